This design comes from an exercise in tuning for small area, a short achievable clock period and few clock cycles on the open sky130 flow, not from production work. At most, simulation tests tie the RTL to the original design; equivalence was not proved. Runs are listed by start time; runs that overlapped did not see each other's results, and the first one shown may already differ from the original design. Some runs may be left out. An edit can pass the tests and still lose a function that they never use. Function not checked in run 1: the RTL went through the layout flow alone. Power is estimated from default activity; no workload was simulated.

<file path="flow/design.v">
package itps_pkg;
   localparam int MAX_LEN_DEFAULT = 64;
   localparam int SAMPLE_W = 23;
   localparam int RSUM_W   = 29;
   localparam int SWEEP_W  = 10;
   localparam int NENG = 12;
   localparam logic [1:0] MODE_HOLD    = 2'd0;   
   localparam logic [1:0] MODE_FULL    = 2'd1;   
   localparam logic [1:0] MODE_PARTIAL = 2'd2;   
   localparam logic [1:0] MODE_DONE    = 2'd3;   
   localparam int IDX_W = 6;
   localparam int VID_W = 3;
   localparam logic [SWEEP_W-1:0] SWEEP_RESET = 10'd1;
endpackage
import itps_pkg::*;
module itps_ctrl #(
   parameter int NDLY = 4,          
   parameter int LAP  = 66          
) (
   input  logic                          clock,
   input  logic                          reset,
   input  logic                          req_valid,
   output logic                          req_stall,
   input  logic [itps_pkg::SAMPLE_W-1:0] req_sample,
   input  logic                          req_last_in,
   output logic                          rsp_valid,
   input  logic                          rsp_stall,
   output logic [itps_pkg::SAMPLE_W-1:0] rsp_value,
   output logic [itps_pkg::RSUM_W-1:0]   rsp_running_sum,
   output logic                          rsp_overflow,
   output logic                          rsp_last_out,
   input  logic                          csr_we,
   input  logic [itps_pkg::SWEEP_W-1:0]  csr_wdata,
   output logic [3:0]                    m,
   output logic                          e_v,
   output logic                          e_last,
   output logic [1:0]                    e_mode,
   output logic [itps_pkg::IDX_W-1:0]    e_idx,
   output logic [itps_pkg::VID_W-1:0]    e_vid,
   output logic [itps_pkg::SAMPLE_W-1:0] e_d,
   input  logic                          x_v,
   input  logic                          x_last,
   input  logic [1:0]                    x_mode,
   input  logic [itps_pkg::IDX_W-1:0]    x_idx,
   input  logic [itps_pkg::VID_W-1:0]    x_vid,
   input  logic [itps_pkg::SAMPLE_W-1:0] x_d
);
   localparam int TW  = 1 + 2 + IDX_W + VID_W;
   localparam int LPW = $clog2(LAP);
   logic [SWEEP_W-1:0] sweep_cfg;
   logic               loop_mode;      
   logic [3:0]         m_ff;
   logic                t_v   [NDLY+1];
   logic [TW-1:0]       t_tag [NDLY+1];
   logic [SAMPLE_W-1:0] t_d   [NDLY+1];
   assign t_v[0]   = x_v;
   assign t_tag[0] = {x_last, x_mode, x_idx, x_vid};
   assign t_d[0]   = x_d;
   for (genvar i = 1; i <= NDLY; i++) begin : g_dly
      always_ff @(posedge clock) begin
         if (reset) begin
            t_v[i] <= 1'b0;
         end else begin
            t_v[i] <= t_v[i-1];
         end
         t_tag[i] <= t_tag[i-1];
         t_d[i]   <= t_d[i-1];
      end
   end
   logic                tv, tlast;
   logic [1:0]          tmode;
   logic [IDX_W-1:0]    tidx;
   logic [VID_W-1:0]    tvid;
   logic [SAMPLE_W-1:0] td;
   assign tv = t_v[NDLY];
   assign {tlast, tmode, tidx, tvid} = t_tag[NDLY];
   assign td = t_d[NDLY];
   logic [6:0]         count;         
   logic               cur_ovf;       
   logic [VID_W-1:0]   load_vid;      
   logic [VID_W-1:0]   cur_vid;       
   logic [IDX_W-1:0]   e_cnt;         
   logic [7:0]         ovf_tab;       
   logic [SWEEP_W-1:0] rem;           
   logic [1:0]         lapmode;       
   logic [LPW-1:0]     tpos;          
   logic [RSUM_W-1:0]  rs_ff;
   logic               stall_ff;
   logic                r_v;
   logic [TW-1:0]       r_tag;
   logic [SAMPLE_W-1:0] r_d;
   logic [1:0]          q_cnt;
   logic                q_nz, q_wp, q_rp;
   logic [SAMPLE_W-1:0] q_val [2];
   logic [RSUM_W-1:0]   q_sum [2];
   logic                q_ovf [2];
   logic                q_last[2];
   logic cur_done, done, emit, lap_start;
   logic [1:0] new_lap, r_mode_in;
   logic [RSUM_W-1:0] rs_out;
   assign cur_done  = (cur_vid != load_vid);
   assign done      = tmode[1];
   assign emit      = tv && done && (tvid == cur_vid) && (tidx == e_cnt) && cur_done && (q_cnt != 2'd2);
   assign lap_start = tv && !done && (tidx == '0);
   always_comb begin
      if (load_vid == tvid)            new_lap = MODE_HOLD;       
      else if (rem > SWEEP_W'(NENG))   new_lap = MODE_FULL;
      else                             new_lap = MODE_PARTIAL;
   end
   always_comb begin
      if (done)           r_mode_in = MODE_DONE;
      else if (lap_start) r_mode_in = new_lap;
      else                r_mode_in = lapmode;
   end
   assign rs_out = rs_ff + RSUM_W'(td);
   logic accept, drop, store, complete_evt;
   logic [6:0] count_in;
   logic [VID_W-1:0] load_vid_in, cur_vid_in;
   logic [LPW-1:0] tpos_in;
   logic r_v_in;
   assign accept       = req_valid && !stall_ff;
   assign drop         = (count == 7'd64);
   assign store        = accept && !drop;
   assign complete_evt = accept && req_last_in;
   always_comb begin
      count_in = count;
      if (accept) begin
         if (req_last_in)  count_in = '0;
         else if (!drop)   count_in = count + 7'd1;
      end
   end
   assign load_vid_in = load_vid + VID_W'(complete_evt);
   assign cur_vid_in  = cur_vid + VID_W'(emit && tlast);
   assign r_v_in      = tv && !emit;
   assign tpos_in     = store ? '0 : ((tpos == LPW'(LAP - 1)) ? '0 : tpos + LPW'(1));
   always_ff @(posedge clock) begin
      if (reset) begin
         sweep_cfg <= SWEEP_RESET;
         loop_mode <= 1'b0;
         m_ff      <= 4'd1;
         count     <= '0;
         cur_ovf   <= 1'b0;
         load_vid  <= '0;
         cur_vid   <= '0;
         e_cnt     <= '0;
         rs_ff     <= '0;
         stall_ff  <= 1'b0;
         r_v       <= 1'b0;
         e_v       <= 1'b0;
      end else begin
         if (csr_we) begin
            sweep_cfg <= csr_wdata;
            loop_mode <= (csr_wdata > SWEEP_W'(NENG));
            m_ff      <= csr_wdata[3:0];
         end
         if (lap_start && (new_lap == MODE_PARTIAL)) begin
            m_ff <= rem[3:0];
         end
         count <= count_in;
         if (accept) begin
            cur_ovf <= req_last_in ? 1'b0 : (cur_ovf || drop);
         end
         load_vid <= load_vid_in;
         cur_vid  <= cur_vid_in;
         if (emit) begin
            e_cnt <= tlast ? '0 : e_cnt + IDX_W'(1);
            rs_ff <= tlast ? '0 : rs_out;
         end
         if (count_in == 7'd64) begin
            stall_ff <= 1'b0;
         end else begin
            stall_ff <= r_v_in
                     || ((count_in == '0) && (load_vid_in + VID_W'(1) == cur_vid_in))
                     || (loop_mode && ((load_vid_in != cur_vid_in) || ((count_in != '0) && (tpos_in != '0))));
         end
         r_v <= r_v_in;
         e_v <= store || r_v;
      end
      if (complete_evt) ovf_tab[load_vid] <= cur_ovf || drop;
      tpos <= tpos_in;
      if (accept && (count == '0)) rem <= sweep_cfg;
      if (lap_start) begin
         lapmode <= new_lap;
         if (new_lap == MODE_FULL)         rem <= rem - SWEEP_W'(NENG);
         else if (new_lap == MODE_PARTIAL) rem <= '0;
      end
      r_d   <= td;
      r_tag <= {tlast, r_mode_in, tidx, tvid};
      if (store) begin
         e_d    <= req_sample;
         e_last <= req_last_in || (count == 7'd63);
         e_mode <= loop_mode ? MODE_HOLD : MODE_PARTIAL;
         e_idx  <= count[IDX_W-1:0];
         e_vid  <= load_vid;
      end else begin
         e_d <= r_d;
         {e_last, e_mode, e_idx, e_vid} <= r_tag;
      end
   end
   logic pop;
   logic [1:0] q_cnt_in;
   assign pop      = q_nz && !rsp_stall;
   assign q_cnt_in = q_cnt + 2'(emit) - 2'(pop);
   always_ff @(posedge clock) begin
      if (reset) begin
         q_cnt <= '0;
         q_nz  <= 1'b0;
         q_wp  <= 1'b0;
         q_rp  <= 1'b0;
      end else begin
         q_cnt <= q_cnt_in;
         q_nz  <= (q_cnt_in != 2'd0);
         if (emit) q_wp <= !q_wp;
         if (pop)  q_rp <= !q_rp;
      end
      for (int i = 0; i < 2; i++) begin
         if (emit && (q_wp == 1'(i))) begin
            q_val[i]  <= td;
            q_sum[i]  <= rs_out;
            q_ovf[i]  <= ovf_tab[cur_vid];
            q_last[i] <= tlast;
         end
      end
   end
   assign req_stall       = stall_ff;
   assign m               = m_ff;
   assign rsp_valid       = q_nz;
   assign rsp_value       = q_rp ? q_val[1]  : q_val[0];
   assign rsp_running_sum = q_rp ? q_sum[1]  : q_sum[0];
   assign rsp_overflow    = q_rp ? q_ovf[1]  : q_ovf[0];
   assign rsp_last_out    = q_rp ? q_last[1] : q_last[0];
endmodule
import itps_pkg::*;
module itps_dp #(
   parameter int ENG_IDX = 1,      
   parameter int NSTG    = 4       
) (
   input  logic                          clock,
   input  logic                          reset,
   input  logic [3:0]                    m,           
   input  logic                          in_v,
   input  logic                          in_last,
   input  logic [1:0]                    in_mode,
   input  logic [itps_pkg::IDX_W-1:0]    in_idx,
   input  logic [itps_pkg::VID_W-1:0]    in_vid,
   input  logic [itps_pkg::SAMPLE_W-1:0] in_d,
   output logic                          out_v,
   output logic                          out_last,
   output logic [1:0]                    out_mode,
   output logic [itps_pkg::IDX_W-1:0]    out_idx,
   output logic [itps_pkg::VID_W-1:0]    out_vid,
   output logic [itps_pkg::SAMPLE_W-1:0] out_d
);
   localparam int VW  = SAMPLE_W + 2;     
   localparam int NCH = NSTG - 1;         
   localparam int TW  = 1 + 2 + IDX_W + VID_W;
   logic                b_v, b_last, b_first;
   logic [1:0]          b_mode;
   logic [IDX_W-1:0]    b_idx;
   logic [VID_W-1:0]    b_vid;
   logic [SAMPLE_W-1:0] b_d;
   logic [SAMPLE_W:0]   ps;
   logic                in_act, b_act, hold, fire, pass_b, pass_in, take, sweep;
   logic [SAMPLE_W:0]   sum_bi;
   logic [VW-1:0]       sum_pi;
   logic [VW-1:0]       val;
   logic                div3;
   assign in_act  = in_v && (in_mode[0] ^ in_mode[1]);
   assign b_act   = b_v && (b_mode[0] ^ b_mode[1]);
   assign hold    = b_act;
   assign fire    = hold && (in_act || (b_last && !in_v));
   assign pass_in = hold && in_v && !in_act;
   assign pass_b  = !hold && b_v;
   assign take    = !hold || in_act || fire;
   assign sweep   = (b_mode == MODE_FULL) || ((b_mode == MODE_PARTIAL) && (4'(ENG_IDX) <= m));
   assign sum_bi = (SAMPLE_W+1)'(b_d) + (SAMPLE_W+1)'(in_d) + (SAMPLE_W+1)'(1);
   assign sum_pi = VW'(ps) + VW'(in_d);
   always_comb begin
      div3 = 1'b0;
      if (pass_in) begin
         val = VW'(in_d);
      end else if (!fire || !sweep || (b_first && b_last)) begin
         val = VW'(b_d);
      end else if (b_first) begin
         val = VW'(sum_bi[SAMPLE_W:1]);
      end else if (b_last) begin
         val = VW'(ps[SAMPLE_W:1]);
      end else begin
         val  = sum_pi;
         div3 = 1'b1;
      end
   end
   always_ff @(posedge clock) begin
      if (reset) begin
         b_v <= 1'b0;
      end else if (take) begin
         b_v <= in_v && !pass_in;
      end
      if (take) begin
         b_d     <= in_d;
         ps      <= sum_bi;
         b_first <= !hold || b_last;
         b_last  <= in_last;
         b_mode  <= in_mode;
         b_idx   <= in_idx;
         b_vid   <= in_vid;
      end
   end
   logic          s_v    [NSTG];
   logic [TW-1:0] s_tag  [NSTG];
   logic          s_div3 [NSTG];
   logic [1:0]    s_r    [NSTG];
   logic [VW-1:0] s_val  [NSTG];
   always_ff @(posedge clock) begin
      if (reset) begin
         s_v[0] <= 1'b0;
      end else begin
         s_v[0] <= fire || pass_in || pass_b;
      end
      s_tag[0]  <= pass_in ? {in_last, in_mode, in_idx, in_vid} : {b_last, b_mode, b_idx, b_vid};
      s_div3[0] <= div3;
      s_r[0]    <= 2'd0;
      s_val[0]  <= val;
   end
   for (genvar s = 1; s < NSTG; s++) begin : g_stage
      localparam int HI = VW - 1 - ((s - 1) * VW) / NCH;
      localparam int LO = VW - (s * VW) / NCH;
      logic [1:0]    r;
      logic [VW-1:0] v;
      always_comb begin
         r = s_r[s-1];
         v = s_val[s-1];
         for (int i = HI; i >= LO; i--) begin
            if (s_div3[s-1]) begin
               case ({r, v[i]})
                  3'b000:  begin r = 2'd0; v[i] = 1'b0; end
                  3'b001:  begin r = 2'd1; v[i] = 1'b0; end
                  3'b010:  begin r = 2'd2; v[i] = 1'b0; end
                  3'b011:  begin r = 2'd0; v[i] = 1'b1; end
                  3'b100:  begin r = 2'd1; v[i] = 1'b1; end
                  default: begin r = 2'd2; v[i] = 1'b1; end
               endcase
            end
         end
      end
      always_ff @(posedge clock) begin
         if (reset) begin
            s_v[s] <= 1'b0;
         end else begin
            s_v[s] <= s_v[s-1];
         end
         s_tag[s]  <= s_tag[s-1];
         s_div3[s] <= s_div3[s-1];
         s_r[s]    <= r;
         s_val[s]  <= v;
      end
   end
   assign out_v = s_v[NSTG-1];
   assign {out_last, out_mode, out_idx, out_vid} = s_tag[NSTG-1];
   assign out_d = s_val[NSTG-1][SAMPLE_W-1:0];
endmodule
import itps_pkg::*;
module iterated_three_point_smoothing_unit #(
   parameter int MAX_LEN = itps_pkg::MAX_LEN_DEFAULT
) (
   input  logic                          clock,
   input  logic                          reset,
   input  logic                          req_valid,
   output logic                          req_stall,
   input  logic [itps_pkg::SAMPLE_W-1:0] req_sample,
   input  logic                          req_last_in,
   output logic                          rsp_valid,
   input  logic                          rsp_stall,
   output logic [itps_pkg::SAMPLE_W-1:0] rsp_value,
   output logic [itps_pkg::RSUM_W-1:0]   rsp_running_sum,
   output logic                          rsp_overflow,
   output logic                          rsp_last_out,
   input  logic                          csr_we,
   input  logic [itps_pkg::SWEEP_W-1:0]  csr_wdata
);
   localparam int NSTG = 4;
   localparam int NDLY = 4;
   logic [3:0]          m;
   logic                c_v    [NENG+1];
   logic                c_last [NENG+1];
   logic [1:0]          c_mode [NENG+1];
   logic [IDX_W-1:0]    c_idx  [NENG+1];
   logic [VID_W-1:0]    c_vid  [NENG+1];
   logic [SAMPLE_W-1:0] c_d    [NENG+1];
   itps_ctrl #(
      .NDLY (NDLY),
      .LAP  (2 + NENG * (NSTG + 1) + NDLY)
   ) u_ctrl (
      .clock           (clock),
      .reset           (reset),
      .req_valid       (req_valid),
      .req_stall       (req_stall),
      .req_sample      (req_sample),
      .req_last_in     (req_last_in),
      .rsp_valid       (rsp_valid),
      .rsp_stall       (rsp_stall),
      .rsp_value       (rsp_value),
      .rsp_running_sum (rsp_running_sum),
      .rsp_overflow    (rsp_overflow),
      .rsp_last_out    (rsp_last_out),
      .csr_we          (csr_we),
      .csr_wdata       (csr_wdata),
      .m               (m),
      .e_v             (c_v[0]),
      .e_last          (c_last[0]),
      .e_mode          (c_mode[0]),
      .e_idx           (c_idx[0]),
      .e_vid           (c_vid[0]),
      .e_d             (c_d[0]),
      .x_v             (c_v[NENG]),
      .x_last          (c_last[NENG]),
      .x_mode          (c_mode[NENG]),
      .x_idx           (c_idx[NENG]),
      .x_vid           (c_vid[NENG]),
      .x_d             (c_d[NENG])
   );
   for (genvar k = 0; k < NENG; k++) begin : g_eng
      itps_dp #(
         .ENG_IDX (k + 1),
         .NSTG    (NSTG)
      ) u_eng (
         .clock    (clock),
         .reset    (reset),
         .m        (m),
         .in_v     (c_v[k]),
         .in_last  (c_last[k]),
         .in_mode  (c_mode[k]),
         .in_idx   (c_idx[k]),
         .in_vid   (c_vid[k]),
         .in_d     (c_d[k]),
         .out_v    (c_v[k+1]),
         .out_last (c_last[k+1]),
         .out_mode (c_mode[k+1]),
         .out_idx  (c_idx[k+1]),
         .out_vid  (c_vid[k+1]),
         .out_d    (c_d[k+1])
      );
   end
endmodule
</file>
<file path="flow/run.sh">
#!/bin/bash
# synth_recipe.tcl (not shown) runs the flow's synth.tcl, then flattens the netlist and writes it again
# the make line also repeats each setting of config.mk as NAME=value (left out here)
make -C /OpenROAD-flow-scripts/flow DESIGN_CONFIG=/design/flow/config.mk WORK_HOME=/design/flow/orfs CLKGATE_MAP_FILE= SYNTH_SCRIPT=/design/flow/synth_recipe.tcl finish
</file>
<file path="flow/config.mk">
export PLATFORM = sky130hd
export DESIGN_NAME = iterated_three_point_smoothing_unit
export DESIGN_NICKNAME = iterated_three_point_smoothing_unit
export VERILOG_FILES = /design/flow/design.v
export SDC_FILE = /design/flow/constraint.sdc
export NUM_CORES = 4
export LEC_CHECK = 0
export CAP_MARGIN = 20
export CORE_MARGIN = 2
export CORE_UTILIZATION = 40
export PLACE_DENSITY = 0.6
export SLEW_MARGIN = 20
</file>
<file path="flow/constraint.sdc">
create_clock -name core_clock -period 11.0 [get_ports {clock}]
set_input_delay 2.2000 -clock core_clock [delete_from_list [all_inputs] [get_ports {clock}]]
set_output_delay 2.2000 -clock core_clock [all_outputs]
set_load 0.01 [all_outputs]
</file>
==> results of run 1 <==
[final cells by class]
cell class / instances / area, um^2 / area share
Inverter: 487 / 1830 / 0.0122
Multi-Input combinational cell: 9635 / 61700 / 0.412
Clock inverter: 136 / 1520 / 0.0101
Clock buffer: 460 / 9530 / 0.0636
Tap cell: 4387 / 5490 / 0.0366
Sequential cell: 2981 / 68100 / 0.454
Timing Repair Buffer: 201 / 1740 / 0.0116
Antenna cell: 2 / 5.00 / 0.0000334
[power by group]
group	switching [mW]	internal [mW]
Clock	4.47	6.56
Combinational	3.98	3.20
Sequential	1.31	13.1
[synthesized netlist by cell type (all sizes together), types with 220 or more instances]
| library cell | instances | share of area |
|---|---|---|
| a21oi | 964 | 0.036 |
| clkbuf | 569 | 0.016 |
| dfxtp | 2143 | 0.32 |
| edfxtp | 838 | 0.19 |
| ha | 615 | 0.057 |
| inv | 482 | 0.013 |
| nand2 | 1594 | 0.045 |
| nand2b | 220 | 0.010 |
| nand3 | 268 | 0.010 |
| nor2 | 897 | 0.025 |
| nor3 | 280 | 0.011 |
| o21ai | 1044 | 0.039 |
| xnor2 | 414 | 0.027 |
[worst paths after layout]
check / to
setup / recovery: rsp_running_sum[4]
hold / removal: u_ctrl.t_d[1][11]
setup reg to reg: g_eng[5].u_eng.s_val[0][21]
hold reg to reg: u_ctrl.t_d[1][11]
[stage by stage]
step / total power [mW] / utilization / instances
after detailed placement: 21.7 / 0.416 / 17690
after global routing: 34.6 / 0.450 / 18288
after CTS: 33.0 / 0.449 / 18286
after global placement: 21.7 / 0.416 / 17690
final: 32.7 / 0.450 / 18289
after floorplan: 20.0 / - / 13756
[logic make-up (layout without fill, tap and decap cells)]
logic type | count (synthesis) | after routing | share of synthesized area
compound gates | 3983 | 3983 | 0.193
xor+xnor | 613 | 613 | 0.0401
fa+ha+maj | 641 | 641 | 0.0612
buf+inv | 1140 | 1284 | 0.0324
flops | 2981 | 2981 | 0.508
mux | 200 | 200 | 0.0162
other cells | 0 | 2 | 0
simple gates | 4198 | 4198 | 0.149
[layer usage]
layer | GRT usage | part of all wire | up-vias
li1 | - | - | 49719
met1 | 0.235 | 0.48 | 45941
met2 | 0.276 | 0.46 | 1749
met3 | 0.0221 | 0.042 | 410
met4 | 0.0389 | 0.020 | 0
met5 | 0 | 0 | -
[critical path, stage by stage (launching register included)]
cell and delay (ns):
dfxtp_2 0.71, buf_4 0.48, mux2_2 0.39, clkdlybuf4s50_1 0.49
[flip-flops by register name, summed over array words and instances (netlist names), 23 cells and up]
register / flops
u_ctrl.t_tag: 44
g_eng.u_eng.s_tag: 572
g_eng.u_eng.s_v: 48
u_ctrl.rs_ff: 29
g_eng.u_eng.b_d: 276
g_eng.u_eng.s_r: 48
g_eng.u_eng.s_div3: 36
g_eng.u_eng.b_vid: 36
g_eng.u_eng.ps: 288
u_ctrl.r_d: 23
u_ctrl.e_d: 23
u_ctrl.t_d: 92
g_eng.u_eng.b_idx: 72
g_eng.u_eng.s_val: 1128
u_ctrl.q_val: 46
g_eng.u_eng.b_mode: 24
u_ctrl.q_sum: 58
==> results.txt, run 1 <==
Crit Path Category = reg -> out
Resized Gates After CTS = 0
setup TNS = 0 ns
Final period util = 0.474
relative slew slack = 0.292
maxcap violations = 0
area grow syn2layout = 11.9%
nets@finish = 14.3k
final hold slack = 0.275 ns
Post-DP Area = 139000 um^2
top_reg_cell synth = dfxtp_1
Max Clock Skew = 0.0550 ns
Netlist Area Pre-Place = 134000 um^2
cell area after layout = 150000 um^2
Yosys warning count = 87
Setup crit start kind = register
total global-route track usage = 0.168
commonest non-fill, non-tap cell in the layout = dfxtp_1
maximum VDD drop = 0.117 mV
FFs w/ async S/R, synth = 0
Num CTS Buffers = 320
first-pass GRT wire length = 484000 um
most frequent cells in the layout = dfxtp_1 (2141), nand2_1 (1582), o21ai_0 (1013)
Clock Sinks = 2981
Crit path arrival time = 3.02 ns
WL final = 295000 um
number of hold buffers added after cts = 0
H-tree Lvls = 5
r2r worst-path depth = 14
Critical R2R Launch = g_eng[5].u_eng.b_d[0]
port buffer count = 94
CP max FO = 33
register area share after synthesis = 0.508
syn_area_per_cell = 9.74 um^2
Worst Setup SP = u_ctrl.q_rp
number of routed nets with antenna violations = 0
final setup fails = 0
Fmax = 192 MHz
via-per-instance ratio = 5.35
Slew @ Worst Pin = 1.06 ns
Die Span Y = 583 um
run status = finished clean
die width = 583 um
number of global-route vias before repair = 92.5k
ratio of cells with drive above 1 in the final layout = 0.0619
DR pass1 iterations = 8
CTS Root Cell = clkbuf_16
Netlist cell types = 109
hpwl dp = 203000 um
RSZ-0062 raised after global routing = false
Hold Startpoint = g_eng[11].u_eng.s_val[3][11]
Top Ports = 95
clock latency on the worst-skew pair = 0.92 ns
Clock Tree Buf Depth = 4
Worst Slack Setup Final = 5.78 ns
Setup WS pre-CTS = 5.60 ns
Overflow after GRT = 0
Hold Vio Cnt, Final = 0
Slew Viols, Final = 0
Iteration-0 DRC Markers = 6541
CTS tree = done
routed len/inst = 16.1 um
power per cell area = 218 nW/um^2
Clock Pin Slew Worst Setup and Hold Paths = 0.06 ns
Rows = 212
CP required = 8.80 ns
core area = 333000 um^2
Mapped Nets = 14.4k
nature of the critical path endpoint = output port
Worst R2R Setup Slack = 6.98 ns
initial core utilization = 0.402
vias = 97.8k
GP Congestion = 0.860
hold depth = 0
Mapped Cells = 13.8k
worst min-delay path category = reg -> reg
initial antenna violation count = 5
layout filler cell count = 31.3k
Synth Register Bits = 2981
largest net degree at the start of global routing = 61
Post-route DRC = 0
fin crit period = 5.22 ns
Leak = 60.7 nW
Die Footprint = 340000 um^2
Post-synth EDFFs = 838
setup bufs post-CTS = 0
==> run 2: changes to the inputs <==
--- a/flow/design.v
+++ b/flow/design.v
@@ -90,10 +90,9 @@
    logic [TW-1:0]       r_tag;
    logic [SAMPLE_W-1:0] r_d;
-   logic [1:0]          q_cnt;
-   logic                q_nz, q_wp, q_rp;
-   logic [SAMPLE_W-1:0] q_val [2];
-   logic [RSUM_W-1:0]   q_sum [2];
-   logic                q_ovf [2];
-   logic                q_last[2];
+   logic                o_v, k_v;
+   logic [SAMPLE_W-1:0] o_val, k_val;
+   logic [RSUM_W-1:0]   o_sum, k_sum;
+   logic                o_ovf, k_ovf;
+   logic                o_last, k_last;
    logic cur_done, done, emit, lap_start;
    logic [1:0] new_lap, r_mode_in;
@@ -101,5 +100,5 @@
    assign cur_done  = (cur_vid != load_vid);
    assign done      = tmode[1];
-   assign emit      = tv && done && (tvid == cur_vid) && (tidx == e_cnt) && cur_done && (q_cnt != 2'd2);
+   assign emit      = tv && done && (tvid == cur_vid) && (tidx == e_cnt) && cur_done && !k_v;
    assign lap_start = tv && !done && (tidx == '0);
    always_comb begin
@@ -134,4 +133,20 @@
    assign r_v_in      = tv && !emit;
    assign tpos_in     = store ? '0 : ((tpos == LPW'(LAP - 1)) ? '0 : tpos + LPW'(1));
+   function automatic logic stall_calc(input logic [6:0] cnt, input logic [VID_W-1:0] lvid,
+                                       input logic [LPW-1:0] pos, input logic rv,
+                                       input logic [VID_W-1:0] cvid, input logic lm);
+      stall_calc = (cnt != 7'd64)
+                && (rv
+                    || ((cnt == 7'd0) && (lvid + VID_W'(1) == cvid))
+                    || (lm && ((lvid != cvid) || ((cnt != 7'd0) && (pos != LPW'(0))))));
+   endfunction
+   logic [LPW-1:0] tpos_run;
+   logic           stall_idle, stall_acc, stall_acc_last;
+   assign tpos_run       = (tpos == LPW'(LAP - 1)) ? '0 : tpos + LPW'(1);
+   assign stall_idle     = stall_calc(count, load_vid, tpos_run, r_v_in, cur_vid_in, loop_mode);
+   assign stall_acc      = stall_calc(drop ? count : count + 7'd1, load_vid, drop ? tpos_run : LPW'(0),
+                                    r_v_in, cur_vid_in, loop_mode);
+   assign stall_acc_last = stall_calc(7'd0, load_vid + VID_W'(1), drop ? tpos_run : LPW'(0),
+                                    r_v_in, cur_vid_in, loop_mode);
    always_ff @(posedge clock) begin
       if (reset) begin
@@ -167,11 +182,5 @@
             rs_ff <= tlast ? '0 : rs_out;
          end
-         if (count_in == 7'd64) begin
-            stall_ff <= 1'b0;
-         end else begin
-            stall_ff <= r_v_in
-                     || ((count_in == '0) && (load_vid_in + VID_W'(1) == cur_vid_in))
-                     || (loop_mode && ((load_vid_in != cur_vid_in) || ((count_in != '0) && (tpos_in != '0))));
-         end
+         stall_ff <= !accept ? stall_idle : (req_last_in ? stall_acc_last : stall_acc);
          r_v <= r_v_in;
          e_v <= store || r_v;
@@ -198,36 +207,44 @@
       end
    end
-   logic pop;
-   logic [1:0] q_cnt_in;
-   assign pop      = q_nz && !rsp_stall;
-   assign q_cnt_in = q_cnt + 2'(emit) - 2'(pop);
+   logic o_load, e_ovf;
+   assign o_load = !o_v || !rsp_stall;
+   assign e_ovf  = ovf_tab[cur_vid];
    always_ff @(posedge clock) begin
       if (reset) begin
-         q_cnt <= '0;
-         q_nz  <= 1'b0;
-         q_wp  <= 1'b0;
-         q_rp  <= 1'b0;
+         o_v <= 1'b0;
+         k_v <= 1'b0;
+      end else if (o_load) begin
+         o_v <= k_v || emit;
+         k_v <= k_v && emit;
       end else begin
-         q_cnt <= q_cnt_in;
-         q_nz  <= (q_cnt_in != 2'd0);
-         if (emit) q_wp <= !q_wp;
-         if (pop)  q_rp <= !q_rp;
-      end
-      for (int i = 0; i < 2; i++) begin
-         if (emit && (q_wp == 1'(i))) begin
-            q_val[i]  <= td;
-            q_sum[i]  <= rs_out;
-            q_ovf[i]  <= ovf_tab[cur_vid];
-            q_last[i] <= tlast;
+         k_v <= k_v || emit;
+      end
+      if (o_load) begin
+         if (k_v) begin
+            o_val  <= k_val;
+            o_sum  <= k_sum;
+            o_ovf  <= k_ovf;
+            o_last <= k_last;
+         end else begin
+            o_val  <= td;
+            o_sum  <= rs_out;
+            o_ovf  <= e_ovf;
+            o_last <= tlast;
          end
       end
+      if (emit && (k_v || !o_load)) begin
+         k_val  <= td;
+         k_sum  <= rs_out;
+         k_ovf  <= e_ovf;
+         k_last <= tlast;
+      end
    end
    assign req_stall       = stall_ff;
    assign m               = m_ff;
-   assign rsp_valid       = q_nz;
-   assign rsp_value       = q_rp ? q_val[1]  : q_val[0];
-   assign rsp_running_sum = q_rp ? q_sum[1]  : q_sum[0];
-   assign rsp_overflow    = q_rp ? q_ovf[1]  : q_ovf[0];
-   assign rsp_last_out    = q_rp ? q_last[1] : q_last[0];
+   assign rsp_valid       = o_v;
+   assign rsp_value       = o_val;
+   assign rsp_running_sum = o_sum;
+   assign rsp_overflow    = o_ovf;
+   assign rsp_last_out    = o_last;
 endmodule
 import itps_pkg::*;
@@ -274,5 +291,7 @@
    assign take    = !hold || in_act || fire;
    assign sweep   = (b_mode == MODE_FULL) || ((b_mode == MODE_PARTIAL) && (4'(ENG_IDX) <= m));
-   assign sum_bi = (SAMPLE_W+1)'(b_d) + (SAMPLE_W+1)'(in_d) + (SAMPLE_W+1)'(1);
+   logic [SAMPLE_W+1:0] sum_bi2;
+   assign sum_bi2 = {1'b0, b_d, 1'b1} + {1'b0, in_d, 1'b1};
+   assign sum_bi  = sum_bi2[SAMPLE_W+1:1];
    assign sum_pi = VW'(ps) + VW'(in_d);
    always_comb begin
==> run 2 against run 1 <==
  * Clock skew up 0.017 ns
  * Design area up 0.29%
  * Via count up 1.4%
  * Largest power group unchanged
  * Critical endpoint is now req_stall
  * Still clean on timing, DRC and antenna
==> results.txt, run 2 <==
register area share after synthesis = 0.505 (-0.00280)
Top Layer Used = met5
worst min-delay path category = reg -> reg
total global-route track usage = 0.173 (+0.00452)
Netlist Area Pre-Place = 135000 um^2 (+0.46%)
CTS tree = done
maxcap violations = 0 (unchanged)
Crit Path Category = reg -> out
number of routed nets with antenna violations = 0 (unchanged)
hpwl dp = 211000 um (+3.5%)
initial antenna violation count = 5 (unchanged)
initial core utilization = 0.401 (-0.000984)
dominant cell type by area after synthesis = dfxtp_1
Rows = 213 (+0.47%)
commonest non-fill, non-tap cell in the layout = dfxtp_1
Hold Vio Cnt, Final = 0 (unchanged)
power per cell area = 199 nW/um^2 (-8.8%)
Routed met3 length = 11800 um (-4.1%)
maximum VDD drop = 0.140 mV (+19%)
number of global-route vias before repair = 92.8k (+0.29%)
CP max FO = 3 (-91%)
H-tree Lvls = 5 (unchanged)
Num CTS Buffers = 319 (-0.31%)
Clock Pin Slew Worst Setup and Hold Paths = 0.06 ns (about the same)
via-per-instance ratio = 5.39 (+0.71%)
first-pass GRT wire length = 495000 um (+2.4%)
Yosys warning count = 83 (-4.6%)
Post-synth EDFFs = 838 (unchanged)
Netlist cell types = 123 (+13%)
most frequent cells in the layout = dfxtp_1 (2139), nand2_1 (1608), o21ai_0 (1054)
core area = 336000 um^2 (+0.71%)
Post-route DRC = 0 (unchanged)
Setup crit start kind = register
nets@finish = 14.4k (+0.74%)
top_reg_cell synth = dfxtp_1
max FFs per register = 1128 (unchanged)
met2 wire length = 136000 um (+1.6%)
Leak = 61.1 nW (+0.68%)
CP max-delay cell = clkdlybuf4s50_1
setup bufs post-CTS = 0 (unchanged)
critical-path cell list = clkdlybuf4s50_1
relative slew slack = 0.305 (+0.0127)
GP Congestion = 0.853 (-0.85%)
largest net degree at the start of global routing = 61 (unchanged)
top-count cell post-synth = dfxtp_1
Post-DP Area = 139000 um^2 (+0.44%)
Top Ports = 95 (unchanged)
Slew Viols, Final = 0 (unchanged)
CTS Root Cell = clkbuf_16
fin crit period = 4.18 ns (-1.03 ns)
Fmax = 239 MHz (+25%)
layout filler cell count = 31.7k (+1.5%)
post-placement cell count = 17.8k (+0.73%)
number of hold buffers added after cts = 0 (unchanged)
die width = 584 um (+0.23%)
setup TNS = 0 ns (unchanged)
nature of the critical path endpoint = output port
FFs w/ async S/R, synth = 0 (unchanged)
Synth Register Bits = 2978 (-0.10%)
main area contributors after synthesis = dfxtp_1 (32%), edfxtp_1 (19%), ha_1 (5.7%)
ratio of cells with drive above 1 in the final layout = 0.0618 (-0.000157)
Non-Filler Instances = 18.4k (+0.67%)
biggest regs = g_eng.u_eng.s_val: 1128 flops, g_eng.u_eng.s_tag: 572 flops, g_eng.u_eng.ps: 288 flops
Critical Path Max Stage Delay = 0.70 ns (about the same)
port buffer count = 94 (unchanged)
Resized Gates After CTS = 0 (unchanged)
Slew @ Worst Pin = 1.03 ns (-0.0278 ns)
Clock Tree Buf Depth = 4 (unchanged)
CP required = 8.80 ns (about the same)
final setup fails = 0 (unchanged)
Final period util = 0.380 (-0.0937)
area share of the largest cell type after synthesis = 0.318 (-0.00193)
vias = 99.2k (+1.4%)
Largest delay share family, worst path = buffers and inverters
Finished Core Util = 0.448 (-0.00187)
area grow syn2layout = 11.7%
final hold slack = 0.273 ns (-0.00184 ns)
RSZ-0062 raised after global routing = false
syn_area_per_cell = 9.71 um^2 (-0.38%)
clock latency on the worst-skew pair = 0.92 ns (about the same)
Die Span Y = 584 um (+0.23%)
Overflow after GRT = 0 (unchanged)
Mapped Cells = 13.9k (+0.85%)
WL final = 305000 um (+3.4%)
Iteration-0 DRC Markers = 6969 (+6.5%)
Clock Sinks = 2978 (-0.10%)
Max Clock Skew = 0.0721 ns (+0.0171 ns)
Met1 Wirelength = 149000 um (+4.9%)
Mapped Nets = 14.6k (+0.80%)
Crit path arrival time = 1.98 ns (-1.04 ns)
synth cell count leaders = dfxtp_1 (2140), nand2_1 (1621), o21ai_0 (1057)
DR pass1 iterations = 6 (-2)
run status = finished clean
Biggest register = g_eng.u_eng.s_val
Die Footprint = 341000 um^2 (+0.46%)
routed len/inst = 16.5 um (+2.7%)
worst path bufs/invs = 1 (-1)
cell area after layout = 150000 um^2 (+0.29%)
==> run 2: cell type report <==
class,instances,area (um^2),area share
flip-flops and latches,2978,68000,0.452
multi-input cells,9754,62400,0.415
clock buffers,433,9230,0.0614
well taps,4407,5510,0.0367
inverters,478,1790,0.0119
repair buffers,202,1760,0.0117
clock inverters,155,1680,0.0112
diodes,5,12.5,0.0000832
==> run 2: logic make-up (layout without fill, tap and decap cells) <==
family	count (synthesis)	in the layout	share of synthesized area
xor gates and xnor gates	592	592	0.0386
AOI/OAI and AO/OA	4082	4082	0.198
muxes	200	200	0.0159
adders and majority gates	639	639	0.0608
buffers and inverters	1141	1268	0.0327
and+or+nand+nor	4241	4241	0.149
DFF	2978	2978	0.505
other	0	5	0
==> run 2: metal layers <==
layer  vias to the layer above  GRT usage
li1                      50168          -
met1                     46675      0.246
met2                      1878      0.278
met3                       453     0.0186
met4                         4     0.0472
met5                         -          0
==> run 2: stage by stage <==
step / total power [mW] / worst slack [ns]
5_1_grt: 31.5 / 6.69
4_1_cts: 30.2 / 6.75
3_3_place_gp: 19.0 / 6.61
3_5_place_dp: 19.0 / 6.57
2_1_floorplan: 17.8 / 4.67
6_report: 29.9 / 6.82
==> run 2: path summary, 6_finish.rpt <==
kind,slack (ns),start,to,cells past startpoint
max reg2reg,7.02,u_ctrl.load_vid[0],u_ctrl.stall_ff,14
max,6.82,u_ctrl.stall_ff,req_stall,1
min,0.27,g_eng[3].u_eng.s_tag[2][10],g_eng[3].u_eng.s_tag[3][10],0
min reg2reg,0.27,g_eng[3].u_eng.s_tag[2][10],g_eng[3].u_eng.s_tag[3][10],0
==> run 2: power by group <==
| group | total [mW] | leakage [nW] | switching [mW] | internal (mW) |
|---|---|---|---|---|
| logic | 5.37 | 28.4 | 3.01 | 2.36 |
| registers | 13.5 | 27.3 | 0.951 | 12.6 |
| clock network | 10.9 | 5.36 | 4.53 | 6.41 |
Testbench counts for the RTL of run 2, summed over its fixed seeds: cycles 5,891.
==> run 3: changes to the inputs <==
==> flow/flow/run.sh (new file) <==
#!/bin/bash
# Standard layout, with timing repair after clock-tree synthesis and global routing
# aimed below the clock period (the constraints themselves are unchanged).
set -euo pipefail
bash standard.sh SETUP_SLACK_MARGIN=7.4 finish > flow_orfs.log 2>&1
==> flow/standard.sh (new file) <==
#!/bin/bash
# synth_recipe.tcl (not shown) runs the flow's synth.tcl, then flattens the netlist and writes it again
# the make line also repeats each setting of config.mk as NAME=value (left out here)
make -C /OpenROAD-flow-scripts/flow DESIGN_CONFIG=/design/flow/config.mk WORK_HOME=/design/flow/orfs CLKGATE_MAP_FILE= SYNTH_SCRIPT=/design/flow/synth_recipe.tcl "${@:-finish}"
--- a/flow/config.mk
+++ b/flow/config.mk
@@ -9,4 +9,6 @@
 export CORE_MARGIN = 2
 export CORE_UTILIZATION = 40
+export CTS_CLUSTER_DIAMETER = 80
+export CTS_CLUSTER_SIZE = 25
 export PLACE_DENSITY = 0.6
 export SLEW_MARGIN = 20
removed: flow/run.sh
==> run 3 against run 2 <==
  * Still clean on timing, DRC and antenna
  * Non-clock buffer count grew 14
  * Hold slack gained 0.0090 ns
  * Clock skew decreased by 0.0054 ns
  * Sequential cell count unchanged
  * Critical path depth did not move
  * Design area down 3.2%
  * Largest power group unchanged
==> results.txt, run 3 <==
Max Clock Skew = 0.0668 ns (-0.00538 ns)
hpwl dp = 210000 um (about the same)
Clock Power Share = 0.275 (-0.092)
clock latency on the worst-skew pair = 0.88 ns (-0.04 ns)
port buffer count = 94 (unchanged)
Netlist Area Pre-Place = 135000 um^2 (unchanged)
initial core utilization = 0.401 (unchanged)
die width = 584 um (unchanged)
Flop pwr share = 0.518 (+0.064)
CP max-delay cell = edfxtp_1
cell area after layout = 146000 um^2 (-3.2%)
via-per-instance ratio = 5.40 (+0.23%)
Overflow after GRT = 0 (unchanged)
Crit Path Category = reg -> out
max FFs per register = 1128 (unchanged)
Post-DP Area = 139000 um^2 (about the same)
fin crit period = 3.74 ns (-0.443 ns)
Netlist cell types = 123 (unchanged)
Critical Path Max Stage Delay = 0.47 ns (-0.23 ns)
number of global-route vias before repair = 91.4k (-1.4%)
synth cell count leaders = dfxtp_1 (2140), nand2_1 (1621), o21ai_0 (1057)
Biggest register = g_eng.u_eng.s_val
core area = 336000 um^2 (unchanged)
Leak = 58.8 nW (-3.7%)
Comb power frac = 0.207 (+0.027)
power per cell area = 179 nW/um^2 (-9.6%)
Die Span Y = 584 um (unchanged)
maximum VDD drop = 0.130 mV (-7.0%)
area grow syn2layout = 8.09%
number of routed nets with antenna violations = 0 (unchanged)
Clock Pin Slew Worst Setup and Hold Paths = 0.10 ns (+0.04 ns)
FFs w/ async S/R, synth = 0 (unchanged)
Iteration-0 DRC Markers = 6979 (+0.14%)
Top Ports = 95 (unchanged)
NetSw = 7.87 mW (-7.4%)
top-count cell post-synth = dfxtp_1
syn_area_per_cell = 9.71 um^2 (unchanged)
total global-route track usage = 0.171 (-0.00217)
Hold Vio Cnt, Final = 0 (unchanged)
relative slew slack = 0.236 (-0.0689)
CP required = 8.80 ns (about the same)
Slew Viols, Final = 0 (unchanged)
DR pass1 iterations = 8 (+2)
maxcap violations = 0 (unchanged)
H-tree Lvls = 4 (-1)
Final period util = 0.340 (-0.0402)
most frequent cells in the layout = dfxtp_1 (2127), nand2_1 (1608), o21ai_0 (1043)
CTS tree = done
setup TNS = 0 ns (unchanged)
Post-route DRC = 0 (unchanged)
Synth Register Bits = 2978 (unchanged)
Clock Tree Buf Depth = 4 (unchanged)
Mapped Nets = 14.6k (unchanged)
dominant cell type by area after synthesis = dfxtp_1
number of hold buffers added after cts = 0 (unchanged)
post-layout power = 26.1 mW (-13%)
Largest delay share family, worst path = flip-flops
initial antenna violation count = 2 (-3)
Non-Filler Instances = 18.1k (-1.5%)
final hold slack = 0.282 ns (+0.00895 ns)
Die Footprint = 341000 um^2 (unchanged)
final setup fails = 0 (unchanged)
Crit path arrival time = 1.54 ns (-0.44 ns)
Num CTS Buffers = 169 (-47%)
Post-synth EDFFs = 838 (unchanged)
sw frac = 0.301 (+0.0167)
largest net degree at the start of global routing = 67 (+9.8%)
Yosys warning count = 83 (unchanged)
vias = 98.0k (-1.2%)
first-pass GRT wire length = 489000 um (-1.2%)
run status = finished clean
ratio of cells with drive above 1 in the final layout = 0.0553 (-0.00646)
nature of the critical path endpoint = output port
register area share after synthesis = 0.505 (unchanged)
Setup crit start kind = register
Slew @ Worst Pin = 1.14 ns (+0.103 ns)
CP max FO = 1 (-2)
commonest non-fill, non-tap cell in the layout = dfxtp_1
Mapped Cells = 13.9k (unchanged)
worst path bufs/invs = 1 (unchanged)
critical-path cell list = buf_2
nets@finish = 14.3k (-0.94%)
GP Congestion = 0.862 (+1.1%)
internal power = 18.2 mW (-15%)
main area contributors after synthesis = dfxtp_1 (32%), edfxtp_1 (19%), ha_1 (5.7%)
Fmax = 267 MHz (+12%)
top_reg_cell synth = dfxtp_1
area share of the largest cell type after synthesis = 0.318 (unchanged)
Worst Slack Setup Final = 7.26 ns (+0.443 ns)
worst min-delay path category = reg -> reg
biggest regs = g_eng.u_eng.s_val: 1128 flops, g_eng.u_eng.s_tag: 572 flops, g_eng.u_eng.ps: 288 flops
RSZ-0062 raised after global routing = true
post-placement cell count = 17.8k (-0.028%)
Finished Core Util = 0.433 (-0.0143)
CTS Root Cell = clkbuf_16
Setup WS pre-CTS = 6.31 ns (-0.262 ns)
Rows = 213 (unchanged)
WL final = 301000 um (-1.2%)
Clock Sinks = 2978 (unchanged)
routed len/inst = 16.6 um (+0.30%)
[run 3: cell counts after synthesis]
No cell type changed its count.
[run 3: cells by family (layout without fill, tap and decap cells)]
family                     after synthesis  in the layout  share of synthesized area
AOI/OAI and AO/OA                     4082           4082                      0.198
adders and majority gates              639            639                     0.0608
DFF                                   2978           2978                      0.505
and+or+nand+nor                       4241           4241                      0.149
other                                    0              1                          0
buffers and inverters                 1141           1004                     0.0327
xor gates and xnor gates               592            592                     0.0386
muxes                                  200            200                     0.0159
[run 3: layout make-up]
cell class,count,area [um^2]
antenna,1,2.50
clock buffer,238,4790
clock inverter,72,997
fill,32111,190000
inverter,478,1790
multi-input combinational,9754,62800
sequential,2978,68000
tap,4407,5510
timing repair buffer,216,1610
[run 3: timing repair]
action,in CTS,in global routing
resized for setup,246,87
pin swaps,3,30
endpoints found under the setup margin,106,174
gates cloned,0,0
setup buffers,2,16
[run 3: layer usage]
metal	routed length, um	share of wire	vias to the layer above	global-route usage
met1	150000	0.50	46138	0.247
met5	13	0.000043	-	0
li1	-	-	49795	-
met2	134000	0.44	1689	0.274
met4	6270	0.021	2	0.0395
met3	11200	0.037	336	0.0165
[run 3: final timing paths]
check        cells past startpoint  slack [ns]                     endpoint                        start
max                              1        7.26          rsp_running_sum[23]             u_ctrl.o_sum[23]
min reg2reg                      0        0.28  g_eng[9].u_eng.s_val[1][16]  g_eng[9].u_eng.s_val[0][16]
max reg2reg                     11        7.47  g_eng[9].u_eng.s_val[0][18]   g_eng[8].u_eng.s_val[3][5]
min                              0        0.28  g_eng[9].u_eng.s_val[1][16]  g_eng[9].u_eng.s_val[0][16]
[run 3: power by group through the flow]
stage / clock, mW / combinational, mW / sequential (mW)
global route: 7.83 / 6.13 / 13.7
finish: 7.18 / 5.41 / 13.5
global placement: 0 / 5.26 / 13.8
floorplan: 0 / 4.53 / 13.2
detailed placement: 0 / 5.28 / 13.8
CTS: 7.45 / 5.34 / 13.5
==> run 4: changes to the inputs <==
--- a/flow/config.mk
+++ b/flow/config.mk
@@ -6,4 +6,5 @@
 export NUM_CORES = 4
 export LEC_CHECK = 0
+export ABC_AREA = 1
 export CAP_MARGIN = 20
 export CORE_MARGIN = 2
==> run 4 against run 3 <==
  * Largest power group unchanged
  * Largest cell class unchanged
  * Design area is 5.1% lower
  * Maximum frequency grew 2.7%
  * Non-clock buffer count down 50
  * Combinational power fell by 23%
  * Die area decreased by 5.2%
  * Clock skew decreased by 0.0082 ns
==> results.txt, run 4 <==
Critical R2R Launch = u_ctrl.m_ff[3]
Simple-Gate Fraction of Synth Area = 0.181 (+0.0316)
mux share of post-synthesis cell area = 0 (-0.0159)
commonest non-fill, non-tap cell in the layout = nand2_1
cell area after layout = 138000 um^2 (-5.1%)
Biggest register = g_eng.u_eng.s_val
top_reg_cell synth = dfxtp_1
Netlist cell types = 70 (-43%)
number of global-route vias before repair = 88.6k (-3.1%)
Mapped Nets = 15.2k (+4.6%)
die width = 569 um (-2.6%)
largest family of logic cells by synthesized area = simple AND/OR/NAND/NOR gates
post-synthesis compound-gate area fraction = 0.140 (-0.0576)
vias = 94.9k (-3.1%)
layout filler cell count = 30.9k (-3.7%)
Setup crit start kind = register
Fmax = 274 MHz (+2.7%)
multi-input logic area = 53500 um^2 (-15%)
dominant cell type by area after synthesis = dfxtp_1
biggest regs = g_eng.u_eng.s_val: 1128 flops, g_eng.u_eng.s_tag: 572 flops, g_eng.u_eng.ps: 288 flops
Num CTS Buffers = 163 (-3.6%)
syn_area_per_cell = 8.78 um^2 (-9.5%)
first-pass GRT wire length = 493000 um (+0.70%)
max FFs per register = 1128 (unchanged)
Die Span Y = 569 um (-2.6%)
area share of the largest cell type after synthesis = 0.336 (+0.0175)
relative slew slack = 0.290 (+0.0543)
synth cell count leaders = nand2_1 (3321), dfxtp_1 (2140), o21ai_0 (1282)
Slew @ Worst Pin = 1.06 ns (-0.0729 ns)
Post-synth EDFFs = 838 (unchanged)
Hold Vio Cnt, Final = 0 (unchanged)
main area contributors after synthesis = dfxtp_1 (34%), edfxtp_1 (20%), nand2_1 (9.8%)
Overflow after GRT = 0 (unchanged)
Die Footprint = 324000 um^2 (-5.2%)
area grow syn2layout = 8.26%
setup TNS = 0 ns (unchanged)
Iteration-0 DRC Markers = 7393 (+5.9%)
CTS tree = done
post-synthesis xor/xnor area fraction = 0.0321 (-0.00645)
power per cell area = 175 nW/um^2 (-2.6%)
via-per-instance ratio = 5.05 (-6.6%)
area share of fa/ha/maj cells after synthesis = 0.0641 (+0.00334)
Leak = 59.7 nW (+1.6%)
number of routed nets with antenna violations = 0 (unchanged)
port buffer count = 94 (unchanged)
Slew Viols, Final = 0 (unchanged)
clock latency on the worst-skew pair = 0.88 ns (about the same)
Critical Path Max Stage Delay = 0.40 ns (-0.07 ns)
Post-DP Area = 133000 um^2 (-4.6%)
run status = finished clean
Crit path arrival time = 1.44 ns (-0.10 ns)
worst min-delay path category = reg -> reg
Final period util = 0.331 (-0.00892)
nets@finish = 15.2k (+6.4%)
GP Congestion = 0.896 (+3.9%)
number of hold buffers added after cts = 0 (unchanged)
WL final = 314000 um (+4.3%)
Netlist Area Pre-Place = 128000 um^2 (-5.2%)
Worst R2R Setup Slack = 7.60 ns (+0.13 ns)
register area = 68000 um^2 (about the same)
Largest delay share family, worst path = flip-flops
Yosys warning count = 83 (unchanged)
CP required = 8.80 ns (about the same)
core area = 318000 um^2 (-5.4%)
ratio of cells with drive above 1 in the final layout = 0.0448 (-0.0106)
initial core utilization = 0.402 (+0.000644)
FFs w/ async S/R, synth = 0 (unchanged)
CP max-delay cell = edfxtp_1
Hold Startpoint = g_eng[6].u_eng.s_tag[1][0]
most frequent cells in the layout = nand2_1 (3308), dfxtp_1 (2133), o21ai_0 (1278)
critical-path cell list = buf_2
Synth Register Bits = 2978 (unchanged)
register area share after synthesis = 0.533 (+0.0278)
Crit Path Category = reg -> out
routed len/inst = 16.7 um (+0.56%)
Post-route DRC = 0 (unchanged)
Mapped Cells = 14.5k (+4.8%)
Top Ports = 95 (unchanged)
Finished Core Util = 0.435 (+0.00138)
Max Clock Skew = 0.0586 ns (-0.00820 ns)
Clock Sinks = 2978 (unchanged)
nature of the critical path endpoint = output port
total global-route track usage = 0.189 (+0.0180)
maximum VDD drop = 0.175 mV (+34%)
maxcap violations = 0 (unchanged)
largest net degree at the start of global routing = 75 (+12%)
Clock Pin Slew Worst Setup and Hold Paths = 0.10 ns (about the same)
CP max FO = 1 (unchanged)
final setup fails = 0 (unchanged)
top-count cell post-synth = nand2_1
hpwl dp = 231000 um (+10%)
worst path bufs/invs = 1 (unchanged)
final hold slack = 0.294 ns (+0.0119 ns)
H-tree Lvls = 4 (unchanged)
DR pass1 iterations = 6 (-2)
fin crit period = 3.64 ns (-0.0981 ns)
RSZ-0062 raised after global routing = true
Clock Tree Buf Depth = 4 (unchanged)
CTS Root Cell = clkbuf_16
Worst Setup SP = u_ctrl.o_last
Rows = 207 (-2.8%)
initial antenna violation count = 16 (+14)
## run 4: changes by cell type after synthesis, sizes merged, moves of 197 or more
cell / change
nor2b: -197
nand3: +374
nand2b: -246
nor2: +246
inv: +805
o21ai: +354
nand2: +1742
clkbuf: -244
## run 4: area by class of cell
cell class / instances / area share
Antenna cell: 5 / 0.0000906
Clock buffer: 241 / 0.0339
Clock inverter: 46 / 0.00412
Inverter: 1287 / 0.0352
Multi-Input combinational cell: 9910 / 0.387
Sequential cell: 2978 / 0.492
Tap cell: 4180 / 0.0379
Timing Repair Buffer: 166 / 0.00957
Timing Repair inverter: 3 / 0.000109
## run 4: power by group
| part | total [mW] | switching (mW) | internal [mW] |
|---|---|---|---|
| combinational | 4.16 | 2.65 | 1.52 |
| sequential | 13.2 | 0.763 | 12.4 |
| clock | 6.80 | 3.71 | 3.09 |
| total | 24.2 | 7.12 | 17.0 |
## run 4: worst register-to-register path, delay by kind of cell, from the launching register on
kind	cells	cell delay, ns
AOI/OAI and AO/OA	2	0.72
buffers and inverters	3	1.35
DFF	1	0.42
and+or+nand+nor	5	0.78
## run 4: timing repair
item                       in CTS  in global routing
gates cloned                    0                  3
setup endpoints to repair      84                150
resized for setup             257                 29
setup buffers                   2                  1
## run 4: cells by family (layout without fill, tap and decap cells)
family / count (synthesis) / count (layout)
fa+ha+maj: 639 / 639
flops: 2978 / 2978
xor+xnor: 468 / 468
other cells: 0 / 5
buf+inv: 1648 / 1743
compound gates: 3219 / 3219
simple gates: 5584 / 5584
## run 4: stage by stage
stage | instances | total power [mW] | setup slack [ns]
3_3_place_gp | 18518 | 17.5 | 6.33
3_5_place_dp | 18518 | 17.5 | 6.33
2_1_floorplan | 14536 | 16.3 | 7.32
6_report | 18816 | 24.2 | 7.36
5_1_grt | 18812 | 25.5 | 7.29
4_1_cts | 18807 | 24.3 | 7.27
## run 4: metal layers
metal  vias up  share of wire  GRT usage
met5         -              0          0
met4         0          0.023     0.0438
met3       320          0.046     0.0186
met2      1881           0.45      0.308
met1     43812           0.48      0.268
li1      48921              -          -
## run 4: path summary, 6_finish.rpt
path         cells after the start                     endpoint
max                              1                 rsp_last_out
min                              0   g_eng[6].u_eng.s_tag[2][0]
max reg2reg                     10  g_eng[3].u_eng.s_val[0][17]
min reg2reg                      0   g_eng[6].u_eng.s_tag[2][0]
==> run 5: changes to the inputs <==
--- a/flow/config.mk
+++ b/flow/config.mk
@@ -9,7 +9,7 @@
 export CAP_MARGIN = 20
 export CORE_MARGIN = 2
-export CORE_UTILIZATION = 40
+export CORE_UTILIZATION = 55
 export CTS_CLUSTER_DIAMETER = 80
 export CTS_CLUSTER_SIZE = 25
-export PLACE_DENSITY = 0.6
+export PLACE_DENSITY = 0.7
 export SLEW_MARGIN = 20
==> run 5 against run 4 <==
  * Design area shrank 1.1%
  * Worst setup slack gained 0.015 ns
  * Die area shrank 27%
  * Count of clock-buffer cells in the layout shrank 13
  * Global-route usage grew 6.5 points
  * Final cell count shrank 6.1%
  * Routed wire length shrank 2.6%
  * Via count grew 1.4%
  * Sequential share of layout area grew 0.53 points
  * Register-to-register slack lost 0.12 ns
  * Area after synthesis is the same
  * Hold slack lost 0.00083 ns
  * Largest power group unchanged
==> results.txt, run 5 <==
Non-Filler Instances = 17.7k (-6.1%)
Die Span Y = 486 um (-15%)
fin crit period = 3.63 ns (-0.0146 ns)
Setup WS pre-CTS = 6.51 ns (+0.182 ns)
area share of fa/ha/maj cells after synthesis = 0.0641 (unchanged)
routed len/inst = 17.3 um (+3.7%)
Comb power frac = 0.173 (about the same)
area share of the largest cell type after synthesis = 0.336 (unchanged)
Num CTS Buffers = 154 (-5.5%)
relative slew slack = 0.304 (+0.0144)
Overflow after GRT = 0 (unchanged)
DR pass1 iterations = 7 (+1)
area grow syn2layout = 7.11%
main area contributors after synthesis = dfxtp_1 (34%), edfxtp_1 (20%), nand2_1 (9.8%)
post-placement cell count = 17.4k (-6.2%)
port buffer count = 94 (unchanged)
dominant cell type by area after synthesis = dfxtp_1
final setup fails = 0 (unchanged)
Clock Tree Buf Depth = 3 (-1)
worst min-delay path category = reg -> reg
Post-route DRC = 0 (unchanged)
Leak = 59.7 nW (about the same)
layout filler cell count = 20.1k (-35%)
hold depth = 0 (unchanged)
synth cell count leaders = nand2_1 (3321), dfxtp_1 (2140), o21ai_0 (1282)
Biggest register = g_eng.u_eng.s_val
CP max-delay cell = edfxtp_1
Largest delay share family, worst path = flip-flops
CTS Root Cell = clkbuf_16
biggest regs = g_eng.u_eng.s_val: 1128 flops, g_eng.u_eng.s_tag: 572 flops, g_eng.u_eng.ps: 288 flops
via-per-instance ratio = 5.45 (+8.0%)
Crit path arrival time = 1.43 ns (about the same)
setup TNS = 0 ns (unchanged)
CTS tree = done
FFs w/ async S/R, synth = 0 (unchanged)
internal power = 17.0 mW (-0.48%)
Netlist Area Pre-Place = 128000 um^2 (unchanged)
Iteration-0 DRC Markers = 7417 (+0.32%)
die width = 486 um (-15%)
Hold Vio Cnt, Final = 0 (unchanged)
Reg-to-Reg End = u_ctrl.stall_ff
post-synthesis xor/xnor area fraction = 0.0321 (unchanged)
Top Ports = 95 (unchanged)
Slew @ Worst Pin = 1.04 ns (-0.0215 ns)
max FFs per register = 1128 (unchanged)
register area share after synthesis = 0.533 (unchanged)
Crit Path Category = reg -> out
mux share of post-synthesis cell area = 0 (unchanged)
first-pass GRT wire length = 482000 um (-2.1%)
Finished Core Util = 0.594 (+0.159)
Netlist cell types = 70 (unchanged)
Fmax = 276 MHz (+0.40%)
hpwl dp = 226000 um (-2.5%)
commonest non-fill, non-tap cell in the layout = nand2_1
Rows = 176 (-15%)
Post-synth EDFFs = 838 (unchanged)
WL final = 306000 um (-2.6%)
top_reg_cell synth = dfxtp_1
Clock Power Share = 0.279 (-0.003)
top-count cell post-synth = nand2_1
RSZ-0062 raised after global routing = true
vias = 96.2k (+1.4%)
NetSw = 7.10 mW (-0.25%)
Worst Slack Setup Final = 7.37 ns (+0.0146 ns)
CP Depth = 1 (unchanged)
nets@finish = 15.2k (-0.033%)
Slew Viols, Final = 0 (unchanged)
Critical Path Max Stage Delay = 0.42 ns (+0.02 ns)
H-tree Lvls = 4 (unchanged)
post-synthesis compound-gate area fraction = 0.140 (unchanged)
power per cell area = 176 nW/um^2 (+0.65%)
Mapped Nets = 15.2k (unchanged)
critical-path cell list = buf_6
worst path bufs/invs = 1 (unchanged)
GP Congestion = 0.937 (+4.7%)
r2r worst-path depth = 19 (+9)
number of hold buffers added after cts = 0 (unchanged)
run status = finished clean
largest family of logic cells by synthesized area = simple AND/OR/NAND/NOR gates
maximum VDD drop = 0.162 mV (-7.5%)
initial antenna violation count = 8 (-8)
Clock Sinks = 2978 (unchanged)
final hold slack = 0.293 ns (-0.000826 ns)
Yosys warning count = 83 (unchanged)
syn_area_per_cell = 8.78 um^2 (unchanged)
CP max FO = 1 (unchanged)
Endpoint, Worst Hold = g_eng[5].u_eng.s_val[1][16]
Hold Startpoint = g_eng[5].u_eng.s_val[0][16]
sw frac = 0.295 (+0.000478)
clock latency on the worst-skew pair = 0.85 ns (-0.03 ns)
Setup crit start kind = register
CP required = 8.80 ns (about the same)
Die Footprint = 236000 um^2 (-27%)
nature of the critical path endpoint = output port
most frequent cells in the layout = nand2_1 (3308), dfxtp_1 (2131), o21ai_0 (1278)
Simple-Gate Fraction of Synth Area = 0.181 (unchanged)
ratio of cells with drive above 1 in the final layout = 0.0444 (-0.000354)
Critical R2R Launch = u_ctrl.e_cnt[4]
Final period util = 0.330 (-0.00133)
Mapped Cells = 14.5k (unchanged)
number of global-route vias before repair = 89.4k (+0.91%)
Max Clock Skew = 0.0585 ns (-0.000101 ns)
core area = 230000 um^2 (-28%)
Synth Register Bits = 2978 (unchanged)
Worst R2R Setup Slack = 7.48 ns (-0.12 ns)
number of routed nets with antenna violations = 0 (unchanged)
total global-route track usage = 0.253 (+0.0647)
initial core utilization = 0.554 (+0.152)
maxcap violations = 0 (unchanged)
largest net degree at the start of global routing = 64 (-15%)
Clock Pin Slew Worst Setup and Hold Paths = 0.10 ns (about the same)
Flop pwr share = 0.548 (+0.002)
run 5: cell families (layout without fill, tap and decap cells):
kind of cell / Yosys count / after routing
and+or+nand+nor: 5584 / 5584
AOI/OAI and AO/OA: 3219 / 3219
DFF: 2978 / 2978
buffers and inverters: 1648 / 1747
adders and majority gates: 639 / 639
xor gates and xnor gates: 468 / 468
other: 0 / 8
run 5: power groups by stage:
stage	registers, mW	logic [mW]	clock network (mW)
6_report	13.2	4.16	6.71
4_1_cts	13.2	4.11	6.87
2_1_floorplan	13.1	3.23	0
3_3_place_gp	13.4	4.03	0
3_5_place_dp	13.4	4.07	0
5_1_grt	13.3	4.74	7.27
run 5: layout make-up:
class | instances | area (um^2) | share of cell area
tap | 3026 | 3790 | 0.0277
clock inverter | 59 | 965 | 0.00706
sequential | 2978 | 68000 | 0.498
multi-input combinational | 9910 | 53500 | 0.391
clock buffer | 228 | 4250 | 0.0311
timing repair inverter | 5 | 27.5 | 0.000201
inverter | 1287 | 4860 | 0.0355
timing repair buffer | 168 | 1340 | 0.00981
antenna | 8 | 20.0 | 0.000146
run 5: worst max path at each step:
| stage | startpoint | endpoint | slack, ns |
|---|---|---|---|
| 3_5_place_dp | req_valid | u_ctrl.e_idx[3] | 6.51 |
| 3_3_place_gp | req_valid | u_ctrl.e_vid[1] | 6.33 |
| 4_1_cts | u_ctrl.o_val[11] | rsp_value[11] | 7.31 |
| 6_report | u_ctrl.o_sum[25] | rsp_running_sum[25] | 7.37 |
| 5_1_grt | u_ctrl.e_cnt[4] | u_ctrl.stall_ff | 7.21 |
| 2_1_floorplan | rsp_stall | u_ctrl.k_last | 7.32 |
run 5: per-stage QoR:
| step | instance area, um^2 | power (mW) |
|---|---|---|
| after floorplan | 128000 | 16.3 |
| after global placement | 132000 | 17.4 |
| after detailed placement | 132000 | 17.5 |
| after CTS | 137000 | 24.2 |
| after global routing | 137000 | 25.3 |
| final | 137000 | 24.1 |
run 5: routing by layer:
metal	wire (um)	GRT usage	up-vias
li1	-	-	48892
met1	137000	0.339	44507
met5	35	0	-
met2	144000	0.429	2413
met4	10200	0.0823	6
met3	15200	0.0279	423
run 5: repair_timing:
action	in CTS	in global routing
setup endpoints to repair	98	151
cloned	2	3
resized for setup	256	21
setup buffers	0	1
endpoints found under the hold margin	0	0
pin swaps	0	1
==> run 6: changes to the inputs <==
--- a/flow/design.v
+++ b/flow/design.v
@@ -399,5 +399,5 @@
 );
    localparam int NSTG = 4;
-   localparam int NDLY = 4;
+   localparam int NDLY = 3;
    logic [3:0]          m;
    logic                c_v    [NENG+1];
--- a/flow/config.mk
+++ b/flow/config.mk
@@ -9,7 +9,7 @@
 export CAP_MARGIN = 20
 export CORE_MARGIN = 2
-export CORE_UTILIZATION = 55
+export CORE_UTILIZATION = 40
 export CTS_CLUSTER_DIAMETER = 80
 export CTS_CLUSTER_SIZE = 25
-export PLACE_DENSITY = 0.7
+export PLACE_DENSITY = 0.6
 export SLEW_MARGIN = 20
==> run 6 against run 5 <==
  * Critical endpoint is now rsp_value[19]
  * Combinational power increased by 1%
  * Clock skew increased by 0.022 ns
  * Sequential power about the same
  * Global-route usage decreased by 6.5 points
  * Hold slack improved by 0.0013 ns
  * Sequential share of layout area decreased by 0.70 points
  * Maximum frequency increased by 0.15%
  * Design area increased by 0.38%
  * Via count decreased by 1.1%
  * Final cell count increased by 6.2%
  * Power about the same
  * Clock power increased by 0.6%
==> results.txt, run 6 <==
Hold Startpoint = g_eng[2].u_eng.s_val[2][11]
first-pass GRT wire length = 493000 um (+2.2%)
Post-DP Area = 132000 um^2 (+0.54%)
CTS Root Cell = clkbuf_16
final hold slack = 0.294 ns (+0.00133 ns)
Die Span Y = 567 um (+17%)
WL final = 313000 um (+2.3%)
register area share after synthesis = 0.531 (-0.00223)
top_reg_cell synth = dfxtp_1
CP max-delay cell = edfxtp_1
Netlist cell types = 64 (-8.6%)
number of hold buffers added after cts = 0 (unchanged)
GR Util met1 = 0.269 (-0.0704)
Final period util = 0.329 (-0.000506)
GRT Max-Usage Layer = met2
CP max FO = 1 (unchanged)
Netlist Area Pre-Place = 127000 um^2 (-0.61%)
dominant cell type by area after synthesis = dfxtp_1
Leak = 59.2 nW (-0.84%)
initial core utilization = 0.402 (-0.152)
Mapped Cells = 14.5k (-0.30%)
FFs w/ async S/R, synth = 0 (unchanged)
Worst R2R Setup Slack = 7.56 ns (+0.08 ns)
area share of the largest cell type after synthesis = 0.332 (-0.00345)
nature of the critical path endpoint = output port
Yosys warning count = 83 (unchanged)
Setup WS pre-CTS = 6.70 ns (+0.191 ns)
Hold Vio Cnt, Final = 0 (unchanged)
H-tree Lvls = 4 (unchanged)
top-count cell post-synth = nand2_1
synth cell count leaders = nand2_1 (3337), dfxtp_1 (2105), o21ai_0 (1348)
clock latency on the worst-skew pair = 0.90 ns (+0.05 ns)
power per cell area = 175 nW/um^2 (-0.42%)
M3 GR Usage = 0.0191 (-0.00883)
largest net degree at the start of global routing = 75 (+17%)
port buffer count = 94 (unchanged)
routed len/inst = 16.7 um (-3.7%)
cell area after layout = 137000 um^2 (+0.38%)
DR pass1 iterations = 6 (-1)
Setup crit start kind = register
Mapped Nets = 15.2k (-0.28%)
Max Clock Skew = 0.0807 ns (+0.0223 ns)
Num CTS Buffers = 163 (+5.8%)
critical-path cell list = buf_2
worst path bufs/invs = 1 (unchanged)
Iteration-0 DRC Markers = 7670 (+3.4%)
Critical R2R Launch = u_ctrl.m_ff[1]
nets@finish = 15.2k (-0.20%)
maxcap violations = 0 (unchanged)
Worst Slack Setup Final = 7.38 ns (+0.00557 ns)
syn_area_per_cell = 8.75 um^2 (-0.32%)
Post-route DRC = 0 (unchanged)
vias = 95.2k (-1.1%)
Die Footprint = 322000 um^2 (+36%)
most frequent cells in the layout = nand2_1 (3324), dfxtp_1 (2098), o21ai_0 (1346)
Synth Register Bits = 2943 (-1.2%)
relative slew slack = 0.255 (-0.0495)
worst min-delay path category = reg -> reg
total global-route track usage = 0.189 (-0.0646)
biggest regs = g_eng.u_eng.s_val: 1128 flops, g_eng.u_eng.s_tag: 572 flops, g_eng.u_eng.ps: 288 flops
main area contributors after synthesis = dfxtp_1 (33%), edfxtp_1 (20%), nand2_1 (9.9%)
GP Congestion = 0.908 (-3.2%)
setup TNS = 0 ns (unchanged)
Critical Path Max Stage Delay = 0.38 ns (-0.04 ns)
ratio of cells with drive above 1 in the final layout = 0.0448 (+0.000390)
via-per-instance ratio = 5.07 (-6.9%)
Top Ports = 95 (unchanged)
Crit path arrival time = 1.42 ns (about the same)
max FFs per register = 1128 (unchanged)
RSZ-0062 raised after global routing = true
die width = 567 um (+17%)
number of global-route vias before repair = 88.8k (-0.74%)
Overflow after GRT = 0 (unchanged)
Clock Pin Slew Worst Setup and Hold Paths = 0.10 ns (about the same)
Reg-to-Reg End = g_eng[8].u_eng.s_val[0][0]
Slew Viols, Final = 0 (unchanged)
Biggest register = g_eng.u_eng.s_val
GRT met2 Usage = 0.307 (-0.122)
CTS tree = done
Post-synth EDFFs = 838 (unchanged)
Endpoint, Worst Hold = g_eng[2].u_eng.s_val[3][11]
commonest non-fill, non-tap cell in the layout = nand2_1
run status = finished clean
Largest delay share family, worst path = flip-flops
Rows = 206 (+17%)
Clock Sinks = 2943 (-1.2%)
Crit Path Category = reg -> out
CP required = 8.80 ns (about the same)
hpwl dp = 229000 um (+1.4%)
Fmax = 276 MHz (+0.15%)
Clock Tree Buf Depth = 4 (+1)
final setup fails = 0 (unchanged)
Slew @ Worst Pin = 1.12 ns (+0.0742 ns)
maximum VDD drop = 0.149 mV (-7.8%)
area grow syn2layout = 8.19%
r2r worst-path depth = 12 (-7)
initial antenna violation count = 10 (+2)
fin crit period = 3.62 ns (-0.00557 ns)
core area = 315000 um^2 (+37%)
Finished Core Util = 0.435 (-0.158)
number of routed nets with antenna violations = 0 (unchanged)
hold depth = 0 (unchanged)
[run 6: changes by cell type after synthesis, moves of 13 or more]
cell | before | now
a21oi_1 | 1122 | 1091
a21boi_0 | 43 | 29
dfxtp_1 | 2140 | 2105
o22ai_1 | 69 | 52
o21a_1 | 36 | 51
nand3_1 | 650 | 694
o211ai_1 | 205 | 185
o21ai_0 | 1282 | 1348
o21ai_1 | 124 | 111
inv_2 | 35 | 49
nand4_1 | 81 | 63
nor3_1 | 135 | 115
nand2_1 | 3321 | 3337
nor2_1 | 1123 | 1072
[run 6: cells by family (layout without fill, tap and decap cells)]
| kind of cell | count (synthesis) | count (layout) | synth area share |
|---|---|---|---|
| XOR/XNOR | 481 | 481 | 0.0333 |
| adder cells (fa/ha/maj) | 639 | 639 | 0.0645 |
| multiplexers | 1 | 1 | 0.0000789 |
| other | 0 | 2 | 0 |
| AO/OA/AOI/OAI | 3212 | 3212 | 0.140 |
| flip-flops | 2943 | 2943 | 0.531 |
| AND/OR/NAND/NOR | 5579 | 5579 | 0.182 |
| buffers and inverters | 1638 | 1742 | 0.0493 |
[run 6: per-stage QoR]
step	instances	power, mW
floorplan	14493	16.2
CTS	18757	24.2
global placement	18468	17.5
finish	18759	24.0
global route	18759	25.4
detailed placement	18468	17.5
[run 6: cell type report]
| cell class | instances | area [um^2] |
|---|---|---|
| diodes | 2 | 5.00 |
| well taps | 4160 | 5200 |
| clock buffers | 236 | 4570 |
| fillers | 30656 | 178000 |
| inverters | 1287 | 4840 |
| flip-flops and latches | 2943 | 67300 |
| repair buffers | 166 | 1220 |
| multi-input cells | 9912 | 53500 |
| clock inverters | 53 | 616 |
[run 6: repair_timing]
| action | in CTS | in global routing |
|---|---|---|
| pin swaps | 0 | 1 |
| gates cloned | 0 | 0 |
| gates resized for setup | 229 | 17 |
| setup buffers | 0 | 0 |
| endpoints found under the setup margin | 59 | 93 |
[run 6: worst max path at each step]
stage	start	to	depth (start not counted)
6_report	u_ctrl.o_val[19]	rsp_value[19]	1
5_1_grt	u_ctrl.e_cnt[4]	u_ctrl.stall_ff	18
4_1_cts	u_ctrl.o_val[19]	rsp_value[19]	1
3_5_place_dp	rsp_stall	u_ctrl.k_val[16]	4
3_3_place_gp	req_valid	u_ctrl.rem[0]	8
2_1_floorplan	rsp_stall	u_ctrl.k_last	2
[run 6: layer usage]
layer  vias to the layer above  share of wire
li1                      48743              -
met1                     44092           0.48
met2                      1981           0.45
met3                       360          0.045
met4                         0          0.023
met5                         -              0
[run 6: power by group]
part	leakage (nW)	internal [mW]	switching, mW
sequential	26.9	12.3	0.767
clock	2.53	3.06	3.69
combinational	29.8	1.54	2.68
Testbench counts for the RTL of run 6, summed over its fixed seeds: cycles 5,867.
==> run 7: changes to the inputs <==
==> flow/run.sh (new file) <==
#!/bin/bash
# synth_recipe.tcl (not shown) runs the flow's synth.tcl, then flattens the netlist and writes it again
# the make line also repeats each setting of config.mk as NAME=value (left out here)
make -C /OpenROAD-flow-scripts/flow DESIGN_CONFIG=/design/flow/config.mk WORK_HOME=/design/flow/orfs CLKGATE_MAP_FILE= SYNTH_SCRIPT=/design/flow/synth_recipe.tcl finish
--- a/flow/config.mk
+++ b/flow/config.mk
@@ -13,3 +13,4 @@
 export CTS_CLUSTER_SIZE = 25
 export PLACE_DENSITY = 0.6
+export SETUP_SLACK_MARGIN = 5
 export SLEW_MARGIN = 20
removed: flow/flow/run.sh
removed: flow/standard.sh
==> run 7 against run 6 <==
  * Design area increased by 0.27%
  * Still clean
  * Die area stayed put
  * Sequential cell count did not move
  * Core utilization rose by 0.12 points
  * Sequential share of layout area shrank 0.14 points
  * Critical path depth stayed put
  * Clock power up 0.7%
  * Power up 0.36%
  * Count of clock-buffer cells in the layout increased by 2
==> results.txt, run 7 <==
fin crit period = 4.04 ns (+0.422 ns)
Mapped Cells = 14.5k (unchanged)
post-layout power = 24.1 mW (+0.36%)
CP required = 8.80 ns (about the same)
Die Footprint = 322000 um^2 (unchanged)
maxcap violations = 0 (unchanged)
Netlist Area Pre-Place = 127000 um^2 (unchanged)
Resized Gates After CTS = 0 (-100%)
WL final = 314000 um (+0.49%)
Synth Register Bits = 2943 (unchanged)
Overflow after GRT = 0 (unchanged)
Max Clock Skew = 0.0883 ns (+0.00754 ns)
Fmax = 247 MHz (-10%)
Hold Startpoint = g_eng[0].u_eng.s_val[0][10]
Iteration-0 DRC Markers = 7200 (-6.1%)
most frequent cells in the layout = nand2_1 (3324), dfxtp_1 (2104), o21ai_0 (1347)
number of hold buffers added after cts = 0 (unchanged)
largest net degree at the start of global routing = 61 (-19%)
biggest regs = g_eng.u_eng.s_val: 1128 flops, g_eng.u_eng.s_tag: 572 flops, g_eng.u_eng.ps: 288 flops
vias = 95.1k (-0.037%)
first-pass GRT wire length = 493000 um (about the same)
Post-route DRC = 0 (unchanged)
worst min-delay path category = reg -> reg
CP max-delay cell = clkdlybuf4s50_1
Crit Path Category = reg -> out
Die Span Y = 567 um (unchanged)
Worst Setup SP = u_ctrl.stall_ff
power per cell area = 175 nW/um^2 (about the same)
H-tree Lvls = 4 (unchanged)
DR pass1 iterations = 6 (unchanged)
Clock Tree Buf Depth = 4 (unchanged)
port buffer count = 94 (unchanged)
main area contributors after synthesis = dfxtp_1 (33%), edfxtp_1 (20%), nand2_1 (9.9%)
synth cell count leaders = nand2_1 (3337), dfxtp_1 (2105), o21ai_0 (1348)
Final period util = 0.368 (+0.0383)
clock latency on the worst-skew pair = 0.88 ns (-0.02 ns)
hpwl dp = 230000 um (+0.37%)
Mapped Nets = 15.2k (unchanged)
RSZ-0062 raised after global routing = false
commonest non-fill, non-tap cell in the layout = nand2_1
worst path bufs/invs = 1 (unchanged)
number of global-route vias before repair = 89.2k (+0.46%)
area grow syn2layout = 8.48%
Top Ports = 95 (unchanged)
Clock Pin Slew Worst Setup and Hold Paths = 0.10 ns (about the same)
dominant cell type by area after synthesis = dfxtp_1
top_reg_cell synth = dfxtp_1
CTS Root Cell = clkbuf_16
Critical R2R Launch = u_ctrl.m_ff[2]
nature of the critical path endpoint = output port
register area share after synthesis = 0.531 (unchanged)
setup bufs post-CTS = 0 (unchanged)
routed len/inst = 16.7 um (+0.43%)
ratio of cells with drive above 1 in the final layout = 0.0404 (-0.00440)
initial core utilization = 0.402 (unchanged)
relative slew slack = 0.200 (-0.0553)
Rows = 206 (unchanged)
area share of the largest cell type after synthesis = 0.332 (unchanged)
Post-synth EDFFs = 838 (unchanged)
Netlist cell types = 64 (unchanged)
Crit path arrival time = 1.84 ns (+0.42 ns)
number of routed nets with antenna violations = 0 (unchanged)
die width = 567 um (unchanged)
CP max FO = 2 (+1)
Yosys warning count = 83 (unchanged)
via-per-instance ratio = 5.07 (about the same)
top-count cell post-synth = nand2_1
GP Congestion = 0.908 (about the same)
Biggest register = g_eng.u_eng.s_val
final setup fails = 0 (unchanged)
total global-route track usage = 0.190 (+0.00105)
Hold Vio Cnt, Final = 0 (unchanged)
Largest delay share family, worst path = buffers and inverters
run status = finished clean
max FFs per register = 1128 (unchanged)
Slew @ Worst Pin = 1.19 ns (+0.0716 ns)
CTS tree = done
critical-path cell list = clkdlybuf4s50_1
Setup crit start kind = register
setup TNS = 0 ns (unchanged)
core area = 315000 um^2 (unchanged)
FFs w/ async S/R, synth = 0 (unchanged)
syn_area_per_cell = 8.75 um^2 (unchanged)
nets@finish = 15.2k (+0.040%)
Critical Path Max Stage Delay = 0.56 ns (+0.18 ns)
Slew Viols, Final = 0 (unchanged)
final hold slack = 0.300 ns (+0.00534 ns)
Leak = 59.2 nW (about the same)
Finished Core Util = 0.437 (+0.00116)
maximum VDD drop = 0.148 mV (-0.35%)
Num CTS Buffers = 163 (unchanged)
Clock Sinks = 2943 (unchanged)
initial antenna violation count = 14 (+4)
[run 7: final timing paths]
kind,end,slack (ns),depth (start not counted)
setup reg to reg,g_eng[9].u_eng.s_val[0][13],7.28,12
hold / removal,g_eng[0].u_eng.s_val[1][10],0.30,0
setup / recovery,req_stall,6.96,1
hold reg to reg,g_eng[0].u_eng.s_val[1][10],0.30,0
[run 7: final cells by class]
cell class	instances	area [um^2]
timing repair buffer	172	1550
clock buffer	238	4620
inverter	1287	4830
fill	30684	178000
antenna	6	15.0
clock inverter	52	636
sequential	2943	67300
tap	4160	5200
multi-input combinational	9912	53400
[run 7: cell families after synthesis]
family / share of synthesized area
muxes: 0.0000789
DFF: 0.531
buffers and inverters: 0.0493
adders and majority gates: 0.0645
and+or+nand+nor: 0.182
AOI/OAI and AO/OA: 0.140
xor gates and xnor gates: 0.0333
[run 7: through the flow]
step / cells / instance area, um^2 / worst slack (ns)
2_1_floorplan: 14493 / 127000 / 5.29
3_3_place_gp: 18472 / 132000 / 6.27
3_5_place_dp: 18473 / 132000 / 6.48
4_1_cts: 18763 / 138000 / 6.86
5_1_grt: 18766 / 138000 / 6.87
6_report: 18770 / 138000 / 6.96
[run 7: power breakdown]
group / switching (mW) / internal (mW) / total [mW]
registers: 0.776 / 12.3 / 13.1
clock network: 3.71 / 3.09 / 6.80
logic: 2.69 / 1.56 / 4.25
[run 7: layer usage]
metal	vias up	part of all wire	GRT usage
met1	43948	0.47	0.265
met2	1978	0.45	0.305
li1	48768	-	-
met3	441	0.052	0.0259
met4	6	0.030	0.0551
met5	-	0.00013	0
==> run 8: changes to the inputs <==
--- a/flow/design.v
+++ b/flow/design.v
@@ -90,15 +90,16 @@
    logic [TW-1:0]       r_tag;
    logic [SAMPLE_W-1:0] r_d;
-   logic                o_v, k_v;
-   logic [SAMPLE_W-1:0] o_val, k_val;
-   logic [RSUM_W-1:0]   o_sum, k_sum;
-   logic                o_ovf, k_ovf;
-   logic                o_last, k_last;
-   logic cur_done, done, emit, lap_start;
+   logic                o_v;
+   logic [SAMPLE_W-1:0] o_val;
+   logic [RSUM_W-1:0]   o_sum;
+   logic                o_ovf;
+   logic                o_last;
+   logic cur_done, done, emit, lap_start, o_load, complete_evt;
    logic [1:0] new_lap, r_mode_in;
    logic [RSUM_W-1:0] rs_out;
-   assign cur_done  = (cur_vid != load_vid);
+   assign cur_done  = (cur_vid != load_vid) || complete_evt;
    assign done      = tmode[1];
-   assign emit      = tv && done && (tvid == cur_vid) && (tidx == e_cnt) && cur_done && !k_v;
+   assign o_load    = !o_v || !rsp_stall;
+   assign emit      = tv && done && (tvid == cur_vid) && (tidx == e_cnt) && cur_done && o_load;
    assign lap_start = tv && !done && (tidx == '0);
    always_comb begin
@@ -113,5 +114,5 @@
    end
    assign rs_out = rs_ff + RSUM_W'(td);
-   logic accept, drop, store, complete_evt;
+   logic accept, drop, store;
    logic [6:0] count_in;
    logic [VID_W-1:0] load_vid_in, cur_vid_in;
@@ -207,35 +208,17 @@
       end
    end
-   logic o_load, e_ovf;
-   assign o_load = !o_v || !rsp_stall;
-   assign e_ovf  = ovf_tab[cur_vid];
+   logic e_ovf;
+   assign e_ovf = (cur_vid == load_vid) ? (cur_ovf || drop) : ovf_tab[cur_vid];
    always_ff @(posedge clock) begin
       if (reset) begin
          o_v <= 1'b0;
-         k_v <= 1'b0;
       end else if (o_load) begin
-         o_v <= k_v || emit;
-         k_v <= k_v && emit;
-      end else begin
-         k_v <= k_v || emit;
-      end
-      if (o_load) begin
-         if (k_v) begin
-            o_val  <= k_val;
-            o_sum  <= k_sum;
-            o_ovf  <= k_ovf;
-            o_last <= k_last;
-         end else begin
-            o_val  <= td;
-            o_sum  <= rs_out;
-            o_ovf  <= e_ovf;
-            o_last <= tlast;
-         end
+         o_v <= emit;
       end
-      if (emit && (k_v || !o_load)) begin
-         k_val  <= td;
-         k_sum  <= rs_out;
-         k_ovf  <= e_ovf;
-         k_last <= tlast;
+      if (emit) begin
+         o_val  <= td;
+         o_sum  <= rs_out;
+         o_ovf  <= e_ovf;
+         o_last <= tlast;
       end
    end
@@ -399,5 +382,5 @@
 );
    localparam int NSTG = 4;
-   localparam int NDLY = 3;
+   localparam int NDLY = 2;
    logic [3:0]          m;
    logic                c_v    [NENG+1];
==> flow/flow/run.sh (new file) <==
#!/bin/bash
# Standard layout, with timing repair after clock-tree synthesis and global routing
# aimed below the clock period (the constraints themselves are unchanged).
set -euo pipefail
bash standard.sh SETUP_SLACK_MARGIN=7.4 finish > flow_orfs.log 2>&1
==> flow/standard.sh (new file) <==
#!/bin/bash
# synth_recipe.tcl (not shown) runs the flow's synth.tcl, then flattens the netlist and writes it again
# the make line also repeats each setting of config.mk as NAME=value (left out here)
make -C /OpenROAD-flow-scripts/flow DESIGN_CONFIG=/design/flow/config.mk WORK_HOME=/design/flow/orfs CLKGATE_MAP_FILE= SYNTH_SCRIPT=/design/flow/synth_recipe.tcl "${@:-finish}"
--- a/flow/config.mk
+++ b/flow/config.mk
@@ -13,4 +13,3 @@
 export CTS_CLUSTER_SIZE = 25
 export PLACE_DENSITY = 0.6
-export SETUP_SLACK_MARGIN = 5
 export SLEW_MARGIN = 20
removed: flow/run.sh
==> run 8 against run 7 <==
  * Still clean on timing, DRC and antenna
  * Design area fell by 2.9%
  * Area after synthesis shrank 2.6%
  * Critical path depth rose by 18
  * Power increased by 2.3%
  * Die area down 2.6%
  * Sequential power about the same
  * Sequential share of layout area fell by 0.31 points
  * Register-to-register slack improved by 0.30 ns
  * Clock skew shrank 0.023 ns
  * Sequential cell count decreased by 91
  * Critical endpoint is now u_ctrl.stall_ff
  * Largest cell class unchanged
==> results.txt, run 8 <==
Num CTS Buffers = 156 (-4.3%)
met2 wire length = 140000 um (about the same)
Rows = 204 (-0.97%)
relative slew slack = 0.268 (+0.0681)
Clock Pin Slew Worst Setup and Hold Paths = 0.10 ns (about the same)
DR pass1 iterations = 8 (+2)
CTS tree = done
number of routed nets with antenna violations = 0 (unchanged)
dominant cell type by area after synthesis = dfxtp_1
top_reg_cell synth = dfxtp_1
Iteration-0 DRC Markers = 6550 (-9.0%)
initial antenna violation count = 13 (-1)
GP Congestion = 0.889 (-2.1%)
maximum VDD drop = 0.134 mV (-9.8%)
total global-route track usage = 0.183 (-0.00682)
Fmax = 269 MHz (+8.7%)
Crit Path Category = in -> reg
Clock Tree Buf Depth = 4 (unchanged)
synth cell count leaders = nand2_1 (3122), dfxtp_1 (2068), o21ai_0 (1322)
CP max-delay cell = xor2_2
Final period util = 0.338 (-0.0295)
Die Span Y = 560 um (-1.3%)
power per cell area = 185 nW/um^2 (+5.3%)
Leak = 57.3 nW (-3.2%)
core area = 308000 um^2 (-2.3%)
number of global-route vias before repair = 87.0k (-2.5%)
RSZ-0062 raised after global routing = true
hpwl dp = 217000 um (-5.4%)
largest net degree at the start of global routing = 65 (+6.6%)
Setup crit start kind = primary input
ratio of cells with drive above 1 in the final layout = 0.0434 (+0.00300)
Post-synth EDFFs = 784 (-6.4%)
run status = finished clean
Yosys warning count = 83 (unchanged)
Netlist Area Pre-Place = 124000 um^2 (-2.6%)
CTS Root Cell = clkbuf_16
Biggest register = g_eng.u_eng.s_val
die width = 560 um (-1.3%)
Mapped Nets = 14.8k (-2.3%)
largest family of logic cells by synthesized area = simple AND/OR/NAND/NOR gates
Die Footprint = 313000 um^2 (-2.6%)
Met1 Wirelength = 137000 um (-7.4%)
Slew @ Worst Pin = 1.10 ns (-0.0909 ns)
fin crit period = 3.72 ns (-0.324 ns)
area share of the largest cell type after synthesis = 0.335 (+0.00299)
Top Ports = 95 (unchanged)
max FFs per register = 1128 (unchanged)
CP max FO = 3 (+1)
final hold slack = 0.297 ns (-0.00234 ns)
first-pass GRT wire length = 470000 um (-4.6%)
Routed met3 length = 11500 um (-30%)
vias = 92.3k (-3.0%)
Top Layer Used = met4
register area share after synthesis = 0.526 (-0.00477)
H-tree Lvls = 4 (unchanged)
Simple-Gate Fraction of Synth Area = 0.177 (-0.00506)
most frequent cells in the layout = nand2_1 (3107), dfxtp_1 (2063), o21ai_0 (1318)
nets@finish = 14.8k (-2.3%)
nature of the critical path endpoint = register
Max Clock Skew = 0.0656 ns (-0.0227 ns)
FFs w/ async S/R, synth = 0 (unchanged)
Netlist cell types = 69 (+7.8%)
Slew Viols, Final = 0 (unchanged)
Mapped Cells = 14.1k (-2.4%)
initial core utilization = 0.401 (-0.00152)
WL final = 296000 um (-5.8%)
clock latency on the worst-skew pair = 0.88 ns (about the same)
area grow syn2layout = 8.20%
main area contributors after synthesis = dfxtp_1 (34%), edfxtp_1 (19%), nand2_1 (9.5%)
syn_area_per_cell = 8.73 um^2 (-0.25%)
Critical Path Max Stage Delay = 0.23 ns (-0.33 ns)
via-per-instance ratio = 5.02 (-0.90%)
mux share of post-synthesis cell area = 0.000162 (+0.0000832)
worst min-delay path category = reg -> reg
critical-path cell list = buf_8, inv_8, nor2_4, nand2_2, nand4_1, nand4_1, nor2_1, ha_2, ha_4, xnor2_4, xor2_2, xor2_2, nand3b_1, buf_4, o211ai_1, nand3_1, nand3_1, nand2_1, inv_1
port buffer count = 94 (unchanged)
routed len/inst = 16.1 um (-3.8%)
Clock Sinks = 2852 (-3.1%)
commonest non-fill, non-tap cell in the layout = nand2_1
Hold Vio Cnt, Final = 0 (unchanged)
Crit path arrival time = 4.53 ns (+2.69 ns)
top-count cell post-synth = nand2_1
maxcap violations = 0 (unchanged)
Overflow after GRT = 0 (unchanged)
biggest regs = g_eng.u_eng.s_val: 1128 flops, g_eng.u_eng.s_tag: 572 flops, g_eng.u_eng.ps: 288 flops
Post-route DRC = 0 (unchanged)
post-synthesis compound-gate area fraction = 0.146 (+0.00595)
post-synthesis xor/xnor area fraction = 0.0343 (+0.000993)
area share of fa/ha/maj cells after synthesis = 0.0662 (+0.00164)
setup TNS = 0 ns (unchanged)
CP required = 11.81 ns (+3.01 ns)
Synth Register Bits = 2852 (-3.1%)
final setup fails = 0 (unchanged)
[run 8: changes by cell type after synthesis, moves of 26 or more]
cell	change
o211ai_1	+57
edfxtp_1	-54
nor2_1	+42
nand3_1	-62
nand2_1	-215
o21ai_0	-26
dfxtp_1	-37
[run 8: final cells by class]
type                            instances  area (um^2)
Antenna cell                            9         22.5
Sequential cell                      2852        64900
Clock inverter                         44          597
Fill cell                           30183       174000
Tap cell                             4120         5150
Timing Repair Buffer                  169         1290
Multi-Input combinational cell       9676        52500
Timing Repair inverter                  2         10.0
Inverter                             1269         4800
Clock buffer                          227         4260
[run 8: timing repair]
| action | 4_1_cts | 5_1_grt |
|---|---|---|
| gates resized for setup | 243 | 21 |
| setup buffers | 4 | 4 |
| setup endpoints to repair | 130 | 81 |
| pin swaps | 7 | 11 |
| cloned | 0 | 2 |
| hold buffers | 0 | 0 |
[run 8: worst paths after layout]
check | slack (ns) | cells after the start | to | startpoint
hold reg to reg | 0.30 | 0 | g_eng[3].u_eng.s_tag[1][6] | g_eng[3].u_eng.s_tag[0][6]
setup reg to reg | 7.58 | 7 | g_eng[5].u_eng.s_val[0][2] | g_eng[5].u_eng.b_first
setup / recovery | 7.28 | 19 | u_ctrl.stall_ff | req_valid
hold / removal | 0.30 | 0 | g_eng[3].u_eng.s_tag[1][6] | g_eng[3].u_eng.s_tag[0][6]
[run 8: report_power, final]
group / internal [mW] / total [mW] / switching, mW
sequential: 12.1 / 12.9 / 0.847
combinational: 1.97 / 5.33 / 3.36
clock: 2.86 / 6.41 / 3.55
[run 8: stage by stage]
| step | util | worst slack (ns) | area (um^2) | std cells | power [mW] |
|---|---|---|---|---|---|
| final | 0.434 | 7.28 | 134000 | 18368 | 24.7 |
| after global routing | 0.434 | 7.11 | 134000 | 18365 | 26.2 |
| after CTS | 0.433 | 7.27 | 134000 | 18353 | 24.9 |
| after detailed placement | 0.418 | 5.68 | 129000 | 18078 | 18.4 |
| after global placement | 0.418 | 5.62 | 129000 | 18077 | 18.4 |
| after floorplan | - | 6.65 | 124000 | 14146 | 16.9 |
[run 8: metal layers]
metal | vias to the layer above | GRT usage
met3 | 368 | 0.0184
met5 | - | 0
met1 | 42598 | 0.248
met2 | 1686 | 0.311
met4 | 0 | 0.0467
li1 | 47613 | -
[run 8: worst max-delay path: cells and delay by family]
kind                       cells  cell delay (ns)
xor gates and xnor gates       3             0.47
AOI/OAI and AO/OA              1             0.18
and+or+nand+nor                9             1.01
buffers and inverters          4             0.33
adders and majority gates      2             0.34
[run 8: kinds of logic (layout without fill, tap and decap cells)]
family,after synthesis,in the layout
AOI/OAI and AO/OA,3246,3246
xor gates and xnor gates,484,484
adders and majority gates,638,638
buffers and inverters,1618,1711
DFF,2852,2852
muxes,2,2
other,0,9
and+or+nand+nor,5306,5306
Testbench counts for the RTL of run 8, summed over its fixed seeds: cycles 5,843.
==> run 9: changes to the inputs <==
--- a/flow/design.v
+++ b/flow/design.v
@@ -142,12 +142,22 @@
                     || (lm && ((lvid != cvid) || ((cnt != 7'd0) && (pos != LPW'(0))))));
    endfunction
-   logic [LPW-1:0] tpos_run;
-   logic           stall_idle, stall_acc, stall_acc_last;
-   assign tpos_run       = (tpos == LPW'(LAP - 1)) ? '0 : tpos + LPW'(1);
-   assign stall_idle     = stall_calc(count, load_vid, tpos_run, r_v_in, cur_vid_in, loop_mode);
-   assign stall_acc      = stall_calc(drop ? count : count + 7'd1, load_vid, drop ? tpos_run : LPW'(0),
-                                    r_v_in, cur_vid_in, loop_mode);
-   assign stall_acc_last = stall_calc(7'd0, load_vid + VID_W'(1), drop ? tpos_run : LPW'(0),
-                                    r_v_in, cur_vid_in, loop_mode);
+   logic [LPW-1:0]   tpos_run;
+   logic [VID_W-1:0] cur_vid_em;
+   logic [1:0]       stall_idle, stall_acc, stall_acc_last;    
+   logic [1:0]       stall_pick;
+   assign tpos_run   = (tpos == LPW'(LAP - 1)) ? '0 : tpos + LPW'(1);
+   assign cur_vid_em = cur_vid + VID_W'(tlast);
+   for (genvar em = 0; em < 2; em++) begin : g_stall
+      localparam logic EM = 1'(em);
+      assign stall_idle[em]     = stall_calc(count, load_vid, tpos_run, tv && !EM,
+                                             EM ? cur_vid_em : cur_vid, loop_mode);
+      assign stall_acc[em]      = stall_calc(drop ? count : count + 7'd1, load_vid,
+                                             drop ? tpos_run : LPW'(0), tv && !EM,
+                                             EM ? cur_vid_em : cur_vid, loop_mode);
+      assign stall_acc_last[em] = stall_calc(7'd0, load_vid + VID_W'(1),
+                                             drop ? tpos_run : LPW'(0), tv && !EM,
+                                             EM ? cur_vid_em : cur_vid, loop_mode);
+   end
+   assign stall_pick = !accept ? stall_idle : (req_last_in ? stall_acc_last : stall_acc);
    always_ff @(posedge clock) begin
       if (reset) begin
@@ -183,5 +193,5 @@
             rs_ff <= tlast ? '0 : rs_out;
          end
-         stall_ff <= !accept ? stall_idle : (req_last_in ? stall_acc_last : stall_acc);
+         stall_ff <= emit ? stall_pick[1] : stall_pick[0];
          r_v <= r_v_in;
          e_v <= store || r_v;
==> run 9 against run 8 <==
  * Die area increased by 0.44%
  * Area after synthesis grew 0.44%
  * Hold slack worse by 0.017 ns
  * First-iteration DRC count fell by 8.3%
  * Highest routed layer unchanged
==> results.txt, run 9 <==
nature of the critical path endpoint = output port
GP Congestion = 0.883 (-0.75%)
internal power = 16.9 mW (+0.15%)
CP endpoint = rsp_overflow
Finished Core Util = 0.437 (+0.00313)
routed len/inst = 15.3 um (-4.9%)
Biggest register = g_eng.u_eng.s_val
Critical Path Max Stage Delay = 0.44 ns (+0.21 ns)
initial core utilization = 0.402 (+0.00110)
critical-path cell list = buf_2
max FFs per register = 1128 (unchanged)
Slew Viols, Final = 0 (unchanged)
ratio of cells with drive above 1 in the final layout = 0.0469 (+0.00352)
run status = finished clean
first-pass GRT wire length = 458000 um (-2.6%)
relative slew slack = 0.268 (+0.000455)
Worst R2R Setup Slack = 7.68 ns (+0.10 ns)
hpwl dp = 205000 um (-5.5%)
Yosys warning count = 83 (unchanged)
Synth Register Bits = 2852 (unchanged)
top-count cell post-synth = nand2_1
Post-synth EDFFs = 784 (unchanged)
core area = 309000 um^2 (+0.17%)
r2r worst-path depth = 9 (+2)
Crit Path Category = reg -> out
Setup crit start kind = register
Overflow after GRT = 0 (unchanged)
register area share after synthesis = 0.524 (-0.00231)
area grow syn2layout = 8.68%
die width = 561 um (+0.22%)
top_reg_cell synth = dfxtp_1
worst path bufs/invs = 1 (-3)
Slew @ Worst Pin = 1.10 ns (-0.000653 ns)
Max Clock Skew = 0.0628 ns (-0.00284 ns)
NetSw = 7.59 mW (-2.1%)
Mapped Nets = 15.0k (+0.97%)
port buffer count = 94 (unchanged)
CTS tree = done
Critical R2R Launch = g_eng[10].u_eng.b_last
CP required = 8.80 ns (-3.01 ns)
Die Span Y = 561 um (+0.22%)
Mapped Cells = 14.3k (+1.0%)
Rows = 204 (unchanged)
Top Ports = 95 (unchanged)
number of routed nets with antenna violations = 0 (unchanged)
worst min-delay path category = reg -> reg
hold depth = 0 (unchanged)
total global-route track usage = 0.175 (-0.00777)
biggest regs = g_eng.u_eng.s_val: 1128 flops, g_eng.u_eng.s_tag: 572 flops, g_eng.u_eng.ps: 288 flops
commonest non-fill, non-tap cell in the layout = nand2_1
Leak = 58.2 nW (+1.4%)
maxcap violations = 0 (unchanged)
Fmax = 273 MHz (+1.6%)
FFs w/ async S/R, synth = 0 (unchanged)
Clock Power Share = 0.275 (+0.015)
syn_area_per_cell = 8.68 um^2 (-0.56%)
Num CTS Buffers = 159 (+1.9%)
most frequent cells in the layout = nand2_1 (3201), dfxtp_1 (2063), o21ai_0 (1319)
CP max-delay cell = edfxtp_1
Final period util = 0.333 (-0.00545)
Comb power frac = 0.204 (-0.012)
clock latency on the worst-skew pair = 0.90 ns (+0.02 ns)
setup TNS = 0 ns (unchanged)
CP max FO = 1 (-2)
Clock Tree Buf Depth = 4 (unchanged)
Netlist Area Pre-Place = 124000 um^2 (+0.44%)
area share of the largest cell type after synthesis = 0.334 (-0.00147)
nets@finish = 15.0k (+1.0%)
CP Depth = 1 (-18)
fin crit period = 3.66 ns (-0.0600 ns)
dominant cell type by area after synthesis = dfxtp_1
power per cell area = 182 nW/um^2 (-1.4%)
Iteration-0 DRC Markers = 6004 (-8.3%)
Hold Vio Cnt, Final = 0 (unchanged)
WL final = 284000 um (-4.1%)
sw frac = 0.309 (-0.00488)
initial antenna violation count = 12 (-1)
Flop pwr share = 0.521 (-0.003)
layout filler cell count = 30.1k (-0.40%)
Worst Setup SP = u_ctrl.o_ovf
maximum VDD drop = 0.139 mV (+4.2%)
Post-route DRC = 0 (unchanged)
Die Footprint = 315000 um^2 (+0.44%)
Netlist cell types = 69 (unchanged)
largest net degree at the start of global routing = 73 (+12%)
H-tree Lvls = 4 (unchanged)
Largest delay share family, worst path = flip-flops
final setup fails = 0 (unchanged)
main area contributors after synthesis = dfxtp_1 (33%), edfxtp_1 (19%), nand2_1 (9.7%)
CTS Root Cell = clkbuf_16
RSZ-0062 raised after global routing = true
via-per-instance ratio = 4.98 (-0.77%)
Clock Sinks = 2852 (unchanged)
number of global-route vias before repair = 87.2k (+0.29%)
Clock Pin Slew Worst Setup and Hold Paths = 0.10 ns (about the same)
vias = 92.4k (+0.11%)
synth cell count leaders = nand2_1 (3213), dfxtp_1 (2068), o21ai_0 (1319)
DR pass1 iterations = 6 (-2)
Crit path arrival time = 1.46 ns (-3.07 ns)
Reg-to-Reg End = g_eng[10].u_eng.s_val[0][12]
[run 9: cell types whose count changed in the layout (fill, tap and decap cells not counted), moves of 15 or more]
cell,change
inv_2,+18
a21oi_1,-20
o211ai_1,-23
inv_1,+24
nand2_1,+94
a31oi_1,+15
nor3_1,+21
nand3_1,+30
[run 9: timing repair]
action / CTS / global route
pin swaps: 3 / 0
hold buffers: 0 / 0
setup buffers: 9 / 3
gates resized for setup: 244 / 9
cloned: 4 / 2
endpoints found under the hold margin: 0 / 0
endpoints found under the setup margin: 205 / 110
[run 9: per-layer routing]
metal | part of all wire | vias up | GRT usage
li1 | - | 48077 | -
met1 | 0.49 | 42317 | 0.245
met2 | 0.45 | 1629 | 0.289
met3 | 0.040 | 340 | 0.0175
met4 | 0.024 | 0 | 0.0445
met5 | 0 | - | 0
[run 9: worst min-delay path by stage]
stage                                        endpoint  slack, ns                   startpoint
after global routing      g_eng[6].u_eng.s_val[1][15]       0.28  g_eng[6].u_eng.s_val[0][15]
after global placement     g_eng[7].u_eng.s_tag[3][1]       0.31   g_eng[7].u_eng.s_tag[2][1]
after detailed placement   g_eng[0].u_eng.s_tag[3][4]       0.31   g_eng[0].u_eng.s_tag[2][4]
after CTS                  g_eng[5].u_eng.s_tag[2][6]       0.28   g_eng[5].u_eng.s_tag[1][6]
after floorplan            g_eng[0].u_eng.s_tag[1][0]       0.31   g_eng[0].u_eng.s_tag[0][0]
final                      g_eng[5].u_eng.s_tag[1][2]       0.28   g_eng[5].u_eng.s_tag[0][2]
[run 9: kinds of logic (layout without fill, tap and decap cells)]
family | Yosys count | in the layout | synth area share
fa+ha+maj | 640 | 640 | 0.0661
flops | 2852 | 2852 | 0.524
compound gates | 3213 | 3213 | 0.144
other cells | 0 | 3 | 0
simple gates | 5444 | 5446 | 0.181
buf+inv | 1656 | 1773 | 0.0514
xor+xnor | 479 | 479 | 0.0339
mux | 4 | 4 | 0.000323
[run 9: final cells by class]
cell class / count / area (um^2) / area share
sequential: 2852 / 65000 / 0.482
multi-input combinational: 9782 / 53000 / 0.393
tap: 4120 / 5150 / 0.0382
inverter: 1307 / 4970 / 0.0369
clock buffer: 226 / 4480 / 0.0333
timing repair buffer: 174 / 1430 / 0.0106
clock inverter: 64 / 835 / 0.00619
timing repair inverter: 2 / 21.3 / 0.000158
antenna: 3 / 7.51 / 0.0000557
[run 9: metrics by stage]
step                std cells  worst slack [ns]  hold slack (ns)  area [um^2]  power, mW
global placement        18216              5.12            0.310       129000       17.9
detailed placement      18217              5.08            0.312       129000       18.0
floorplan               14288              7.16            0.310       124000       16.6
finish                  18530              7.34            0.281       135000       24.5
global route            18530              7.29            0.282       135000       26.0
CTS                     18520              7.27            0.275       135000       24.8
[run 9: power by group through the flow]
stage,registers [mW],clock network [mW],logic [mW]
2_1_floorplan,12.7,0,3.89
3_3_place_gp,13.0,0,4.90
3_5_place_dp,13.0,0,4.93
4_1_cts,12.8,6.99,4.97
5_1_grt,12.9,7.34,5.73
6_report,12.8,6.74,5.01
Testbench counts for the RTL of run 9, summed over its fixed seeds: cycles 5,843.
==> run 10: changes to the inputs <==
==> flow/run.sh (new file) <==
#!/bin/bash
# synth_recipe.tcl (not shown) runs the flow's synth.tcl, then flattens the netlist and writes it again
# the make line also repeats each setting of config.mk as NAME=value (left out here)
make -C /OpenROAD-flow-scripts/flow DESIGN_CONFIG=/design/flow/config.mk WORK_HOME=/design/flow/orfs CLKGATE_MAP_FILE= SYNTH_SCRIPT=/design/flow/synth_recipe.tcl finish
--- a/flow/config.mk
+++ b/flow/config.mk
@@ -13,3 +13,4 @@
 export CTS_CLUSTER_SIZE = 25
 export PLACE_DENSITY = 0.6
+export SETUP_SLACK_MARGIN = 5
 export SLEW_MARGIN = 20
removed: flow/flow/run.sh
removed: flow/standard.sh
==> run 10 against run 9 <==
  * Still clean
  * First-iteration DRC count is 2.6% higher
  * Combinational power is 0.8% lower
  * Worst setup slack worse by 1.1 ns
  * Via count is 0.60% higher
  * Non-clock buffer count is 17 lower
  * Routed wire length is 1.6% lower
  * Maximum frequency is 24% lower
  * Final cell count hardly changed
  * Clock skew is 0.0037 ns higher
  * Largest power group unchanged
  * Highest routed layer is now met5
==> results.txt, run 10 <==
hpwl dp = 204000 um (-0.81%)
biggest regs = g_eng.u_eng.s_val: 1128 flops, g_eng.u_eng.s_tag: 572 flops, g_eng.u_eng.ps: 288 flops
critical-path cell list = clkdlybuf4s50_1, inv_1, nor2_1, buf_4, inv_1, o21ai_1, nand4_1, buf_4, inv_2, buf_4, o21ai_0, a21oi_1, o211ai_1, a21oi_1
Critical Path Max Stage Delay = 0.58 ns (+0.14 ns)
Hold Startpoint = g_eng[5].u_eng.s_val[2][11]
maximum VDD drop = 0.103 mV (-26%)
largest family of logic cells by synthesized area = simple AND/OR/NAND/NOR gates
number of routed nets with antenna violations = 0 (unchanged)
Clock Sinks = 2852 (unchanged)
Leak = 58.1 nW (-0.17%)
Final period util = 0.436 (+0.103)
Die Span Y = 561 um (unchanged)
Mapped Cells = 14.3k (unchanged)
Synth Register Bits = 2852 (unchanged)
Crit path arrival time = 5.59 ns (+4.13 ns)
Die Footprint = 315000 um^2 (unchanged)
Post-synth EDFFs = 784 (unchanged)
Clock Pin Slew Worst Setup and Hold Paths = 0.10 ns (about the same)
Rows = 204 (unchanged)
die width = 561 um (unchanged)
port buffer count = 94 (unchanged)
power per cell area = 182 nW/um^2 (+0.15%)
top-count cell post-synth = nand2_1
nets@finish = 14.9k (-0.10%)
GP Congestion = 0.887 (+0.56%)
Top Ports = 95 (unchanged)
commonest non-fill, non-tap cell in the layout = nand2_1
internal power = 17.0 mW (+0.29%)
Netlist Area Pre-Place = 124000 um^2 (unchanged)
number of global-route vias before repair = 87.2k (-0.048%)
Endpoint, Worst Hold = g_eng[5].u_eng.s_val[3][11]
final hold slack = 0.279 ns (-0.00125 ns)
max FFs per register = 1128 (unchanged)
mux share of post-synthesis cell area = 0.000323 (unchanged)
via-per-instance ratio = 5.02 (+0.64%)
Resized Gates After CTS = 0 (-100%)
Slew @ Worst Pin = 1.12 ns (+0.0285 ns)
hold depth = 0 (unchanged)
synth cell count leaders = nand2_1 (3213), dfxtp_1 (2068), o21ai_0 (1319)
Fmax = 209 MHz (-24%)
Crit Path Category = in -> reg
ratio of cells with drive above 1 in the final layout = 0.0407 (-0.00620)
CP max-delay cell = inv_2
Mapped Nets = 15.0k (unchanged)
worst min-delay path category = reg -> reg
Comb power frac = 0.202 (-0.002)
most frequent cells in the layout = nand2_1 (3201), dfxtp_1 (2068), o21ai_0 (1319)
Num CTS Buffers = 165 (+3.8%)
H-tree Lvls = 4 (unchanged)
Yosys warning count = 83 (unchanged)
fin crit period = 4.80 ns (+1.14 ns)
CP max FO = 36 (+35)
Netlist cell types = 69 (unchanged)
FFs w/ async S/R, synth = 0 (unchanged)
Iteration-0 DRC Markers = 6161 (+2.6%)
top_reg_cell synth = dfxtp_1
DR pass1 iterations = 6 (unchanged)
Worst R2R Setup Slack = 7.44 ns (-0.24 ns)
post-synthesis compound-gate area fraction = 0.144 (unchanged)
Slew Viols, Final = 0 (unchanged)
clock latency on the worst-skew pair = 0.89 ns (about the same)
initial antenna violation count = 19 (+7)
run status = finished clean
WL final = 279000 um (-1.6%)
largest net degree at the start of global routing = 65 (-11%)
Max Clock Skew = 0.0664 ns (+0.00365 ns)
Setup crit start kind = primary input
final setup fails = 0 (unchanged)
total global-route track usage = 0.172 (-0.00318)
r2r worst-path depth = 13 (+4)
CTS Root Cell = clkbuf_16
initial core utilization = 0.402 (unchanged)
setup TNS = 0 ns (unchanged)
NetSw = 7.59 mW (-0.11%)
Post-DP Area = 129000 um^2 (about the same)
CP required = 11.80 ns (+3.00 ns)
dominant cell type by area after synthesis = dfxtp_1
main area contributors after synthesis = dfxtp_1 (33%), edfxtp_1 (19%), nand2_1 (9.7%)
relative slew slack = 0.250 (-0.0182)
worst path bufs/invs = 7 (+6)
cell area after layout = 135000 um^2 (about the same)
area grow syn2layout = 8.70% (about the same)
post-synthesis xor/xnor area fraction = 0.0339 (unchanged)
post-layout power = 24.6 mW (+0.17%)
register area share after synthesis = 0.524 (unchanged)
syn_area_per_cell = 8.68 um^2 (unchanged)
Reg-to-Reg End = u_ctrl.stall_ff
sw frac = 0.309 (-0.000853)
Biggest register = g_eng.u_eng.s_val
Worst path most repeated cell = buf_4
Flop pwr share = 0.521 (about the same)
setup bufs post-CTS = 0 (-9)
routed len/inst = 15.1 um (-1.6%)
Largest delay share family, worst path = buffers and inverters
maxcap violations = 0 (unchanged)
vias = 92.9k (+0.60%)
core area = 309000 um^2 (unchanged)
Overflow after GRT = 0 (unchanged)
Clock Power Share = 0.277 (+0.002)
area share of fa/ha/maj cells after synthesis = 0.0661 (unchanged)
nature of the critical path endpoint = register
Critical R2R Launch = u_ctrl.load_vid[0]
Hold Vio Cnt, Final = 0 (unchanged)
first-pass GRT wire length = 452000 um (-1.4%)
RSZ-0062 raised after global routing = false
CTS tree = done
Clock Tree Buf Depth = 4 (unchanged)
Post-route DRC = 0 (unchanged)
area share of the largest cell type after synthesis = 0.334 (unchanged)
number of hold buffers added after cts = 0 (unchanged)
Simple-Gate Fraction of Synth Area = 0.181 (unchanged)
-- run 10: cell counts after synthesis --
Identical to the previous run, type by type.
-- run 10: final cells by class --
class	instances	area, um^2
Antenna cell	13	32.5
Clock buffer	227	4570
Clock inverter	66	866
Fill cell	30031	174000
Inverter	1307	4920
Multi-Input combinational cell	9780	52900
Sequential cell	2852	64900
Tap cell	4120	5150
Timing Repair Buffer	157	1470
-- run 10: metrics by stage --
| stage | std cells | util | setup slack, ns |
|---|---|---|---|
| 6_report | 18522 | 0.437 | 6.20 |
| 5_1_grt | 18516 | 0.437 | 5.93 |
| 4_1_cts | 18506 | 0.437 | 6.22 |
| 3_5_place_dp | 18213 | 0.419 | 5.28 |
| 3_3_place_gp | 18213 | 0.419 | 5.29 |
| 2_1_floorplan | 14288 | - | 6.18 |
-- run 10: worst max path at each step --
| stage | from | end | slack (ns) | cells after the start |
|---|---|---|---|---|
| after global placement | req_valid | u_ctrl.stall_ff | 5.29 | 14 |
| after floorplan | req_valid | u_ctrl.stall_ff | 6.18 | 10 |
| after CTS | req_valid | u_ctrl.stall_ff | 6.22 | 14 |
| final | req_valid | u_ctrl.stall_ff | 6.20 | 14 |
| after detailed placement | req_valid | u_ctrl.stall_ff | 5.28 | 14 |
| after global routing | req_valid | u_ctrl.stall_ff | 5.93 | 14 |
-- run 10: logic make-up (layout without fill, tap and decap cells) --
family	Yosys count	in the layout
adders and majority gates	640	640
xor gates and xnor gates	479	479
muxes	4	4
buffers and inverters	1656	1757
DFF	2852	2852
other	0	13
AOI/OAI and AO/OA	3213	3213
and+or+nand+nor	5444	5444
-- run 10: power by group through the flow --
| stage | registers, mW | logic, mW | clock network, mW |
|---|---|---|---|
| floorplan | 12.7 | 3.89 | 0 |
| global placement | 13.0 | 4.85 | 0 |
| detailed placement | 13.0 | 4.89 | 0 |
| CTS | 12.8 | 4.93 | 7.06 |
| global route | 13.0 | 5.67 | 7.41 |
| finish | 12.8 | 4.97 | 6.81 |
-- run 10: per-layer routing --
metal | GRT usage | routed length, um
met1 | 0.242 | 136000
met2 | 0.282 | 125000
met3 | 0.0165 | 11100
met4 | 0.0451 | 6960
met5 | 0 | 13
==> run 11: changes to the inputs <==
==> flow/flow/run.sh (new file) <==
#!/bin/bash
# Standard layout, with timing repair after clock-tree synthesis and global routing
# aimed below the clock period (the constraints themselves are unchanged).
set -euo pipefail
bash standard.sh SETUP_SLACK_MARGIN=7.6 finish > flow_orfs.log 2>&1
==> flow/standard.sh (new file) <==
#!/bin/bash
# synth_recipe.tcl (not shown) runs the flow's synth.tcl, then flattens the netlist and writes it again
# the make line also repeats each setting of config.mk as NAME=value (left out here)
make -C /OpenROAD-flow-scripts/flow DESIGN_CONFIG=/design/flow/config.mk WORK_HOME=/design/flow/orfs CLKGATE_MAP_FILE= SYNTH_SCRIPT=/design/flow/synth_recipe.tcl "${@:-finish}"
--- a/flow/config.mk
+++ b/flow/config.mk
@@ -13,4 +13,3 @@
 export CTS_CLUSTER_SIZE = 25
 export PLACE_DENSITY = 0.6
-export SETUP_SLACK_MARGIN = 5
 export SLEW_MARGIN = 20
removed: flow/run.sh
==> run 11 against run 10 <==
  * Critical path depth shrank 13
  * Design area grew 0.15%
  * Count of clock-buffer cells in the layout shrank 3
  * Critical endpoint is now rsp_last_out
  * Sequential share of layout area shrank 0.059 points
  * Still clean on timing, DRC and antenna
  * Final cell count grew 0.11%
==> results.txt, run 11 <==
CTS tree = done
Leak = 58.2 nW (+0.27%)
Largest delay share family, worst path = flip-flops
initial antenna violation count = 4 (-15)
syn_area_per_cell = 8.68 um^2 (unchanged)
max FFs per register = 1128 (unchanged)
Critical Path Max Stage Delay = 0.42 ns (-0.16 ns)
CP max FO = 1 (-97%)
total global-route track usage = 0.173 (+0.00110)
Post-DP Area = 129000 um^2 (about the same)
dominant cell type by area after synthesis = dfxtp_1
Fmax = 273 MHz (+31%)
FFs w/ async S/R, synth = 0 (unchanged)
Yosys warning count = 83 (unchanged)
Die Footprint = 315000 um^2 (unchanged)
Synth Register Bits = 2852 (unchanged)
Overflow after GRT = 0 (unchanged)
register area share after synthesis = 0.524 (unchanged)
Clock Tree Buf Depth = 4 (unchanged)
biggest regs = g_eng.u_eng.s_val: 1128 flops, g_eng.u_eng.s_tag: 572 flops, g_eng.u_eng.ps: 288 flops
CP max-delay cell = edfxtp_1
relative slew slack = 0.292 (+0.0421)
final setup fails = 0 (unchanged)
Clock Pin Slew Worst Setup and Hold Paths = 0.09 ns (about the same)
post-layout power = 24.7 mW (+0.45%)
Post-route DRC = 0 (unchanged)
Slew @ Worst Pin = 1.06 ns (-0.0643 ns)
routed len/inst = 15.2 um (+0.76%)
Post-synth EDFFs = 784 (unchanged)
RSZ-0062 raised after global routing = true
Non-Filler Instances = 18.5k (+0.11%)
area share of the largest cell type after synthesis = 0.334 (unchanged)
H-tree Lvls = 4 (unchanged)
synth cell count leaders = nand2_1 (3213), dfxtp_1 (2068), o21ai_0 (1319)
Biggest register = g_eng.u_eng.s_val
maxcap violations = 0 (unchanged)
via-per-instance ratio = 5.00 (-0.32%)
core area = 309000 um^2 (unchanged)
Setup WS pre-CTS = 5.05 ns (-0.232 ns)
setup TNS = 0 ns (unchanged)
Mapped Cells = 14.3k (unchanged)
initial core utilization = 0.402 (unchanged)
Rows = 204 (unchanged)
number of global-route vias before repair = 87.4k (+0.30%)
first-pass GRT wire length = 455000 um (+0.69%)
Final period util = 0.332 (-0.104)
port buffer count = 94 (unchanged)
Setup crit start kind = register
worst path bufs/invs = 1 (-6)
Iteration-0 DRC Markers = 6463 (+4.9%)
final hold slack = 0.288 ns (+0.00890 ns)
cell area after layout = 135000 um^2 (+0.15%)
Slew Viols, Final = 0 (unchanged)
DR pass1 iterations = 5 (-1)
Finished Core Util = 0.438 (+0.000653)
run status = finished clean
vias = 92.7k (-0.21%)
maximum VDD drop = 0.109 mV (+5.3%)
Max Clock Skew = 0.0563 ns (-0.0101 ns)
Hold Vio Cnt, Final = 0 (unchanged)
WL final = 282000 um (+0.87%)
Top Ports = 95 (unchanged)
Clock Sinks = 2852 (unchanged)
Crit path arrival time = 1.46 ns (-4.13 ns)
CP required = 8.80 ns (-3.00 ns)
clock latency on the worst-skew pair = 0.88 ns (about the same)
hpwl dp = 203000 um (-0.16%)
power per cell area = 183 nW/um^2 (+0.30%)
Netlist cell types = 69 (unchanged)
number of routed nets with antenna violations = 0 (unchanged)
ratio of cells with drive above 1 in the final layout = 0.0498 (+0.00907)
main area contributors after synthesis = dfxtp_1 (33%), edfxtp_1 (19%), nand2_1 (9.7%)
Num CTS Buffers = 163 (-1.2%)
top_reg_cell synth = dfxtp_1
critical-path cell list = buf_2
die width = 561 um (unchanged)
nets@finish = 15.0k (+0.15%)
most frequent cells in the layout = nand2_1 (3198), dfxtp_1 (2058), o21ai_0 (1318)
GP Congestion = 0.903 (+1.8%)
Die Span Y = 561 um (unchanged)
Worst Slack Setup Final = 7.34 ns (+1.14 ns)
nature of the critical path endpoint = output port
CTS Root Cell = clkbuf_16
Mapped Nets = 15.0k (unchanged)
Netlist Area Pre-Place = 124000 um^2 (unchanged)
top-count cell post-synth = nand2_1
fin crit period = 3.66 ns (-1.14 ns)
largest net degree at the start of global routing = 77 (+18%)
post-placement cell count = 18.2k (+0.033%)
area grow syn2layout = 8.86%
commonest non-fill, non-tap cell in the layout = nand2_1
Crit Path Category = reg -> out
worst min-delay path category = reg -> reg
==> run 11: final cells by class <==
cell class                      count  area (um^2)
Clock inverter                     75         1010
Antenna cell                        4         10.0
Timing Repair inverter              8         40.0
Fill cell                       30001       174000
Multi-Input combinational cell   9781        53000
Clock buffer                      224         4520
Sequential cell                  2852        65000
Inverter                         1307         4990
Timing Repair Buffer              172         1360
Tap cell                         4120         5150
==> run 11: power breakdown <==
part	internal, mW	switching (mW)	leakage [nW]
logic	1.84	3.17	29.6
registers	12.0	0.742	26.0
clock network	3.13	3.77	2.68
total	17.0	7.68	58.2
==> run 11: kinds of logic after synthesis <==
kind of cell               count (synthesis)  share of synthesized area
AOI/OAI and AO/OA                       3213                      0.144
xor gates and xnor gates                 479                     0.0339
adders and majority gates                640                     0.0661
buffers and inverters                   1656                     0.0514
DFF                                     2852                      0.524
muxes                                      4                   0.000323
and+or+nand+nor                         5444                      0.181
==> run 11: repair_timing <==
action | CTS | global route
setup buffers | 4 | 5
setup endpoints to repair | 224 | 144
pin swaps | 3 | 0
gates resized for setup | 249 | 35
hold buffers | 0 | 0
cloned | 1 | 9
==> run 11: path summary, 6_finish.rpt <==
kind                                       to                        from  cells after the start  slack, ns
setup / recovery                 rsp_last_out               u_ctrl.o_last                      1       7.34
hold / removal     g_eng[7].u_eng.s_tag[2][4]  g_eng[7].u_eng.s_tag[1][4]                      0       0.29
setup reg to reg  g_eng[8].u_eng.s_val[0][14]  g_eng[7].u_eng.s_val[3][0]                     15       7.80
hold reg to reg    g_eng[7].u_eng.s_tag[2][4]  g_eng[7].u_eng.s_tag[1][4]                      0       0.29
==> run 11: layer usage <==
metal | part of all wire | GRT usage | vias to the layer above
li1 | - | - | 48201
met1 | 0.48 | 0.242 | 42586
met2 | 0.45 | 0.285 | 1546
met3 | 0.038 | 0.0179 | 394
met4 | 0.027 | 0.0459 | 0
met5 | 0 | 0 | -

## port drivers added, routing unchanged
Ports are ideal in the flow. The routed layouts listed here were re-timed in OpenROAD. Step 1 assumes that a clkbuf_16 drives the clock port and a buf_2 every other input. Step 2 times the ports against the registers' clock, not the clock port: input delays grow and output delays shrink by t, the midpoint of the rising clock arrivals with the driver on. a / b / c = no drivers / after step 1 / after step 2; a / b = the first two.
| run | t (ns) | setup WS [ns] | hold WS [ns] |
|---|---|---|---|
| run 1 | 0.979 | 5.785 / 5.690 / 5.432 | 0.275 / 0.275 / 0.275 |
| run 2 | 0.989 | 6.816 / 6.714 / 6.475 | 0.273 / 0.273 / 0.273 |
| run 3 | 0.952 | 7.258 / 7.158 / 6.606 | 0.282 / 0.282 / 0.282 |
| run 4 | 0.944 | 7.356 / 7.265 / 6.610 | 0.294 / 0.294 / 0.294 |
| run 5 | 0.921 | 7.371 / 7.274 / 6.731 | 0.293 / 0.293 / 0.293 |
| run 6 | 0.961 | 7.377 / 7.276 / 6.689 | 0.294 / 0.294 / 0.294 |
| run 7 | 0.938 | 6.955 / 6.856 / 6.478 | 0.300 / 0.300 / 0.300 |
| run 8 | 0.950 | 7.279 / 7.251 / 6.382 | 0.297 / 0.297 / 0.297 |
| run 9 | 0.966 | 7.339 / 7.232 / 6.637 | 0.281 / 0.281 / 0.281 |
| run 10 | 0.968 | 6.204 / 6.262 / 5.294 | 0.279 / 0.279 / 0.279 |
| run 11 | 0.955 | 7.343 / 7.239 / 6.799 | 0.288 / 0.288 / 0.288 |
After both steps every run listed still meets setup and hold. The setup slack of run 10, which loses most, moves by +0.058 ns with the drivers and by -0.910 ns with both steps.
